From an optimization exercise on the open Yosys and OpenROAD flow, aimed at small area; shortcuts taken in it are not production practice.
The RTL was checked by simulation tests, not by an equivalence proof against the original design.
Order is by start time. A run may have started before the one above it ended, and the first run may already hold edits.
Not every run is shown, and edits may drop behaviour that the tests do not exercise.

[flow/run.sh]
#!/bin/bash
# synth_recipe.tcl (not shown) runs the flow's synth.tcl, then flattens the netlist and writes it again
# the make line also repeats each setting of config.mk as NAME=value (left out here)
make -C /OpenROAD-flow-scripts/flow DESIGN_CONFIG=/design/flow/config.mk WORK_HOME=/design/flow/orfs CLKGATE_MAP_FILE= SYNTH_SCRIPT=/design/flow/synth_recipe.tcl finish
[flow/config.mk]
export PLATFORM = sky130hd
export DESIGN_NAME = speech_fe_top
export DESIGN_NICKNAME = speech_fe_top
export VERILOG_FILES = /design/flow/design.v
export SDC_FILE = /design/flow/constraint.sdc
export NUM_CORES = 4
export LEC_CHECK = 0
export CAP_MARGIN = 20
export CORE_MARGIN = 2
export CORE_UTILIZATION = 40
export PLACE_DENSITY = 0.6
export SLEW_MARGIN = 20
[flow/constraint.sdc]
create_clock -name core_clock -period 12.5 [get_ports {clk}]
set_input_delay 2.5000 -clock core_clock [delete_from_list [all_inputs] [get_ports {clk}]]
set_output_delay 2.5000 -clock core_clock [all_outputs]
set_load 0.01 [all_outputs]
[flow/design.v]
`default_nettype none
package speech_fe_pkg;
    typedef logic signed [15:0] sample_t;
    typedef logic [$clog2(4)-1:0] chan_t;
    typedef logic [$clog2(32)-1:0] idx_t;
    typedef struct packed {
        chan_t   chan;
        sample_t sample;
    } in_sample_s;
    typedef struct packed {
        chan_t   chan;
        idx_t    index;
        logic    last;
        sample_t sample;
    } win_sample_s;
    function automatic sample_t hamming_coef(input int k);
        case (k)
            0: hamming_coef = 16'sh0A3D;
            1: hamming_coef = 16'sh0B72;
            2: hamming_coef = 16'sh0F03;
            3: hamming_coef = 16'sh14CB;
            4: hamming_coef = 16'sh1C8E;
            5: hamming_coef = 16'sh25F9;
            6: hamming_coef = 16'sh30AB;
            7: hamming_coef = 16'sh3C34;
            8: hamming_coef = 16'sh481A;
            9: hamming_coef = 16'sh53E0;
            10: hamming_coef = 16'sh5F0C;
            11: hamming_coef = 16'sh6928;
            12: hamming_coef = 16'sh71CB;
            13: hamming_coef = 16'sh7899;
            14: hamming_coef = 16'sh7D4C;
            15: hamming_coef = 16'sh7FB2;
            16: hamming_coef = 16'sh7FB2;
            17: hamming_coef = 16'sh7D4C;
            18: hamming_coef = 16'sh7899;
            19: hamming_coef = 16'sh71CB;
            20: hamming_coef = 16'sh6928;
            21: hamming_coef = 16'sh5F0C;
            22: hamming_coef = 16'sh53E0;
            23: hamming_coef = 16'sh481A;
            24: hamming_coef = 16'sh3C34;
            25: hamming_coef = 16'sh30AB;
            26: hamming_coef = 16'sh25F9;
            27: hamming_coef = 16'sh1C8E;
            28: hamming_coef = 16'sh14CB;
            29: hamming_coef = 16'sh0F03;
            30: hamming_coef = 16'sh0B72;
            31: hamming_coef = 16'sh0A3D;
            default: hamming_coef = '0;
        endcase
    endfunction
endpackage
`default_nettype wire
`default_nettype none
module sample_router #(
    localparam int CH_W = $clog2(4)
) (
    input  logic                        clk,
    input  logic                        rst_n,
    input  logic                        in_valid,
    input  logic [CH_W+15:0]            in_data,
    output logic [4-1:0]     lane_wr,
    output logic signed [15:0]          lane_sample
);
    logic [4-1:0] wr_dec;
    logic                    tag_ok;
    logic [CH_W-1:0]         in_chan;
    assign in_chan = in_data[CH_W+15:16];
    assign tag_ok = int'(in_chan) < 4;
    always_comb begin
        wr_dec = '0;
        if (in_valid && tag_ok) begin
            wr_dec[in_chan] = 1'b1;
        end
    end
    always_ff @(posedge clk or negedge rst_n) begin
        if (!rst_n) begin
            lane_wr <= '0;
        end else begin
            lane_wr <= wr_dec;
        end
    end
    always_ff @(posedge clk) begin
        if (in_valid) begin
            lane_sample <= in_data[15:0];
        end
    end
endmodule
`default_nettype wire
`default_nettype none
module frame_lane (
    input  logic                                clk,
    input  logic                                rst_n,
    input  logic                                wr,
    input  logic signed [15:0]                  wr_sample,
    input  logic                                grant,
    output logic                                frame_ready,
    output logic                                rd_valid,
    output logic signed [15:0]                  rd_sample,
    output logic [$clog2(32)-1:0]    rd_index,
    output logic                                rd_last,
    output logic                                overrun
);
    localparam int RING_LEN = 2 * 32;
    localparam int PTR_W    = $clog2(RING_LEN);
    localparam int IDX_W    = $clog2(32);
    localparam logic signed [15:0] PREEMPH = 16'h7C29;
    logic signed [15:0] ring [0:RING_LEN-1];
    logic signed [15:0] coef_rom [0:32-1];
    logic signed [15:0] prev_sample;
    logic [PTR_W-1:0]   wr_ptr;
    logic [PTR_W-1:0]   base_ptr;
    logic [IDX_W-1:0]   hop_cnt;
    logic               first_done;
    logic               frame_done;
    logic               accept;
    logic signed [31:0] pe_prod;
    logic signed [16:0] pe_shift;
    logic signed [16:0] pe_diff;
    logic signed [15:0] pe_out;
    logic [IDX_W-1:0]   fetch_k;
    logic [PTR_W-1:0]   fetch_ptr;
    logic signed [31:0] win_prod;
    for (genvar k = 0; k < 32; k++) begin : g_coef
        assign coef_rom[k] = speech_fe_pkg::hamming_coef(k);
    end
    always_comb begin
        pe_prod  = PREEMPH * prev_sample;
        pe_shift = pe_prod[31:15];
        pe_diff  = {wr_sample[15], wr_sample} - pe_shift;
        if (pe_diff[16] != pe_diff[15]) begin
            pe_out = pe_diff[16] ? 16'sh8000 : 16'sh7FFF;
        end else begin
            pe_out = pe_diff[15:0];
        end
    end
    assign frame_done = wr && (first_done ? (hop_cnt == IDX_W'(16 - 1))
                                          : (hop_cnt == IDX_W'(32 - 1)));
    assign accept = frame_done && !frame_ready && !rd_valid;
    always_ff @(posedge clk or negedge rst_n) begin
        if (!rst_n) begin
            prev_sample <= '0;
            wr_ptr      <= '0;
            hop_cnt     <= '0;
            first_done  <= 1'b0;
        end else if (wr) begin
            prev_sample <= wr_sample;
            wr_ptr      <= wr_ptr + 1'b1;
            if (frame_done) begin
                hop_cnt    <= '0;
                first_done <= 1'b1;
            end else begin
                hop_cnt <= hop_cnt + 1'b1;
            end
        end
    end
    always_ff @(posedge clk) begin
        if (wr) begin
            ring[wr_ptr] <= pe_out;
        end
    end
    always_ff @(posedge clk) begin
        if (accept) begin
            base_ptr <= wr_ptr - PTR_W'(32 - 1);
        end
    end
    always_ff @(posedge clk or negedge rst_n) begin
        if (!rst_n) begin
            frame_ready <= 1'b0;
            overrun     <= 1'b0;
        end else begin
            if (accept) begin
                frame_ready <= 1'b1;
            end else if (grant) begin
                frame_ready <= 1'b0;
            end
            if (frame_done && (frame_ready || rd_valid)) begin
                overrun <= 1'b1;
            end
        end
    end
    assign fetch_k   = rd_valid ? rd_index + 1'b1 : '0;
    assign fetch_ptr = base_ptr + PTR_W'(fetch_k);
    assign win_prod  = ring[fetch_ptr] * coef_rom[fetch_k];
    always_ff @(posedge clk or negedge rst_n) begin
        if (!rst_n) begin
            rd_valid <= 1'b0;
            rd_index <= '0;
            rd_last  <= 1'b0;
        end else if (grant) begin
            rd_valid <= 1'b1;
            rd_index <= '0;
            rd_last  <= 1'b0;
        end else if (rd_valid) begin
            rd_valid <= !rd_last;
            rd_index <= rd_index + 1'b1;
            rd_last  <= !rd_last && (rd_index == IDX_W'(32 - 2));
        end
    end
    always_ff @(posedge clk) begin
        if (grant || rd_valid) begin
            rd_sample <= win_prod[30:15];
        end
    end
endmodule
`default_nettype wire
`default_nettype none
module frame_arbiter #(
    localparam int N     = 4,
    localparam int CH_W  = $clog2(4),
    localparam int IDX_W = $clog2(32)
) (
    input  logic                    clk,
    input  logic                    rst_n,
    input  logic [N-1:0]            frame_ready,
    output logic [N-1:0]            grant,
    input  logic [N-1:0]            rd_valid,
    input  logic [N*16-1:0]         rd_sample,
    input  logic [N*IDX_W-1:0]      rd_index,
    input  logic [N-1:0]            rd_last,
    output logic                    out_valid,
    output logic [CH_W+IDX_W+16:0]  out_data
);
    logic            busy;
    logic [CH_W-1:0] cur;
    logic [CH_W-1:0] cand;
    logic [CH_W-1:0] pick;
    logic            found;
    logic            start;
    logic            stream_last;
    always_comb begin
        pick  = cur;
        cand  = cur;
        found = 1'b0;
        for (int i = 1; i <= N; i++) begin
            cand = CH_W'((int'(cur) + i) % N);
            if (!found && frame_ready[cand]) begin
                pick  = cand;
                found = 1'b1;
            end
        end
    end
    assign start       = !busy && found;
    assign stream_last = rd_valid[cur] && rd_last[cur];
    always_ff @(posedge clk or negedge rst_n) begin
        if (!rst_n) begin
            busy      <= 1'b0;
            cur       <= CH_W'(N - 1);
            grant     <= '0;
            out_valid <= 1'b0;
        end else begin
            grant     <= '0;
            out_valid <= busy && rd_valid[cur];
            if (start) begin
                busy        <= 1'b1;
                cur         <= pick;
                grant[pick] <= 1'b1;
            end else if (busy && stream_last) begin
                busy <= 1'b0;
            end
        end
    end
    always_ff @(posedge clk) begin
        if (busy && rd_valid[cur]) begin
            out_data <= {cur, rd_index[cur*IDX_W +: IDX_W], rd_last[cur],
                         rd_sample[cur*16 +: 16]};
        end
    end
endmodule
`default_nettype wire
`default_nettype none
module speech_fe_top (
    input  logic                        clk,
    input  logic                        rst_n,
    input  logic                        in_valid,
    input  logic [$clog2(4)+15:0] in_data,
    output logic                        out_valid,
    output logic [$clog2(4)+$clog2(32)+16:0] out_data,
    output logic [4-1:0]     overrun
);
    localparam int N     = 4;
    localparam int IDX_W = $clog2(32);
    logic [N-1:0]         lane_wr;
    logic signed [15:0]   lane_sample;
    logic [N-1:0]         frame_ready;
    logic [N-1:0]         grant;
    logic [N-1:0]         rd_valid;
    logic [N-1:0]         rd_last;
    logic [N*16-1:0]      rd_sample;
    logic [N*IDX_W-1:0]   rd_index;
    sample_router u_router (
        .clk         (clk),
        .rst_n       (rst_n),
        .in_valid    (in_valid),
        .in_data     (in_data),
        .lane_wr     (lane_wr),
        .lane_sample (lane_sample)
    );
    for (genvar i = 0; i < N; i++) begin : g_lane
        frame_lane u_lane (
            .clk         (clk),
            .rst_n       (rst_n),
            .wr          (lane_wr[i]),
            .wr_sample   (lane_sample),
            .grant       (grant[i]),
            .frame_ready (frame_ready[i]),
            .rd_valid    (rd_valid[i]),
            .rd_sample   (rd_sample[i*16 +: 16]),
            .rd_index    (rd_index[i*IDX_W +: IDX_W]),
            .rd_last     (rd_last[i]),
            .overrun     (overrun[i])
        );
    end
    frame_arbiter u_arbiter (
        .clk         (clk),
        .rst_n       (rst_n),
        .frame_ready (frame_ready),
        .grant       (grant),
        .rd_valid    (rd_valid),
        .rd_sample   (rd_sample),
        .rd_index    (rd_index),
        .rd_last     (rd_last),
        .out_valid   (out_valid),
        .out_data    (out_data)
    );
endmodule
`default_nettype wire
==> impl_metrics.env, run 1 <==
export IMPL_cpMaxStageDelayCell="fa_4"
export IMPL_dieArea_um2=572000
export IMPL_rr_endpoint="g_lane[2].u_lane.rd_sample[15]$_DFFE_PP_"
export IMPL_grt_use_total_pct=20.2
export IMPL_nFillCells=49200
export IMPL_cpMostUsedCell="fa_1"
export IMPL_max_clock_freq_ghz=0.0834
export IMPL_endpoint="g_lane[2].u_lane.rd_sample[15]$_DFFE_PP_"
export IMPL_synth_most_common_cell="edfxtp_1"
export IMPL_synth_top_cells_by_count="edfxtp_1, inv_1, fa_1"
export IMPL_ios=50
export IMPL_core_area_um2=564000
export IMPL_synth_top_cell_by_area="edfxtp_1"
export IMPL_synth_ff_type="edfxtp_1"
export IMPL_grt_start_max_net_pins=97
export IMPL_yosys_area_top_type_share_pct=56.0
export IMPL_maxCapViolations=0
export IMPL_drv_slew=0
export IMPL_async_flop_share_pct=3.65
export IMPL_wl_um=580000
export IMPL_setup_viol=0
export IMPL_fin_area_um2=255000
export IMPL_drc=0
export IMPL_syn_inst=14700
export IMPL_worstSkewPairLatency_ns=1.06
export IMPL_crit_arrival_ns=12.80
export IMPL_grt_busiest_layer="met2"
export IMPL_avgSynthCellArea_um2=15.4
export IMPL_cts_max_path_buffers=4
export IMPL_initial_core_util_pct=40.1
export IMPL_start_kind="register"
export IMPL_synth_area_top_cells="edfxtp_1, fa_1, mux4_2"
export IMPL_port_buffer_count=49
export IMPL_worst_pin_slew_ns=1.11
export IMPL_die_x_um=756
export IMPL_reg2reg_depth=34
export IMPL_cts_htree_levels=5
export IMPL_maxSlewHeadroom_pct=25.9
export IMPL_dp_hpwl_um=382000
export IMPL_first_pass_iters=6
export IMPL_path_clk_slew_ns=0.07
export IMPL_numCtsBuffers=452
export IMPL_fin_skew_ns=0.0800
export IMPL_gp_congestion=0.890
export IMPL_synth_seq_cells=4384
export IMPL_cp_slowest_stage_delay_ns=1.24
export IMPL_vias_per_cell=5.42
export IMPL_ff2ff_setup_slack_ns=0.51
export IMPL_first_iter_violations=12100
export IMPL_use_met1_pct=28.8
export IMPL_antenna_found_initial=35
export IMPL_postCtsHoldBufs=0
export IMPL_grt_first_pass_wirelength_um=867000
export IMPL_grt_overflow=0
export IMPL_dr_total_vias=125000
export IMPL_cp_data_required_time_ns=13.31
export IMPL_grt_pass1_vias=129000
export IMPL_root_buffer="clkbuf_16"
export IMPL_clkSinkCount=4384
export IMPL_cts_tree="done"
export IMPL_finalHoldViolCount=0
export IMPL_synth_cell_types=101
export IMPL_syn_nets=16900
export IMPL_yosys_warnings=4
export IMPL_wl_per_cell_um=25.1
export IMPL_post_route_period_util_pct=95.9
export IMPL_startpoint="g_lane[2].u_lane.rd_index[0]$_DFFE_PN0P_"
export IMPL_crit_fanout=34
export IMPL_outcome="timing/DRC/antenna clean"
export IMPL_area_growth_pct=12.4
export IMPL_rsz0062_at_grt="no"
export IMPL_synth_edf_count=4224
export IMPL_ant_nets=0
export IMPL_fin_crit_ns=11.99
export IMPL_gr_usage_met3_pct=2.76
export IMPL_hold_path_class="reg2reg"
export IMPL_critical_path_class="reg2reg"
export IMPL_synth_area_um2=226000
export IMPL_placementRows=276
export IMPL_drive_above_1_share_pct=17.1
export IMPL_seq_area_frac_synth_pct=57.8
export IMPL_tns_ns=0
export IMPL_postPlaceCellArea_um2=240000
export IMPL_end_kind="register"
export IMPL_die_y_um=756
export IMPL_r2r_start="g_lane[2].u_lane.rd_index[0]$_DFFE_PN0P_"
export IMPL_grtUsageMet2_pct=32.9
export IMPL_fin_nets=17300
==> registers in the layout, summed over array words and instances (netlist names), 16 cells and up <==
signal and cells:
g_lane.u_lane.prev_sample 64, g_lane.u_lane.base_ptr 24, g_lane.u_lane.rd_index 20, u_router.lane_sample 16
g_lane.u_lane.ring 4096, g_lane.u_lane.wr_ptr 24, u_arbiter.out_data 24, g_lane.u_lane.rd_sample 64
g_lane.u_lane.hop_cnt 20
==> layout by cell type (no fill, tap or decap), types with 29 or more instances in the layout <==
cell type	count
edfxtp_1	4224
inv_1	1638
fa_1	1220
nand2_1	1184
mux4_2	1049
nor2_1	927
ha_1	919
buf_4	565
clkbuf_16	456
a21oi_1	268
xnor2_1	203
o21ai_0	181
nand3_1	169
nor2b_1	160
nand2b_1	155
dfrtp_1	154
a211oi_1	148
mux2i_1	139
and3_1	132
a21o_1	126
or2_2	115
clkbuf_1	105
clkinv_1	102
xor2_1	92
a311oi_1	85
clkinv_2	76
a31oi_1	73
nor3_1	57
nand4_1	53
mux2_2	52
buf_12	51
clkdlybuf4s50_1	48
o21a_1	39
and2_1	38
bufinv_16	37
o22ai_1	35
o211ai_1	29
==> area by class of cell <==
| type | instances | area (um2) | area share (%) |
|---|---|---|---|
| sequential | 4384 | 131000 | 51.4 |
| timing repair buffer | 667 | 5800 | 2.28 |
| antenna | 17 | 42.5 | 0.0167 |
| tap | 7506 | 9390 | 3.69 |
| clock inverter | 281 | 2780 | 1.09 |
| multi-input combinational | 8030 | 87600 | 34.4 |
| clock buffer | 567 | 11900 | 4.67 |
| inverter | 1645 | 6180 | 2.43 |
==> repair_timing <==
| action | in CTS | in global routing |
|---|---|---|
| setup buffers | 0 | 4 |
| gates resized for setup | 0 | 4 |
| setup endpoints to repair | 0 | 7 |
==> stage by stage <==
| step | instances | hold slack [ns] | setup slack [ns] | util, % |
|---|---|---|---|---|
| 5_1_grt | 23100 | 0.520 | 0.0367 | 45.1 |
| 4_1_cts | 23100 | 0.497 | 0.431 | 45.1 |
| 3_5_place_dp | 22200 | 0.476 | 0.491 | 42.5 |
| 2_1_floorplan | 14700 | 0.444 | 1.29 | - |
| 3_3_place_gp | 22200 | 0.475 | 0.437 | 42.5 |
| 6_report | 23100 | 0.485 | 0.513 | 45.1 |
==> cells by family (layout without fill, tap and decap cells) <==
kind of cell	after synthesis	in the layout	share of synthesized area [%]
flip-flops	4384	4384	57.8
AND/OR/NAND/NOR	3067	3067	6.04
buffers and inverters	2301	3160	3.90
adder cells (fa/ha/maj)	2153	2153	16.0
AO/OA/AOI/OAI	1252	1252	3.75
multiplexers	1240	1240	11.3
XOR/XNOR	317	318	1.25
other	0	17	0
==> worst max-delay path, delay by kind of cell, from the launching register on <==
family	cells	cell delay, ns
AO/OA/AOI/OAI	12	3.95
flip-flops	1	0.75
multiplexers	1	0.32
XOR/XNOR	1	0.09
adder cells (fa/ha/maj)	9	4.84
buffers and inverters	6	0.88
AND/OR/NAND/NOR	5	0.82
==> routing by layer <==
metal | routed length, um | vias to the layer above | share of wire (%)
met3 | 37100 | 691 | 6.4
li1 | - | 54500 | -
met2 | 276000 | 4061 | 48
met4 | 14300 | 8 | 2.5
met1 | 252000 | 65800 | 43
met5 | 50 | - | 0.0086
==> worst min path at each step <==
stage	startpoint	endpoint	slack, ns	cells past startpoint
global route	g_lane[1].u_lane.overrun$_DFFE_PN0P_	g_lane[1].u_lane.overrun$_DFFE_PN0P_	0.52	1
CTS	g_lane[1].u_lane.overrun$_DFFE_PN0P_	g_lane[1].u_lane.overrun$_DFFE_PN0P_	0.50	1
detailed placement	g_lane[2].u_lane.overrun$_DFFE_PN0P_	g_lane[2].u_lane.overrun$_DFFE_PN0P_	0.48	1
floorplan	g_lane[0].u_lane.overrun$_DFFE_PN0P_	g_lane[0].u_lane.overrun$_DFFE_PN0P_	0.44	1
global placement	g_lane[2].u_lane.overrun$_DFFE_PN0P_	g_lane[2].u_lane.overrun$_DFFE_PN0P_	0.48	1
finish	g_lane[1].u_lane.overrun$_DFFE_PN0P_	g_lane[1].u_lane.overrun$_DFFE_PN0P_	0.48	1
Power of run 1 is left out: the tool's default activity adds up to more than one toggle a clock period on the data nets, which glitch-free logic cannot reach.
==> run 2: changes to the inputs <==
==> flow/design.v (replaced) <==
`default_nettype none
package speech_fe_pkg;
    typedef logic signed [15:0] sample_t;
    typedef logic [$clog2(4)-1:0] chan_t;
    typedef logic [$clog2(32)-1:0] idx_t;
    typedef struct packed {
        chan_t   chan;
        sample_t sample;
    } in_sample_s;
    typedef struct packed {
        chan_t   chan;
        idx_t    index;
        logic    last;
        sample_t sample;
    } win_sample_s;
    function automatic sample_t hamming_coef(input int k);
        case (k)
            0: hamming_coef = 16'sh0A3D;
            1: hamming_coef = 16'sh0B72;
            2: hamming_coef = 16'sh0F03;
            3: hamming_coef = 16'sh14CB;
            4: hamming_coef = 16'sh1C8E;
            5: hamming_coef = 16'sh25F9;
            6: hamming_coef = 16'sh30AB;
            7: hamming_coef = 16'sh3C34;
            8: hamming_coef = 16'sh481A;
            9: hamming_coef = 16'sh53E0;
            10: hamming_coef = 16'sh5F0C;
            11: hamming_coef = 16'sh6928;
            12: hamming_coef = 16'sh71CB;
            13: hamming_coef = 16'sh7899;
            14: hamming_coef = 16'sh7D4C;
            15: hamming_coef = 16'sh7FB2;
            16: hamming_coef = 16'sh7FB2;
            17: hamming_coef = 16'sh7D4C;
            18: hamming_coef = 16'sh7899;
            19: hamming_coef = 16'sh71CB;
            20: hamming_coef = 16'sh6928;
            21: hamming_coef = 16'sh5F0C;
            22: hamming_coef = 16'sh53E0;
            23: hamming_coef = 16'sh481A;
            24: hamming_coef = 16'sh3C34;
            25: hamming_coef = 16'sh30AB;
            26: hamming_coef = 16'sh25F9;
            27: hamming_coef = 16'sh1C8E;
            28: hamming_coef = 16'sh14CB;
            29: hamming_coef = 16'sh0F03;
            30: hamming_coef = 16'sh0B72;
            31: hamming_coef = 16'sh0A3D;
            default: hamming_coef = '0;
        endcase
    endfunction
endpackage
`default_nettype wire
`default_nettype none
module sample_router #(
    localparam int CH_W = $clog2(4)
) (
    input  logic                 clk,
    input  logic                 rst_n,
    input  logic                 in_valid,
    input  logic [CH_W+15:0]     in_data,
    output logic                 wr_valid,
    output logic [CH_W-1:0]      wr_chan,
    output logic signed [15:0]   wr_sample
);
    always_ff @(posedge clk or negedge rst_n) begin
        if (!rst_n) begin
            wr_valid <= 1'b0;
        end else begin
            wr_valid <= in_valid;
        end
    end
    always_ff @(posedge clk) begin
        wr_chan   <= in_data[CH_W+15:16];
        wr_sample <= in_data[15:0];
    end
endmodule
`default_nettype wire
`default_nettype none
module frame_lane (
    input  logic                clk,
    input  logic                rst_n,
    input  logic                wr,
    input  logic signed [15:0]  wr_y,
    input  logic                rd_busy,      
    input  logic                grant,        
    input  logic                rd_sel,       
    input  logic [4:0]          rd_k,         
    output logic [15:0]         rd_y,         
    output logic                frame_ready,
    output logic                overrun
);
    logic [15:0] ring [0:63];
    logic [5:0]  rd_addr;
    logic [15:0] rd_terms [0:63];
    logic [5:0] wr_ptr;
    logic [1:0] base_blk;
    logic       first_done;
    logic       frame_done;
    logic       accept;
    assign frame_done = wr && (wr_ptr[3:0] == 4'hF) && (first_done || wr_ptr[4]);
    assign accept     = frame_done && !frame_ready && !rd_busy;
    always_ff @(posedge clk or negedge rst_n) begin
        if (!rst_n) begin
            wr_ptr     <= '0;
            first_done <= 1'b0;
        end else if (wr) begin
            wr_ptr <= wr_ptr + 1'b1;
            if (frame_done) begin
                first_done <= 1'b1;
            end
        end
    end
    for (genvar e = 0; e < 64; e++) begin : g_ent
        always_ff @(posedge clk) begin
            if (wr && (wr_ptr == 6'(e))) begin
                ring[e] <= wr_y;
            end
        end
        assign rd_terms[e] = ring[e] & {16{rd_sel && (rd_addr == 6'(e))}};
    end
    always_ff @(posedge clk) begin
        if (accept) begin
            base_blk <= wr_ptr[5:4] - 2'd1;
        end
    end
    always_ff @(posedge clk or negedge rst_n) begin
        if (!rst_n) begin
            frame_ready <= 1'b0;
            overrun     <= 1'b0;
        end else begin
            if (accept) begin
                frame_ready <= 1'b1;
            end else if (grant) begin
                frame_ready <= 1'b0;
            end
            if (frame_done && (frame_ready || rd_busy)) begin
                overrun <= 1'b1;
            end
        end
    end
    assign rd_addr = {base_blk + {1'b0, rd_k[4]}, rd_k[3:0]};
    always_comb begin
        rd_y = '0;
        for (int e = 0; e < 64; e++) begin
            rd_y = rd_y | rd_terms[e];
        end
    end
endmodule
`default_nettype wire
`default_nettype none
module frame_arbiter #(
    localparam int N     = 4,
    localparam int CH_W  = $clog2(4),
    localparam int IDX_W = $clog2(32)
) (
    input  logic                    clk,
    input  logic                    rst_n,
    input  logic [N-1:0]            frame_ready,
    output logic [N-1:0]            grant,
    output logic [N-1:0]            rd_busy,
    output logic [N-1:0]            rd_sel,
    output logic [IDX_W-1:0]        rd_k,
    input  logic [N*16-1:0]         rd_y,
    output logic                    out_valid,
    output logic [CH_W+IDX_W+16:0]  out_data
);
    logic                   g;           
    logic                   rd_valid;    
    logic [CH_W-1:0]        cur;
    logic [IDX_W-1:0]       cnt;         
    logic [CH_W-1:0]        pick;
    logic                   found;
    logic                   busy;
    logic                   start;
    logic [15:0]            ysel;
    logic signed [15:0]     yreg;
    logic signed [15:0]     coef;
    logic signed [31:0]     prod;
    logic [15:0]            osample;
    always_comb begin
        pick  = cur;
        found = 1'b0;
        for (int i = 1; i <= N; i++) begin
            if (!found && frame_ready[CH_W'(int'(cur) + i)]) begin
                pick  = CH_W'(int'(cur) + i);
                found = 1'b1;
            end
        end
    end
    assign busy  = g || rd_valid;
    assign start = !busy && found;
    always_ff @(posedge clk or negedge rst_n) begin
        if (!rst_n) begin
            g         <= 1'b0;
            rd_valid  <= 1'b0;
            cur       <= CH_W'(N - 1);
            out_valid <= 1'b0;
        end else begin
            g         <= start;
            out_valid <= rd_valid;
            if (start) begin
                cur <= pick;
            end
            if (rd_valid && (cnt == IDX_W'(32 - 1))) begin
                rd_valid <= 1'b0;
            end else if (g) begin
                rd_valid <= 1'b1;
            end
        end
    end
    always_ff @(posedge clk) begin
        if (start) begin
            cnt <= IDX_W'(32 - 1);
        end else if (busy) begin
            cnt <= cnt + 1'b1;
        end
    end
    for (genvar i = 0; i < N; i++) begin : g_sel
        assign grant[i]   = g && (cur == CH_W'(i));
        assign rd_busy[i] = rd_valid && (cur == CH_W'(i));
        assign rd_sel[i]  = (cur == CH_W'(i));
    end
    assign rd_k = cnt + 1'b1;
    assign coef = speech_fe_pkg::hamming_coef(int'(cnt));
    assign prod = yreg * coef;
    always_comb begin
        ysel = '0;
        for (int i = 0; i < N; i++) begin
            ysel = ysel | rd_y[i*16 +: 16];
        end
    end
    always_ff @(posedge clk) begin
        yreg    <= ysel;
        osample <= prod[30:15];
    end
    assign out_data = {cur, cnt - 1'b1, cnt == '0, osample};
endmodule
`default_nettype wire
`default_nettype none
module speech_fe_top (
    input  logic                        clk,
    input  logic                        rst_n,
    input  logic                        in_valid,
    input  logic [$clog2(4)+15:0] in_data,
    output logic                        out_valid,
    output logic [$clog2(4)+$clog2(32)+16:0] out_data,
    output logic [4-1:0]     overrun
);
    localparam int N     = 4;
    localparam int CH_W  = $clog2(4);
    localparam int IDX_W = $clog2(32);
    logic                 wr_valid;
    logic [CH_W-1:0]      wr_chan;
    logic signed [15:0]   wr_sample;
    logic [N-1:0]         lane_wr;
    logic [N-1:0]         frame_ready;
    logic [N-1:0]         grant;
    logic [N-1:0]         rd_busy;
    logic [N-1:0]         rd_sel;
    logic [IDX_W-1:0]     rd_k;
    logic [N*16-1:0]      rd_y;
    logic signed [15:0]   prev [0:N-1];
    logic signed [15:0]   xp;
    logic signed [31:0]   pe_prod;
    logic signed [16:0]   pe_diff;
    logic signed [15:0]   pe_out;
    sample_router u_router (
        .clk       (clk),
        .rst_n     (rst_n),
        .in_valid  (in_valid),
        .in_data   (in_data),
        .wr_valid  (wr_valid),
        .wr_chan   (wr_chan),
        .wr_sample (wr_sample)
    );
    for (genvar i = 0; i < N; i++) begin : g_wr
        assign lane_wr[i] = wr_valid && (wr_chan == CH_W'(i));
        always_ff @(posedge clk or negedge rst_n) begin
            if (!rst_n) begin
                prev[i] <= '0;
            end else if (lane_wr[i]) begin
                prev[i] <= wr_sample;
            end
        end
    end
    assign xp      = prev[wr_chan];
    assign pe_prod = ({{16{xp[15]}}, xp} <<< 15) - ({{16{xp[15]}}, xp} <<< 10)
                   + ({{16{xp[15]}}, xp} <<< 5) + ({{16{xp[15]}}, xp} <<< 3)
                   + {{16{xp[15]}}, xp};
    assign pe_diff = {wr_sample[15], wr_sample} - pe_prod[31:15];
    always_comb begin
        if (pe_diff[16] != pe_diff[15]) begin
            pe_out = pe_diff[16] ? 16'sh8000 : 16'sh7FFF;
        end else begin
            pe_out = pe_diff[15:0];
        end
    end
    for (genvar i = 0; i < N; i++) begin : g_lane
        frame_lane u_lane (
            .clk         (clk),
            .rst_n       (rst_n),
            .wr          (lane_wr[i]),
            .wr_y        (pe_out),
            .rd_busy     (rd_busy[i]),
            .rd_sel      (rd_sel[i]),
            .grant       (grant[i]),
            .rd_k        (rd_k),
            .rd_y        (rd_y[i*16 +: 16]),
            .frame_ready (frame_ready[i]),
            .overrun     (overrun[i])
        );
    end
    frame_arbiter u_arbiter (
        .clk         (clk),
        .rst_n       (rst_n),
        .frame_ready (frame_ready),
        .grant       (grant),
        .rd_busy     (rd_busy),
        .rd_sel      (rd_sel),
        .rd_k        (rd_k),
        .rd_y        (rd_y),
        .out_valid   (out_valid),
        .out_data    (out_data)
    );
endmodule
`default_nettype wire
--- a/flow/config.mk
+++ b/flow/config.mk
@@ -7,6 +7,7 @@
 export LEC_CHECK = 0
 export CAP_MARGIN = 20
 export CORE_MARGIN = 2
-export CORE_UTILIZATION = 40
-export PLACE_DENSITY = 0.6
+export CORE_UTILIZATION = 60
+export CTS_BUF_LIST = sky130_fd_sc_hd__clkbuf_8
+export PLACE_DENSITY = 0.72
 export SLEW_MARGIN = 20
==> run 2 against run 1 <==
  * The run now fails in 5_1_grt
  * Synthesized cell count decreased by 28%
  * Area after synthesis shrank 24%
==> impl_metrics.env, run 2 <==
export IMPL_async_flop_share_pct=2.48
export IMPL_synth_top_cell_by_area="edfxtp_1"
export IMPL_lastStage="5_1_grt"
export IMPL_grt_start_max_net_pins=186
export IMPL_yosys_warnings=7
export IMPL_initial_core_util_pct=60.5
export IMPL_synth_cell_types=90
export IMPL_die_y_um=538
export IMPL_root_buffer="clkbuf_8"
export IMPL_die_x_um=538
export IMPL_outcome="stopped before the end"
export IMPL_synth_ff_type="edfxtp_1"
export IMPL_grt_first_pass_wirelength_um=1510000
export IMPL_grt_pass1_vias=140000
export IMPL_synth_seq_cells=4280
export IMPL_syn_inst=10600
export IMPL_syn_nets=11100
export IMPL_postCtsHoldBufs=0
export IMPL_stop_error="[ERROR GRT-0116] Global routing finished with congestion. Check the congestion regions in the DRC Viewer."
export IMPL_placementRows=195
export IMPL_port_buffer_count=49
export IMPL_grt_overflow=67
export IMPL_numCtsBuffers=665
export IMPL_seq_area_frac_synth_pct=74.5
export IMPL_cts_setup_buffers=0
export IMPL_synth_area_um2=171000
export IMPL_yosys_area_top_type_share_pct=72.1
export IMPL_clkSinkCount=4280
export IMPL_grt_use_total_pct=81.8
export IMPL_ios=50
export IMPL_dp_hpwl_um=727000
export IMPL_synth_top_cells_by_count="edfxtp_1, a22oi_1, nand2_1"
export IMPL_cts_resized=0
export IMPL_cts_max_path_buffers=4
export IMPL_avgSynthCellArea_um2=16.1
export IMPL_synth_edf_count=4104
export IMPL_synth_most_common_cell="edfxtp_1"
export IMPL_cts_htree_levels=6
export IMPL_synth_area_top_cells="edfxtp_1, a22oi_1, fa_1"
export IMPL_gp_congestion=1.30
==> run 2: metal layers <==
layer  global-route usage (%)  GRT overflow
met3                     75.6             4
met5                     63.1             2
met4                     74.9            25
met2                     90.0            31
met1                     83.3             5
==> run 2: per-stage QoR <==
step	cell area (um2)	setup WS, ns	cells	util (%)
after CTS	196000	1.98	15900	69.5
after detailed placement	184000	2.04	14700	65.1
after global placement	184000	1.91	14700	65.0
after floorplan	171000	1.10	10600	-
==> run 2: logic make-up after synthesis <==
kind of cell               count (synthesis)  share of synthesized area [%]
muxes                                     40                          0.386
AOI/OAI and AO/OA                       2401                           10.8
DFF                                     4280                           74.5
adders and majority gates                516                           4.95
xor gates and xnor gates                  94                          0.486
buffers and inverters                    903                           2.04
and+or+nand+nor                         2375                           6.92
==> run 2: worst min-delay path by stage <==
stage                     slack [ns]                                      end                                     from  depth (start not counted)
after floorplan                 0.42  g_lane[0].u_lane.first_done$_DFFE_PN0P_  g_lane[0].u_lane.first_done$_DFFE_PN0P_                          1
after global placement          0.43  g_lane[1].u_lane.first_done$_DFFE_PN0P_  g_lane[1].u_lane.first_done$_DFFE_PN0P_                          1
after detailed placement        0.44  g_lane[2].u_lane.first_done$_DFFE_PN0P_  g_lane[2].u_lane.first_done$_DFFE_PN0P_                          1
after CTS                       0.45  g_lane[2].u_lane.first_done$_DFFE_PN0P_  g_lane[2].u_lane.first_done$_DFFE_PN0P_                          1
==> run 3: changes to the inputs <==
--- a/flow/design.v
+++ b/flow/design.v
@@ -88,6 +88,7 @@
     input  logic                rd_sel,       
     input  logic [4:0]          rd_k,         
     output logic [15:0]         rd_y,         
+    output logic                prev_valid,   
     output logic                frame_ready,
     output logic                overrun
 );
@@ -101,6 +102,7 @@
     logic       accept;
     assign frame_done = wr && (wr_ptr[3:0] == 4'hF) && (first_done || wr_ptr[4]);
     assign accept     = frame_done && !frame_ready && !rd_busy;
+    assign prev_valid = (wr_ptr != '0) || first_done;
     always_ff @(posedge clk or negedge rst_n) begin
         if (!rst_n) begin
             wr_ptr     <= '0;
@@ -176,8 +178,7 @@
     logic                   start;
     logic [15:0]            ysel;
     logic signed [15:0]     yreg;
-    logic signed [15:0]     coef;
-    logic signed [31:0]     prod;
+    logic [15:0]            prod;
     logic [15:0]            osample;
     always_comb begin
         pick  = cur;
@@ -223,8 +224,11 @@
         assign rd_sel[i]  = (cur == CH_W'(i));
     end
     assign rd_k = cnt + 1'b1;
-    assign coef = speech_fe_pkg::hamming_coef(int'(cnt));
-    assign prod = yreg * coef;
+    win_mul u_mul (
+        .k (cnt),
+        .y (yreg),
+        .o (prod)
+    );
     always_comb begin
         ysel = '0;
         for (int i = 0; i < N; i++) begin
@@ -233,10 +237,547 @@
     end
     always_ff @(posedge clk) begin
         yreg    <= ysel;
-        osample <= prod[30:15];
+        osample <= prod;
     end
     assign out_data = {cur, cnt - 1'b1, cnt == '0, osample};
 endmodule
+module win_mul (
+    input  logic [4:0]  k,
+    input  logic [15:0] y,
+    output logic [15:0] o
+);
+    logic [7:0] neg, one, two;
+    logic [3:0] kk;
+    assign kk = k[4] ? ~k[3:0] : k[3:0];    
+    always_comb begin
+        case (kk)
+            4'd0: begin neg = 8'h32; one = 8'h6B; two = 8'h10; end
+            4'd1: begin neg = 8'h35; one = 8'h76; two = 8'h09; end
+            4'd2: begin neg = 8'h11; one = 8'h53; two = 8'h00; end
+            4'd3: begin neg = 8'h0B; one = 8'h7F; two = 8'h00; end
+            4'd4: begin neg = 8'h29; one = 8'h34; two = 8'h49; end
+            4'd5: begin neg = 8'h42; one = 8'hA1; two = 8'h52; end
+            4'd6: begin neg = 8'h4F; one = 8'hDF; two = 8'h00; end
+            4'd7: begin neg = 8'h24; one = 8'hAE; two = 8'h00; end
+            4'd8: begin neg = 8'h23; one = 8'hC2; two = 8'h25; end
+            4'd9: begin neg = 8'h04; one = 8'hE0; two = 8'h04; end
+            4'd10: begin neg = 8'h12; one = 8'h96; two = 8'h40; end
+            4'd11: begin neg = 8'h66; one = 8'h5C; two = 8'hA2; end
+            4'd12: begin neg = 8'h4B; one = 8'h4F; two = 8'h90; end
+            4'd13: begin neg = 8'h2A; one = 8'h11; two = 8'hAE; end
+            4'd14: begin neg = 8'h22; one = 8'h3E; two = 8'h80; end
+            4'd15: begin neg = 8'h0D; one = 8'h0E; two = 8'h81; end
+            default: begin neg = '0; one = '0; two = '0; end
+        endcase
+    end
+    logic [17:0] ys;
+    assign ys = {{2{y[15]}}, y};
+    logic [17:0] r0;
+    assign r0[0] = ((one[0] & ys[0])) ^ neg[0];
+    assign r0[1] = ((one[0] & ys[1]) | (two[0] & ys[0])) ^ neg[0];
+    assign r0[2] = ((one[0] & ys[2]) | (two[0] & ys[1])) ^ neg[0];
+    assign r0[3] = ((one[0] & ys[3]) | (two[0] & ys[2])) ^ neg[0];
+    assign r0[4] = ((one[0] & ys[4]) | (two[0] & ys[3])) ^ neg[0];
+    assign r0[5] = ((one[0] & ys[5]) | (two[0] & ys[4])) ^ neg[0];
+    assign r0[6] = ((one[0] & ys[6]) | (two[0] & ys[5])) ^ neg[0];
+    assign r0[7] = ((one[0] & ys[7]) | (two[0] & ys[6])) ^ neg[0];
+    assign r0[8] = ((one[0] & ys[8]) | (two[0] & ys[7])) ^ neg[0];
+    assign r0[9] = ((one[0] & ys[9]) | (two[0] & ys[8])) ^ neg[0];
+    assign r0[10] = ((one[0] & ys[10]) | (two[0] & ys[9])) ^ neg[0];
+    assign r0[11] = ((one[0] & ys[11]) | (two[0] & ys[10])) ^ neg[0];
+    assign r0[12] = ((one[0] & ys[12]) | (two[0] & ys[11])) ^ neg[0];
+    assign r0[13] = ((one[0] & ys[13]) | (two[0] & ys[12])) ^ neg[0];
+    assign r0[14] = ((one[0] & ys[14]) | (two[0] & ys[13])) ^ neg[0];
+    assign r0[15] = ((one[0] & ys[15]) | (two[0] & ys[14])) ^ neg[0];
+    assign r0[16] = ((one[0] & ys[16]) | (two[0] & ys[15])) ^ neg[0];
+    assign r0[17] = ~(((one[0] & ys[17]) | (two[0] & ys[16])) ^ neg[0]);
+    logic [17:0] r1;
+    assign r1[0] = ((one[1] & ys[0])) ^ neg[1];
+    assign r1[1] = ((one[1] & ys[1]) | (two[1] & ys[0])) ^ neg[1];
+    assign r1[2] = ((one[1] & ys[2]) | (two[1] & ys[1])) ^ neg[1];
+    assign r1[3] = ((one[1] & ys[3]) | (two[1] & ys[2])) ^ neg[1];
+    assign r1[4] = ((one[1] & ys[4]) | (two[1] & ys[3])) ^ neg[1];
+    assign r1[5] = ((one[1] & ys[5]) | (two[1] & ys[4])) ^ neg[1];
+    assign r1[6] = ((one[1] & ys[6]) | (two[1] & ys[5])) ^ neg[1];
+    assign r1[7] = ((one[1] & ys[7]) | (two[1] & ys[6])) ^ neg[1];
+    assign r1[8] = ((one[1] & ys[8]) | (two[1] & ys[7])) ^ neg[1];
+    assign r1[9] = ((one[1] & ys[9]) | (two[1] & ys[8])) ^ neg[1];
+    assign r1[10] = ((one[1] & ys[10]) | (two[1] & ys[9])) ^ neg[1];
+    assign r1[11] = ((one[1] & ys[11]) | (two[1] & ys[10])) ^ neg[1];
+    assign r1[12] = ((one[1] & ys[12]) | (two[1] & ys[11])) ^ neg[1];
+    assign r1[13] = ((one[1] & ys[13]) | (two[1] & ys[12])) ^ neg[1];
+    assign r1[14] = ((one[1] & ys[14]) | (two[1] & ys[13])) ^ neg[1];
+    assign r1[15] = ((one[1] & ys[15]) | (two[1] & ys[14])) ^ neg[1];
+    assign r1[16] = ((one[1] & ys[16]) | (two[1] & ys[15])) ^ neg[1];
+    assign r1[17] = ~(((one[1] & ys[17]) | (two[1] & ys[16])) ^ neg[1]);
+    logic [17:0] r2;
+    assign r2[0] = ((one[2] & ys[0])) ^ neg[2];
+    assign r2[1] = ((one[2] & ys[1]) | (two[2] & ys[0])) ^ neg[2];
+    assign r2[2] = ((one[2] & ys[2]) | (two[2] & ys[1])) ^ neg[2];
+    assign r2[3] = ((one[2] & ys[3]) | (two[2] & ys[2])) ^ neg[2];
+    assign r2[4] = ((one[2] & ys[4]) | (two[2] & ys[3])) ^ neg[2];
+    assign r2[5] = ((one[2] & ys[5]) | (two[2] & ys[4])) ^ neg[2];
+    assign r2[6] = ((one[2] & ys[6]) | (two[2] & ys[5])) ^ neg[2];
+    assign r2[7] = ((one[2] & ys[7]) | (two[2] & ys[6])) ^ neg[2];
+    assign r2[8] = ((one[2] & ys[8]) | (two[2] & ys[7])) ^ neg[2];
+    assign r2[9] = ((one[2] & ys[9]) | (two[2] & ys[8])) ^ neg[2];
+    assign r2[10] = ((one[2] & ys[10]) | (two[2] & ys[9])) ^ neg[2];
+    assign r2[11] = ((one[2] & ys[11]) | (two[2] & ys[10])) ^ neg[2];
+    assign r2[12] = ((one[2] & ys[12]) | (two[2] & ys[11])) ^ neg[2];
+    assign r2[13] = ((one[2] & ys[13]) | (two[2] & ys[12])) ^ neg[2];
+    assign r2[14] = ((one[2] & ys[14]) | (two[2] & ys[13])) ^ neg[2];
+    assign r2[15] = ((one[2] & ys[15]) | (two[2] & ys[14])) ^ neg[2];
+    assign r2[16] = ((one[2] & ys[16]) | (two[2] & ys[15])) ^ neg[2];
+    assign r2[17] = ~(((one[2] & ys[17]) | (two[2] & ys[16])) ^ neg[2]);
+    logic [17:0] r3;
+    assign r3[0] = ((one[3] & ys[0])) ^ neg[3];
+    assign r3[1] = ((one[3] & ys[1]) | (two[3] & ys[0])) ^ neg[3];
+    assign r3[2] = ((one[3] & ys[2]) | (two[3] & ys[1])) ^ neg[3];
+    assign r3[3] = ((one[3] & ys[3]) | (two[3] & ys[2])) ^ neg[3];
+    assign r3[4] = ((one[3] & ys[4]) | (two[3] & ys[3])) ^ neg[3];
+    assign r3[5] = ((one[3] & ys[5]) | (two[3] & ys[4])) ^ neg[3];
+    assign r3[6] = ((one[3] & ys[6]) | (two[3] & ys[5])) ^ neg[3];
+    assign r3[7] = ((one[3] & ys[7]) | (two[3] & ys[6])) ^ neg[3];
+    assign r3[8] = ((one[3] & ys[8]) | (two[3] & ys[7])) ^ neg[3];
+    assign r3[9] = ((one[3] & ys[9]) | (two[3] & ys[8])) ^ neg[3];
+    assign r3[10] = ((one[3] & ys[10]) | (two[3] & ys[9])) ^ neg[3];
+    assign r3[11] = ((one[3] & ys[11]) | (two[3] & ys[10])) ^ neg[3];
+    assign r3[12] = ((one[3] & ys[12]) | (two[3] & ys[11])) ^ neg[3];
+    assign r3[13] = ((one[3] & ys[13]) | (two[3] & ys[12])) ^ neg[3];
+    assign r3[14] = ((one[3] & ys[14]) | (two[3] & ys[13])) ^ neg[3];
+    assign r3[15] = ((one[3] & ys[15]) | (two[3] & ys[14])) ^ neg[3];
+    assign r3[16] = ((one[3] & ys[16]) | (two[3] & ys[15])) ^ neg[3];
+    assign r3[17] = ~(((one[3] & ys[17]) | (two[3] & ys[16])) ^ neg[3]);
+    logic [17:0] r4;
+    assign r4[0] = ((one[4] & ys[0])) ^ neg[4];
+    assign r4[1] = ((one[4] & ys[1]) | (two[4] & ys[0])) ^ neg[4];
+    assign r4[2] = ((one[4] & ys[2]) | (two[4] & ys[1])) ^ neg[4];
+    assign r4[3] = ((one[4] & ys[3]) | (two[4] & ys[2])) ^ neg[4];
+    assign r4[4] = ((one[4] & ys[4]) | (two[4] & ys[3])) ^ neg[4];
+    assign r4[5] = ((one[4] & ys[5]) | (two[4] & ys[4])) ^ neg[4];
+    assign r4[6] = ((one[4] & ys[6]) | (two[4] & ys[5])) ^ neg[4];
+    assign r4[7] = ((one[4] & ys[7]) | (two[4] & ys[6])) ^ neg[4];
+    assign r4[8] = ((one[4] & ys[8]) | (two[4] & ys[7])) ^ neg[4];
+    assign r4[9] = ((one[4] & ys[9]) | (two[4] & ys[8])) ^ neg[4];
+    assign r4[10] = ((one[4] & ys[10]) | (two[4] & ys[9])) ^ neg[4];
+    assign r4[11] = ((one[4] & ys[11]) | (two[4] & ys[10])) ^ neg[4];
+    assign r4[12] = ((one[4] & ys[12]) | (two[4] & ys[11])) ^ neg[4];
+    assign r4[13] = ((one[4] & ys[13]) | (two[4] & ys[12])) ^ neg[4];
+    assign r4[14] = ((one[4] & ys[14]) | (two[4] & ys[13])) ^ neg[4];
+    assign r4[15] = ((one[4] & ys[15]) | (two[4] & ys[14])) ^ neg[4];
+    assign r4[16] = ((one[4] & ys[16]) | (two[4] & ys[15])) ^ neg[4];
+    assign r4[17] = ~(((one[4] & ys[17]) | (two[4] & ys[16])) ^ neg[4]);
+    logic [17:0] r5;
+    assign r5[0] = ((one[5] & ys[0])) ^ neg[5];
+    assign r5[1] = ((one[5] & ys[1]) | (two[5] & ys[0])) ^ neg[5];
+    assign r5[2] = ((one[5] & ys[2]) | (two[5] & ys[1])) ^ neg[5];
+    assign r5[3] = ((one[5] & ys[3]) | (two[5] & ys[2])) ^ neg[5];
+    assign r5[4] = ((one[5] & ys[4]) | (two[5] & ys[3])) ^ neg[5];
+    assign r5[5] = ((one[5] & ys[5]) | (two[5] & ys[4])) ^ neg[5];
+    assign r5[6] = ((one[5] & ys[6]) | (two[5] & ys[5])) ^ neg[5];
+    assign r5[7] = ((one[5] & ys[7]) | (two[5] & ys[6])) ^ neg[5];
+    assign r5[8] = ((one[5] & ys[8]) | (two[5] & ys[7])) ^ neg[5];
+    assign r5[9] = ((one[5] & ys[9]) | (two[5] & ys[8])) ^ neg[5];
+    assign r5[10] = ((one[5] & ys[10]) | (two[5] & ys[9])) ^ neg[5];
+    assign r5[11] = ((one[5] & ys[11]) | (two[5] & ys[10])) ^ neg[5];
+    assign r5[12] = ((one[5] & ys[12]) | (two[5] & ys[11])) ^ neg[5];
+    assign r5[13] = ((one[5] & ys[13]) | (two[5] & ys[12])) ^ neg[5];
+    assign r5[14] = ((one[5] & ys[14]) | (two[5] & ys[13])) ^ neg[5];
+    assign r5[15] = ((one[5] & ys[15]) | (two[5] & ys[14])) ^ neg[5];
+    assign r5[16] = ((one[5] & ys[16]) | (two[5] & ys[15])) ^ neg[5];
+    assign r5[17] = ~(((one[5] & ys[17]) | (two[5] & ys[16])) ^ neg[5]);
+    logic [17:0] r6;
+    assign r6[0] = ((one[6] & ys[0])) ^ neg[6];
+    assign r6[1] = ((one[6] & ys[1]) | (two[6] & ys[0])) ^ neg[6];
+    assign r6[2] = ((one[6] & ys[2]) | (two[6] & ys[1])) ^ neg[6];
+    assign r6[3] = ((one[6] & ys[3]) | (two[6] & ys[2])) ^ neg[6];
+    assign r6[4] = ((one[6] & ys[4]) | (two[6] & ys[3])) ^ neg[6];
+    assign r6[5] = ((one[6] & ys[5]) | (two[6] & ys[4])) ^ neg[6];
+    assign r6[6] = ((one[6] & ys[6]) | (two[6] & ys[5])) ^ neg[6];
+    assign r6[7] = ((one[6] & ys[7]) | (two[6] & ys[6])) ^ neg[6];
+    assign r6[8] = ((one[6] & ys[8]) | (two[6] & ys[7])) ^ neg[6];
+    assign r6[9] = ((one[6] & ys[9]) | (two[6] & ys[8])) ^ neg[6];
+    assign r6[10] = ((one[6] & ys[10]) | (two[6] & ys[9])) ^ neg[6];
+    assign r6[11] = ((one[6] & ys[11]) | (two[6] & ys[10])) ^ neg[6];
+    assign r6[12] = ((one[6] & ys[12]) | (two[6] & ys[11])) ^ neg[6];
+    assign r6[13] = ((one[6] & ys[13]) | (two[6] & ys[12])) ^ neg[6];
+    assign r6[14] = ((one[6] & ys[14]) | (two[6] & ys[13])) ^ neg[6];
+    assign r6[15] = ((one[6] & ys[15]) | (two[6] & ys[14])) ^ neg[6];
+    assign r6[16] = ((one[6] & ys[16]) | (two[6] & ys[15])) ^ neg[6];
+    assign r6[17] = ~(((one[6] & ys[17]) | (two[6] & ys[16])) ^ neg[6]);
+    logic [17:0] r7;
+    assign r7[0] = (one[7] & ys[0]);
+    assign r7[1] = (one[7] & ys[1]) | (two[7] & ys[0]);
+    assign r7[2] = (one[7] & ys[2]) | (two[7] & ys[1]);
+    assign r7[3] = (one[7] & ys[3]) | (two[7] & ys[2]);
+    assign r7[4] = (one[7] & ys[4]) | (two[7] & ys[3]);
+    assign r7[5] = (one[7] & ys[5]) | (two[7] & ys[4]);
+    assign r7[6] = (one[7] & ys[6]) | (two[7] & ys[5]);
+    assign r7[7] = (one[7] & ys[7]) | (two[7] & ys[6]);
+    assign r7[8] = (one[7] & ys[8]) | (two[7] & ys[7]);
+    assign r7[9] = (one[7] & ys[9]) | (two[7] & ys[8]);
+    assign r7[10] = (one[7] & ys[10]) | (two[7] & ys[9]);
+    assign r7[11] = (one[7] & ys[11]) | (two[7] & ys[10]);
+    assign r7[12] = (one[7] & ys[12]) | (two[7] & ys[11]);
+    assign r7[13] = (one[7] & ys[13]) | (two[7] & ys[12]);
+    assign r7[14] = (one[7] & ys[14]) | (two[7] & ys[13]);
+    assign r7[15] = (one[7] & ys[15]) | (two[7] & ys[14]);
+    assign r7[16] = (one[7] & ys[16]) | (two[7] & ys[15]);
+    assign r7[17] = ~((one[7] & ys[17]) | (two[7] & ys[16]));
+    logic s1, c2;
+    assign s1 = r0[10] ^ r1[8];
+    assign c2 = r0[10] & r1[8];
+    logic s3, c4;
+    assign s3 = r0[11] ^ r1[9];
+    assign c4 = r0[11] & r1[9];
+    logic s5, c6;
+    assign s5 = r0[12] ^ r1[10] ^ r2[8];
+    assign c6 = (r0[12] & r1[10]) | (r0[12] & r2[8]) | (r1[10] & r2[8]);
+    logic s7, c8;
+    assign s7 = r3[6] ^ r4[4];
+    assign c8 = r3[6] & r4[4];
+    logic s9, c10;
+    assign s9 = r0[13] ^ r1[11] ^ r2[9];
+    assign c10 = (r0[13] & r1[11]) | (r0[13] & r2[9]) | (r1[11] & r2[9]);
+    logic s11, c12;
+    assign s11 = r3[7] ^ r4[5];
+    assign c12 = r3[7] & r4[5];
+    logic s13, c14;
+    assign s13 = r0[14] ^ r1[12] ^ r2[10];
+    assign c14 = (r0[14] & r1[12]) | (r0[14] & r2[10]) | (r1[12] & r2[10]);
+    logic s15, c16;
+    assign s15 = r3[8] ^ r4[6] ^ r5[4];
+    assign c16 = (r3[8] & r4[6]) | (r3[8] & r5[4]) | (r4[6] & r5[4]);
+    logic s17, c18;
+    assign s17 = r0[15] ^ r1[13] ^ r2[11];
+    assign c18 = (r0[15] & r1[13]) | (r0[15] & r2[11]) | (r1[13] & r2[11]);
+    logic s19, c20;
+    assign s19 = r3[9] ^ r4[7] ^ r5[5];
+    assign c20 = (r3[9] & r4[7]) | (r3[9] & r5[5]) | (r4[7] & r5[5]);
+    logic s21, c22;
+    assign s21 = r0[16] ^ r1[14] ^ r2[12];
+    assign c22 = (r0[16] & r1[14]) | (r0[16] & r2[12]) | (r1[14] & r2[12]);
+    logic s23, c24;
+    assign s23 = r3[10] ^ r4[8] ^ r5[6];
+    assign c24 = (r3[10] & r4[8]) | (r3[10] & r5[6]) | (r4[8] & r5[6]);
+    logic s25, c26;
+    assign s25 = r0[17] ^ r1[15] ^ r2[13];
+    assign c26 = (r0[17] & r1[15]) | (r0[17] & r2[13]) | (r1[15] & r2[13]);
+    logic s27, c28;
+    assign s27 = r3[11] ^ r4[9] ^ r5[7];
+    assign c28 = (r3[11] & r4[9]) | (r3[11] & r5[7]) | (r4[9] & r5[7]);
+    logic s29, c30;
+    assign s29 = r6[5] ^ r7[3];
+    assign c30 = r6[5] & r7[3];
+    logic s31, c32;
+    assign s31 = r1[16] ^ r2[14] ^ r3[12];
+    assign c32 = (r1[16] & r2[14]) | (r1[16] & r3[12]) | (r2[14] & r3[12]);
+    logic s33, c34;
+    assign s33 = r4[10] ^ r5[8] ^ r6[6];
+    assign c34 = (r4[10] & r5[8]) | (r4[10] & r6[6]) | (r5[8] & r6[6]);
+    logic s35, c36;
+    assign s35 = r7[4] ^ 1'b1;
+    assign c36 = r7[4] & 1'b1;
+    logic s37, c38;
+    assign s37 = r1[17] ^ r2[15] ^ r3[13];
+    assign c38 = (r1[17] & r2[15]) | (r1[17] & r3[13]) | (r2[15] & r3[13]);
+    logic s39, c40;
+    assign s39 = r4[11] ^ r5[9] ^ r6[7];
+    assign c40 = (r4[11] & r5[9]) | (r4[11] & r6[7]) | (r5[9] & r6[7]);
+    logic s41, c42;
+    assign s41 = r2[16] ^ r3[14] ^ r4[12];
+    assign c42 = (r2[16] & r3[14]) | (r2[16] & r4[12]) | (r3[14] & r4[12]);
+    logic s43, c44;
+    assign s43 = r5[10] ^ r6[8];
+    assign c44 = r5[10] & r6[8];
+    logic s45, c46;
+    assign s45 = r2[17] ^ r3[15] ^ r4[13];
+    assign c46 = (r2[17] & r3[15]) | (r2[17] & r4[13]) | (r3[15] & r4[13]);
+    logic s47, c48;
+    assign s47 = r3[16] ^ r4[14];
+    assign c48 = r3[16] & r4[14];
+    logic s49, c50;
+    assign s49 = r0[6] ^ r1[4];
+    assign c50 = r0[6] & r1[4];
+    logic s51, c52;
+    assign s51 = r0[7] ^ r1[5];
+    assign c52 = r0[7] & r1[5];
+    logic s53, c54;
+    assign s53 = r0[8] ^ r1[6] ^ r2[4];
+    assign c54 = (r0[8] & r1[6]) | (r0[8] & r2[4]) | (r1[6] & r2[4]);
+    logic s55, c56;
+    assign s55 = r3[2] ^ r4[0];
+    assign c56 = r3[2] & r4[0];
+    logic s57, c58;
+    assign s57 = r0[9] ^ r1[7] ^ r2[5];
+    assign c58 = (r0[9] & r1[7]) | (r0[9] & r2[5]) | (r1[7] & r2[5]);
+    logic s59, c60;
+    assign s59 = r3[3] ^ r4[1];
+    assign c60 = r3[3] & r4[1];
+    logic s61, c62;
+    assign s61 = s1 ^ r2[6] ^ r3[4];
+    assign c62 = (s1 & r2[6]) | (s1 & r3[4]) | (r2[6] & r3[4]);
+    logic s63, c64;
+    assign s63 = r4[2] ^ r5[0] ^ neg[5];
+    assign c64 = (r4[2] & r5[0]) | (r4[2] & neg[5]) | (r5[0] & neg[5]);
+    logic s65, c66;
+    assign s65 = s3 ^ r2[7] ^ r3[5];
+    assign c66 = (s3 & r2[7]) | (s3 & r3[5]) | (r2[7] & r3[5]);
+    logic s67, c68;
+    assign s67 = r4[3] ^ r5[1] ^ c2;
+    assign c68 = (r4[3] & r5[1]) | (r4[3] & c2) | (r5[1] & c2);
+    logic s69, c70;
+    assign s69 = s5 ^ s7 ^ r5[2];
+    assign c70 = (s5 & s7) | (s5 & r5[2]) | (s7 & r5[2]);
+    logic s71, c72;
+    assign s71 = r6[0] ^ neg[6] ^ c4;
+    assign c72 = (r6[0] & neg[6]) | (r6[0] & c4) | (neg[6] & c4);
+    logic s73, c74;
+    assign s73 = s9 ^ s11 ^ r5[3];
+    assign c74 = (s9 & s11) | (s9 & r5[3]) | (s11 & r5[3]);
+    logic s75, c76;
+    assign s75 = r6[1] ^ c6 ^ c8;
+    assign c76 = (r6[1] & c6) | (r6[1] & c8) | (c6 & c8);
+    logic s77, c78;
+    assign s77 = s13 ^ s15 ^ r6[2];
+    assign c78 = (s13 & s15) | (s13 & r6[2]) | (s15 & r6[2]);
+    logic s79, c80;
+    assign s79 = r7[0] ^ c10 ^ c12;
+    assign c80 = (r7[0] & c10) | (r7[0] & c12) | (c10 & c12);
+    logic s81, c82;
+    assign s81 = s17 ^ s19 ^ r6[3];
+    assign c82 = (s17 & s19) | (s17 & r6[3]) | (s19 & r6[3]);
+    logic s83, c84;
+    assign s83 = r7[1] ^ c14 ^ c16;
+    assign c84 = (r7[1] & c14) | (r7[1] & c16) | (c14 & c16);
+    logic s85, c86;
+    assign s85 = s21 ^ s23 ^ r6[4];
+    assign c86 = (s21 & s23) | (s21 & r6[4]) | (s23 & r6[4]);
+    logic s87, c88;
+    assign s87 = r7[2] ^ c18 ^ c20;
+    assign c88 = (r7[2] & c18) | (r7[2] & c20) | (c18 & c20);
+    logic s89, c90;
+    assign s89 = s25 ^ s27 ^ s29;
+    assign c90 = (s25 & s27) | (s25 & s29) | (s27 & s29);
+    logic s91, c92;
+    assign s91 = 1'b1 ^ c22 ^ c24;
+    assign c92 = (1'b1 & c22) | (1'b1 & c24) | (c22 & c24);
+    logic s93, c94;
+    assign s93 = s31 ^ s33 ^ s35;
+    assign c94 = (s31 & s33) | (s31 & s35) | (s33 & s35);
+    logic s95, c96;
+    assign s95 = c26 ^ c28 ^ c30;
+    assign c96 = (c26 & c28) | (c26 & c30) | (c28 & c30);
+    logic s97, c98;
+    assign s97 = s37 ^ s39 ^ r7[5];
+    assign c98 = (s37 & s39) | (s37 & r7[5]) | (s39 & r7[5]);
+    logic s99, c100;
+    assign s99 = c32 ^ c34 ^ c36;
+    assign c100 = (c32 & c34) | (c32 & c36) | (c34 & c36);
+    logic s101, c102;
+    assign s101 = s41 ^ s43 ^ r7[6];
+    assign c102 = (s41 & s43) | (s41 & r7[6]) | (s43 & r7[6]);
+    logic s103, c104;
+    assign s103 = 1'b1 ^ c38 ^ c40;
+    assign c104 = (1'b1 & c38) | (1'b1 & c40) | (c38 & c40);
+    logic s105, c106;
+    assign s105 = s45 ^ r5[11] ^ r6[9];
+    assign c106 = (s45 & r5[11]) | (s45 & r6[9]) | (r5[11] & r6[9]);
+    logic s107, c108;
+    assign s107 = r7[7] ^ c42 ^ c44;
+    assign c108 = (r7[7] & c42) | (r7[7] & c44) | (c42 & c44);
+    logic s109, c110;
+    assign s109 = s47 ^ r5[12] ^ r6[10];
+    assign c110 = (s47 & r5[12]) | (s47 & r6[10]) | (r5[12] & r6[10]);
+    logic s111, c112;
+    assign s111 = r7[8] ^ 1'b1 ^ c46;
+    assign c112 = (r7[8] & 1'b1) | (r7[8] & c46) | (1'b1 & c46);
+    logic s113, c114;
+    assign s113 = r3[17] ^ r4[15] ^ r5[13];
+    assign c114 = (r3[17] & r4[15]) | (r3[17] & r5[13]) | (r4[15] & r5[13]);
+    logic s115, c116;
+    assign s115 = r6[11] ^ r7[9] ^ c48;
+    assign c116 = (r6[11] & r7[9]) | (r6[11] & c48) | (r7[9] & c48);
+    logic s117, c118;
+    assign s117 = r4[16] ^ r5[14] ^ r6[12];
+    assign c118 = (r4[16] & r5[14]) | (r4[16] & r6[12]) | (r5[14] & r6[12]);
+    logic s119, c120;
+    assign s119 = r7[10] ^ 1'b1;
+    assign c120 = r7[10] & 1'b1;
+    logic s121, c122;
+    assign s121 = r4[17] ^ r5[15] ^ r6[13];
+    assign c122 = (r4[17] & r5[15]) | (r4[17] & r6[13]) | (r5[15] & r6[13]);
+    logic s123, c124;
+    assign s123 = r5[16] ^ r6[14];
+    assign c124 = r5[16] & r6[14];
+    logic s125, c126;
+    assign s125 = r0[4] ^ r1[2];
+    assign c126 = r0[4] & r1[2];
+    logic s127, c128;
+    assign s127 = r0[5] ^ r1[3];
+    assign c128 = r0[5] & r1[3];
+    logic s129, c130;
+    assign s129 = s49 ^ r2[2] ^ r3[0];
+    assign c130 = (s49 & r2[2]) | (s49 & r3[0]) | (r2[2] & r3[0]);
+    logic s131, c132;
+    assign s131 = s51 ^ r2[3] ^ r3[1];
+    assign c132 = (s51 & r2[3]) | (s51 & r3[1]) | (r2[3] & r3[1]);
+    logic s133, c134;
+    assign s133 = s53 ^ s55 ^ neg[4];
+    assign c134 = (s53 & s55) | (s53 & neg[4]) | (s55 & neg[4]);
+    logic s135, c136;
+    assign s135 = s57 ^ s59 ^ c54;
+    assign c136 = (s57 & s59) | (s57 & c54) | (s59 & c54);
+    logic s137, c138;
+    assign s137 = s61 ^ s63 ^ c58;
+    assign c138 = (s61 & s63) | (s61 & c58) | (s63 & c58);
+    logic s139, c140;
+    assign s139 = s65 ^ s67 ^ c62;
+    assign c140 = (s65 & s67) | (s65 & c62) | (s67 & c62);
+    logic s141, c142;
+    assign s141 = s69 ^ s71 ^ c66;
+    assign c142 = (s69 & s71) | (s69 & c66) | (s71 & c66);
+    logic s143, c144;
+    assign s143 = s73 ^ s75 ^ c70;
+    assign c144 = (s73 & s75) | (s73 & c70) | (s75 & c70);
+    logic s145, c146;
+    assign s145 = s77 ^ s79 ^ c74;
+    assign c146 = (s77 & s79) | (s77 & c74) | (s79 & c74);
+    logic s147, c148;
+    assign s147 = s81 ^ s83 ^ c78;
+    assign c148 = (s81 & s83) | (s81 & c78) | (s83 & c78);
+    logic s149, c150;
+    assign s149 = s85 ^ s87 ^ c82;
+    assign c150 = (s85 & s87) | (s85 & c82) | (s87 & c82);
+    logic s151, c152;
+    assign s151 = s89 ^ s91 ^ c86;
+    assign c152 = (s89 & s91) | (s89 & c86) | (s91 & c86);
+    logic s153, c154;
+    assign s153 = s93 ^ s95 ^ c90;
+    assign c154 = (s93 & s95) | (s93 & c90) | (s95 & c90);
+    logic s155, c156;
+    assign s155 = s97 ^ s99 ^ c94;
+    assign c156 = (s97 & s99) | (s97 & c94) | (s99 & c94);
+    logic s157, c158;
+    assign s157 = s101 ^ s103 ^ c98;
+    assign c158 = (s101 & s103) | (s101 & c98) | (s103 & c98);
+    logic s159, c160;
+    assign s159 = s105 ^ s107 ^ c102;
+    assign c160 = (s105 & s107) | (s105 & c102) | (s107 & c102);
+    logic s161, c162;
+    assign s161 = s109 ^ s111 ^ c106;
+    assign c162 = (s109 & s111) | (s109 & c106) | (s111 & c106);
+    logic s163, c164;
+    assign s163 = s113 ^ s115 ^ c110;
+    assign c164 = (s113 & s115) | (s113 & c110) | (s115 & c110);
+    logic s165, c166;
+    assign s165 = s117 ^ s119 ^ c114;
+    assign c166 = (s117 & s119) | (s117 & c114) | (s119 & c114);
+    logic s167, c168;
+    assign s167 = s121 ^ r7[11] ^ c118;
+    assign c168 = (s121 & r7[11]) | (s121 & c118) | (r7[11] & c118);
+    logic s169, c170;
+    assign s169 = s123 ^ r7[12] ^ 1'b1;
+    assign c170 = (s123 & r7[12]) | (s123 & 1'b1) | (r7[12] & 1'b1);
+    logic s171, c172;
+    assign s171 = r5[17] ^ r6[15] ^ r7[13];
+    assign c172 = (r5[17] & r6[15]) | (r5[17] & r7[13]) | (r6[15] & r7[13]);
+    logic s173, c174;
+    assign s173 = r6[16] ^ r7[14];
+    assign c174 = r6[16] & r7[14];
+    logic s175, c176;
+    assign s175 = r0[2] ^ r1[0];
+    assign c176 = r0[2] & r1[0];
+    logic s177, c178;
+    assign s177 = r0[3] ^ r1[1];
+    assign c178 = r0[3] & r1[1];
+    logic s179, c180;
+    assign s179 = s125 ^ r2[0] ^ neg[2];
+    assign c180 = (s125 & r2[0]) | (s125 & neg[2]) | (r2[0] & neg[2]);
+    logic s181, c182;
+    assign s181 = s127 ^ r2[1] ^ c126;
+    assign c182 = (s127 & r2[1]) | (s127 & c126) | (r2[1] & c126);
+    logic s183, c184;
+    assign s183 = s129 ^ neg[3] ^ c128;
+    assign c184 = (s129 & neg[3]) | (s129 & c128) | (neg[3] & c128);
+    logic s185, c186;
+    assign s185 = s131 ^ c50 ^ c130;
+    assign c186 = (s131 & c50) | (s131 & c130) | (c50 & c130);
+    logic s187, c188;
+    assign s187 = s133 ^ c52 ^ c132;
+    assign c188 = (s133 & c52) | (s133 & c132) | (c52 & c132);
+    logic s189, c190;
+    assign s189 = s135 ^ c56 ^ c134;
+    assign c190 = (s135 & c56) | (s135 & c134) | (c56 & c134);
+    logic s191, c192;
+    assign s191 = s137 ^ c60 ^ c136;
+    assign c192 = (s137 & c60) | (s137 & c136) | (c60 & c136);
+    logic s193, c194;
+    assign s193 = s139 ^ c64 ^ c138;
+    assign c194 = (s139 & c64) | (s139 & c138) | (c64 & c138);
+    logic s195, c196;
+    assign s195 = s141 ^ c68 ^ c140;
+    assign c196 = (s141 & c68) | (s141 & c140) | (c68 & c140);
+    logic s197, c198;
+    assign s197 = s143 ^ c72 ^ c142;
+    assign c198 = (s143 & c72) | (s143 & c142) | (c72 & c142);
+    logic s199, c200;
+    assign s199 = s145 ^ c76 ^ c144;
+    assign c200 = (s145 & c76) | (s145 & c144) | (c76 & c144);
+    logic s201, c202;
+    assign s201 = s147 ^ c80 ^ c146;
+    assign c202 = (s147 & c80) | (s147 & c146) | (c80 & c146);
+    logic s203, c204;
+    assign s203 = s149 ^ c84 ^ c148;
+    assign c204 = (s149 & c84) | (s149 & c148) | (c84 & c148);
+    logic s205, c206;
+    assign s205 = s151 ^ c88 ^ c150;
+    assign c206 = (s151 & c88) | (s151 & c150) | (c88 & c150);
+    logic s207, c208;
+    assign s207 = s153 ^ c92 ^ c152;
+    assign c208 = (s153 & c92) | (s153 & c152) | (c92 & c152);
+    logic s209, c210;
+    assign s209 = s155 ^ c96 ^ c154;
+    assign c210 = (s155 & c96) | (s155 & c154) | (c96 & c154);
+    logic s211, c212;
+    assign s211 = s157 ^ c100 ^ c156;
+    assign c212 = (s157 & c100) | (s157 & c156) | (c100 & c156);
+    logic s213, c214;
+    assign s213 = s159 ^ c104 ^ c158;
+    assign c214 = (s159 & c104) | (s159 & c158) | (c104 & c158);
+    logic s215, c216;
+    assign s215 = s161 ^ c108 ^ c160;
+    assign c216 = (s161 & c108) | (s161 & c160) | (c108 & c160);
+    logic s217, c218;
+    assign s217 = s163 ^ c112 ^ c162;
+    assign c218 = (s163 & c112) | (s163 & c162) | (c112 & c162);
+    logic s219, c220;
+    assign s219 = s165 ^ c116 ^ c164;
+    assign c220 = (s165 & c116) | (s165 & c164) | (c116 & c164);
+    logic s221, c222;
+    assign s221 = s167 ^ c120 ^ c166;
+    assign c222 = (s167 & c120) | (s167 & c166) | (c120 & c166);
+    logic s223, c224;
+    assign s223 = s169 ^ c122 ^ c168;
+    assign c224 = (s169 & c122) | (s169 & c168) | (c122 & c168);
+    logic s225, c226;
+    assign s225 = s171 ^ c124 ^ c170;
+    assign c226 = (s171 & c124) | (s171 & c170) | (c124 & c170);
+    logic s227, c228;
+    assign s227 = s173 ^ 1'b1 ^ c172;
+    assign c228 = (s173 & 1'b1) | (s173 & c172) | (1'b1 & c172);
+    logic s229, c230;
+    assign s229 = r6[17] ^ r7[15] ^ c174;
+    assign c230 = (r6[17] & r7[15]) | (r6[17] & c174) | (r7[15] & c174);
+    logic s231, c232;
+    assign s231 = r7[16] ^ 1'b1;
+    assign c232 = r7[16] & 1'b1;
+    logic [30:0] pa, pb, p;
+    assign pa = {s231 , s229 , s227 , s225 , s223 , s221 , s219 , s217 , s215 , s213 , s211 , s209 , s207 , s205 , s203 , s201 , s199 , s197 , s195 , s193 , s191 , s189 , s187 , s185 , s183 , s181 , s179 , s177 , s175 , r0[1] , r0[0]};
+    assign pb = {c230 , c228 , c226 , c224 , c222 , c220 , c218 , c216 , c214 , c212 , c210 , c208 , c206 , c204 , c202 , c200 , c198 , c196 , c194 , c192 , c190 , c188 , c186 , c184 , c182 , c180 , c178 , c176 , neg[1] , 1'b0 , neg[0]};
+    assign p = pa + pb;
+    assign o = p[30:15];
+endmodule
 `default_nettype wire
 `default_nettype none
 module speech_fe_top (
@@ -256,6 +797,7 @@
     logic signed [15:0]   wr_sample;
     logic [N-1:0]         lane_wr;
     logic [N-1:0]         frame_ready;
+    logic [N-1:0]         prev_valid;
     logic [N-1:0]         grant;
     logic [N-1:0]         rd_busy;
     logic [N-1:0]         rd_sel;
@@ -263,8 +805,6 @@
     logic [N*16-1:0]      rd_y;
     logic signed [15:0]   prev [0:N-1];
     logic signed [15:0]   xp;
-    logic signed [31:0]   pe_prod;
-    logic signed [16:0]   pe_diff;
     logic signed [15:0]   pe_out;
     sample_router u_router (
         .clk       (clk),
@@ -277,26 +817,18 @@
     );
     for (genvar i = 0; i < N; i++) begin : g_wr
         assign lane_wr[i] = wr_valid && (wr_chan == CH_W'(i));
-        always_ff @(posedge clk or negedge rst_n) begin
-            if (!rst_n) begin
-                prev[i] <= '0;
-            end else if (lane_wr[i]) begin
+        always_ff @(posedge clk) begin
+            if (lane_wr[i]) begin
                 prev[i] <= wr_sample;
             end
         end
     end
-    assign xp      = prev[wr_chan];
-    assign pe_prod = ({{16{xp[15]}}, xp} <<< 15) - ({{16{xp[15]}}, xp} <<< 10)
-                   + ({{16{xp[15]}}, xp} <<< 5) + ({{16{xp[15]}}, xp} <<< 3)
-                   + {{16{xp[15]}}, xp};
-    assign pe_diff = {wr_sample[15], wr_sample} - pe_prod[31:15];
-    always_comb begin
-        if (pe_diff[16] != pe_diff[15]) begin
-            pe_out = pe_diff[16] ? 16'sh8000 : 16'sh7FFF;
-        end else begin
-            pe_out = pe_diff[15:0];
-        end
-    end
+    assign xp = prev_valid[wr_chan] ? prev[wr_chan] : '0;
+    pre_emph u_pre (
+        .x  (wr_sample),
+        .xp (xp),
+        .y  (pe_out)
+    );
     for (genvar i = 0; i < N; i++) begin : g_lane
         frame_lane u_lane (
             .clk         (clk),
@@ -308,6 +840,7 @@
             .grant       (grant[i]),
             .rd_k        (rd_k),
             .rd_y        (rd_y[i*16 +: 16]),
+            .prev_valid  (prev_valid[i]),
             .frame_ready (frame_ready[i]),
             .overrun     (overrun[i])
         );
@@ -325,4 +858,222 @@
         .out_data    (out_data)
     );
 endmodule
+module pre_emph (
+    input  logic [15:0] x,
+    input  logic [15:0] xp,
+    output logic [15:0] y
+);
+    logic pe_s1, pe_c2;
+    assign pe_s1 = x[0] ^ ~xp[0];
+    assign pe_c2 = x[0] & ~xp[0];
+    logic pe_s3, pe_c4;
+    assign pe_s3 = pe_s1 ^ xp[5] ^ ~xp[10];
+    assign pe_c4 = (pe_s1 & xp[5]) | (pe_s1 & ~xp[10]) | (xp[5] & ~xp[10]);
+    logic pe_s5, pe_c6;
+    assign pe_s5 = x[1] ^ ~xp[1] ^ xp[6];
+    assign pe_c6 = (x[1] & ~xp[1]) | (x[1] & xp[6]) | (~xp[1] & xp[6]);
+    logic pe_s7, pe_c8;
+    assign pe_s7 = ~xp[11] ^ ~xp[13];
+    assign pe_c8 = ~xp[11] & ~xp[13];
+    logic pe_s9, pe_c10;
+    assign pe_s9 = x[2] ^ ~xp[2] ^ xp[7];
+    assign pe_c10 = (x[2] & ~xp[2]) | (x[2] & xp[7]) | (~xp[2] & xp[7]);
+    logic pe_s11, pe_c12;
+    assign pe_s11 = ~xp[12] ^ ~xp[14];
+    assign pe_c12 = ~xp[12] & ~xp[14];
+    logic pe_s13, pe_c14;
+    assign pe_s13 = x[3] ^ ~xp[3] ^ xp[8];
+    assign pe_c14 = (x[3] & ~xp[3]) | (x[3] & xp[8]) | (~xp[3] & xp[8]);
+    logic pe_s15, pe_c16;
+    assign pe_s15 = ~xp[13] ^ xp[15] ^ 1'b1;
+    assign pe_c16 = (~xp[13] & xp[15]) | (~xp[13] & 1'b1) | (xp[15] & 1'b1);
+    logic pe_s17, pe_c18;
+    assign pe_s17 = x[4] ^ ~xp[4] ^ xp[9];
+    assign pe_c18 = (x[4] & ~xp[4]) | (x[4] & xp[9]) | (~xp[4] & xp[9]);
+    logic pe_s19, pe_c20;
+    assign pe_s19 = ~xp[14] ^ 1'b1;
+    assign pe_c20 = ~xp[14] & 1'b1;
+    logic pe_s21, pe_c22;
+    assign pe_s21 = x[5] ^ ~xp[5] ^ xp[10];
+    assign pe_c22 = (x[5] & ~xp[5]) | (x[5] & xp[10]) | (~xp[5] & xp[10]);
+    logic pe_s23, pe_c24;
+    assign pe_s23 = x[6] ^ ~xp[6];
+    assign pe_c24 = x[6] & ~xp[6];
+    logic pe_s25, pe_c26;
+    assign pe_s25 = x[7] ^ ~xp[7];
+    assign pe_c26 = x[7] & ~xp[7];
+    logic pe_s27, pe_c28;
+    assign pe_s27 = x[8] ^ ~xp[8];
+    assign pe_c28 = x[8] & ~xp[8];
+    logic pe_s29, pe_c30;
+    assign pe_s29 = x[9] ^ ~xp[9];
+    assign pe_c30 = x[9] & ~xp[9];
+    logic pe_s31, pe_c32;
+    assign pe_s31 = ~xp[0] ^ ~xp[2];
+    assign pe_c32 = ~xp[0] & ~xp[2];
+    logic pe_s33, pe_c34;
+    assign pe_s33 = ~xp[1] ^ ~xp[3];
+    assign pe_c34 = ~xp[1] & ~xp[3];
+    logic pe_s35, pe_c36;
+    assign pe_s35 = ~xp[2] ^ ~xp[4];
+    assign pe_c36 = ~xp[2] & ~xp[4];
+    logic pe_s37, pe_c38;
+    assign pe_s37 = ~xp[3] ^ ~xp[5];
+    assign pe_c38 = ~xp[3] & ~xp[5];
+    logic pe_s39, pe_c40;
+    assign pe_s39 = ~xp[4] ^ ~xp[6];
+    assign pe_c40 = ~xp[4] & ~xp[6];
+    logic pe_s41, pe_c42;
+    assign pe_s41 = xp[0] ^ ~xp[5] ^ ~xp[7];
+    assign pe_c42 = (xp[0] & ~xp[5]) | (xp[0] & ~xp[7]) | (~xp[5] & ~xp[7]);
+    logic pe_s43, pe_c44;
+    assign pe_s43 = xp[1] ^ ~xp[6] ^ ~xp[8];
+    assign pe_c44 = (xp[1] & ~xp[6]) | (xp[1] & ~xp[8]) | (~xp[6] & ~xp[8]);
+    logic pe_s45, pe_c46;
+    assign pe_s45 = xp[2] ^ ~xp[7] ^ ~xp[9];
+    assign pe_c46 = (xp[2] & ~xp[7]) | (xp[2] & ~xp[9]) | (~xp[7] & ~xp[9]);
+    logic pe_s47, pe_c48;
+    assign pe_s47 = xp[3] ^ ~xp[8] ^ ~xp[10];
+    assign pe_c48 = (xp[3] & ~xp[8]) | (xp[3] & ~xp[10]) | (~xp[8] & ~xp[10]);
+    logic pe_s49, pe_c50;
+    assign pe_s49 = xp[4] ^ ~xp[9] ^ ~xp[11];
+    assign pe_c50 = (xp[4] & ~xp[9]) | (xp[4] & ~xp[11]) | (~xp[9] & ~xp[11]);
+    logic pe_s51, pe_c52;
+    assign pe_s51 = pe_s3 ^ ~xp[12] ^ xp[15];
+    assign pe_c52 = (pe_s3 & ~xp[12]) | (pe_s3 & xp[15]) | (~xp[12] & xp[15]);
+    logic pe_s53, pe_c54;
+    assign pe_s53 = pe_s5 ^ pe_s7 ^ pe_c2;
+    assign pe_c54 = (pe_s5 & pe_s7) | (pe_s5 & pe_c2) | (pe_s7 & pe_c2);
+    logic pe_s55, pe_c56;
+    assign pe_s55 = pe_s9 ^ pe_s11 ^ pe_c6;
+    assign pe_c56 = (pe_s9 & pe_s11) | (pe_s9 & pe_c6) | (pe_s11 & pe_c6);
+    logic pe_s57, pe_c58;
+    assign pe_s57 = pe_s13 ^ pe_s15 ^ pe_c10;
+    assign pe_c58 = (pe_s13 & pe_s15) | (pe_s13 & pe_c10) | (pe_s15 & pe_c10);
+    logic pe_s59, pe_c60;
+    assign pe_s59 = pe_s17 ^ pe_s19 ^ pe_c14;
+    assign pe_c60 = (pe_s17 & pe_s19) | (pe_s17 & pe_c14) | (pe_s19 & pe_c14);
+    logic pe_s61, pe_c62;
+    assign pe_s61 = pe_s21 ^ xp[15] ^ pe_c18;
+    assign pe_c62 = (pe_s21 & xp[15]) | (pe_s21 & pe_c18) | (xp[15] & pe_c18);
+    logic pe_s63, pe_c64;
+    assign pe_s63 = pe_s23 ^ xp[11] ^ 1'b1;
+    assign pe_c64 = (pe_s23 & xp[11]) | (pe_s23 & 1'b1) | (xp[11] & 1'b1);
+    logic pe_s65, pe_c66;
+    assign pe_s65 = pe_s25 ^ xp[12] ^ 1'b1;
+    assign pe_c66 = (pe_s25 & xp[12]) | (pe_s25 & 1'b1) | (xp[12] & 1'b1);
+    logic pe_s67, pe_c68;
+    assign pe_s67 = pe_s27 ^ xp[13] ^ 1'b1;
+    assign pe_c68 = (pe_s27 & xp[13]) | (pe_s27 & 1'b1) | (xp[13] & 1'b1);
+    logic pe_s69, pe_c70;
+    assign pe_s69 = pe_s29 ^ xp[14] ^ 1'b1;
+    assign pe_c70 = (pe_s29 & xp[14]) | (pe_s29 & 1'b1) | (xp[14] & 1'b1);
+    logic pe_s71, pe_c72;
+    assign pe_s71 = x[10] ^ ~xp[10] ^ ~xp[15];
+    assign pe_c72 = (x[10] & ~xp[10]) | (x[10] & ~xp[15]) | (~xp[10] & ~xp[15]);
+    logic pe_s73, pe_c74;
+    assign pe_s73 = x[11] ^ ~xp[11];
+    assign pe_c74 = x[11] & ~xp[11];
+    logic pe_s75, pe_c76;
+    assign pe_s75 = x[12] ^ ~xp[12];
+    assign pe_c76 = x[12] & ~xp[12];
+    logic pe_s77, pe_c78;
+    assign pe_s77 = x[13] ^ ~xp[13];
+    assign pe_c78 = x[13] & ~xp[13];
+    logic pe_s79, pe_c80;
+    assign pe_s79 = x[14] ^ ~xp[14];
+    assign pe_c80 = x[14] & ~xp[14];
+    logic pe_s81, pe_c82;
+    assign pe_s81 = ~x[15] ^ xp[15];
+    assign pe_c82 = ~x[15] & xp[15];
+    logic pe_s83, pe_c84;
+    assign pe_s83 = ~xp[0] ^ ~xp[3];
+    assign pe_c84 = ~xp[0] & ~xp[3];
+    logic pe_s85, pe_c86;
+    assign pe_s85 = ~xp[1] ^ ~xp[4];
+    assign pe_c86 = ~xp[1] & ~xp[4];
+    logic pe_s87, pe_c88;
+    assign pe_s87 = pe_s31 ^ ~xp[5] ^ 1'b1;
+    assign pe_c88 = (pe_s31 & ~xp[5]) | (pe_s31 & 1'b1) | (~xp[5] & 1'b1);
+    logic pe_s89, pe_c90;
+    assign pe_s89 = pe_s33 ^ ~xp[6] ^ pe_c32;
+    assign pe_c90 = (pe_s33 & ~xp[6]) | (pe_s33 & pe_c32) | (~xp[6] & pe_c32);
+    logic pe_s91, pe_c92;
+    assign pe_s91 = pe_s35 ^ ~xp[7] ^ pe_c34;
+    assign pe_c92 = (pe_s35 & ~xp[7]) | (pe_s35 & pe_c34) | (~xp[7] & pe_c34);
+    logic pe_s93, pe_c94;
+    assign pe_s93 = pe_s37 ^ ~xp[8] ^ pe_c36;
+    assign pe_c94 = (pe_s37 & ~xp[8]) | (pe_s37 & pe_c36) | (~xp[8] & pe_c36);
+    logic pe_s95, pe_c96;
+    assign pe_s95 = pe_s39 ^ ~xp[9] ^ pe_c38;
+    assign pe_c96 = (pe_s39 & ~xp[9]) | (pe_s39 & pe_c38) | (~xp[9] & pe_c38);
+    logic pe_s97, pe_c98;
+    assign pe_s97 = pe_s41 ^ ~xp[10] ^ pe_c40;
+    assign pe_c98 = (pe_s41 & ~xp[10]) | (pe_s41 & pe_c40) | (~xp[10] & pe_c40);
+    logic pe_s99, pe_c100;
+    assign pe_s99 = pe_s43 ^ ~xp[11] ^ pe_c42;
+    assign pe_c100 = (pe_s43 & ~xp[11]) | (pe_s43 & pe_c42) | (~xp[11] & pe_c42);
+    logic pe_s101, pe_c102;
+    assign pe_s101 = pe_s45 ^ ~xp[12] ^ pe_c44;
+    assign pe_c102 = (pe_s45 & ~xp[12]) | (pe_s45 & pe_c44) | (~xp[12] & pe_c44);
+    logic pe_s103, pe_c104;
+    assign pe_s103 = pe_s47 ^ ~xp[13] ^ pe_c46;
+    assign pe_c104 = (pe_s47 & ~xp[13]) | (pe_s47 & pe_c46) | (~xp[13] & pe_c46);
+    logic pe_s105, pe_c106;
+    assign pe_s105 = pe_s49 ^ ~xp[14] ^ pe_c48;
+    assign pe_c106 = (pe_s49 & ~xp[14]) | (pe_s49 & pe_c48) | (~xp[14] & pe_c48);
+    logic pe_s107, pe_c108;
+    assign pe_s107 = pe_s51 ^ 1'b1 ^ pe_c50;
+    assign pe_c108 = (pe_s51 & 1'b1) | (pe_s51 & pe_c50) | (1'b1 & pe_c50);
+    logic pe_s109, pe_c110;
+    assign pe_s109 = pe_s53 ^ pe_c4 ^ pe_c52;
+    assign pe_c110 = (pe_s53 & pe_c4) | (pe_s53 & pe_c52) | (pe_c4 & pe_c52);
+    logic pe_s111, pe_c112;
+    assign pe_s111 = pe_s55 ^ pe_c8 ^ pe_c54;
+    assign pe_c112 = (pe_s55 & pe_c8) | (pe_s55 & pe_c54) | (pe_c8 & pe_c54);
+    logic pe_s113, pe_c114;
+    assign pe_s113 = pe_s57 ^ pe_c12 ^ pe_c56;
+    assign pe_c114 = (pe_s57 & pe_c12) | (pe_s57 & pe_c56) | (pe_c12 & pe_c56);
+    logic pe_s115, pe_c116;
+    assign pe_s115 = pe_s59 ^ pe_c16 ^ pe_c58;
+    assign pe_c116 = (pe_s59 & pe_c16) | (pe_s59 & pe_c58) | (pe_c16 & pe_c58);
+    logic pe_s117, pe_c118;
+    assign pe_s117 = pe_s61 ^ pe_c20 ^ pe_c60;
+    assign pe_c118 = (pe_s61 & pe_c20) | (pe_s61 & pe_c60) | (pe_c20 & pe_c60);
+    logic pe_s119, pe_c120;
+    assign pe_s119 = pe_s63 ^ pe_c22 ^ pe_c62;
+    assign pe_c120 = (pe_s63 & pe_c22) | (pe_s63 & pe_c62) | (pe_c22 & pe_c62);
+    logic pe_s121, pe_c122;
+    assign pe_s121 = pe_s65 ^ pe_c24 ^ pe_c64;
+    assign pe_c122 = (pe_s65 & pe_c24) | (pe_s65 & pe_c64) | (pe_c24 & pe_c64);
+    logic pe_s123, pe_c124;
+    assign pe_s123 = pe_s67 ^ pe_c26 ^ pe_c66;
+    assign pe_c124 = (pe_s67 & pe_c26) | (pe_s67 & pe_c66) | (pe_c26 & pe_c66);
+    logic pe_s125, pe_c126;
+    assign pe_s125 = pe_s69 ^ pe_c28 ^ pe_c68;
+    assign pe_c126 = (pe_s69 & pe_c28) | (pe_s69 & pe_c68) | (pe_c28 & pe_c68);
+    logic pe_s127, pe_c128;
+    assign pe_s127 = pe_s71 ^ pe_c30 ^ pe_c70;
+    assign pe_c128 = (pe_s71 & pe_c30) | (pe_s71 & pe_c70) | (pe_c30 & pe_c70);
+    logic pe_s129, pe_c130;
+    assign pe_s129 = pe_s73 ^ 1'b1 ^ pe_c72;
+    assign pe_c130 = (pe_s73 & 1'b1) | (pe_s73 & pe_c72) | (1'b1 & pe_c72);
+    logic pe_s131, pe_c132;
+    assign pe_s131 = pe_s75 ^ 1'b1 ^ pe_c74;
+    assign pe_c132 = (pe_s75 & 1'b1) | (pe_s75 & pe_c74) | (1'b1 & pe_c74);
+    logic pe_s133, pe_c134;
+    assign pe_s133 = pe_s77 ^ 1'b1 ^ pe_c76;
+    assign pe_c134 = (pe_s77 & 1'b1) | (pe_s77 & pe_c76) | (1'b1 & pe_c76);
+    logic pe_s135, pe_c136;
+    assign pe_s135 = pe_s79 ^ 1'b1 ^ pe_c78;
+    assign pe_c136 = (pe_s79 & 1'b1) | (pe_s79 & pe_c78) | (1'b1 & pe_c78);
+    logic pe_s137, pe_c138;
+    assign pe_s137 = pe_s81 ^ 1'b1 ^ pe_c80;
+    assign pe_c138 = (pe_s81 & 1'b1) | (pe_s81 & pe_c80) | (1'b1 & pe_c80);
+    logic [31:0] sa, sb, s;
+    assign sa = {pe_c82, pe_s137, pe_s135, pe_s133, pe_s131, pe_s129, pe_s127, pe_s125, pe_s123, pe_s121, pe_s119, pe_s117, pe_s115, pe_s113, pe_s111, pe_s109, pe_s107, pe_s105, pe_s103, pe_s101, pe_s99, pe_s97, pe_s95, pe_s93, pe_s91, pe_s89, pe_s87, pe_s85, pe_s83, ~xp[2], ~xp[1], ~xp[0]};
+    assign sb = {pe_c138, pe_c136, pe_c134, pe_c132, pe_c130, pe_c128, pe_c126, pe_c124, pe_c122, pe_c120, pe_c118, pe_c116, pe_c114, pe_c112, pe_c110, pe_c108, pe_c106, pe_c104, pe_c102, pe_c100, pe_c98, pe_c96, pe_c94, pe_c92, pe_c90, pe_c88, pe_c86, pe_c84, 1'b1, 1'b0, 1'b0, 1'b0};
+    assign s = sa + sb;
+    assign y = (s[31] != s[30]) ? (s[31] ? 16'h8000 : 16'h7FFF) : s[30:15];
+endmodule
 `default_nettype wire
--- a/flow/config.mk
+++ b/flow/config.mk
@@ -7,7 +7,8 @@
 export LEC_CHECK = 0
 export CAP_MARGIN = 20
 export CORE_MARGIN = 2
-export CORE_UTILIZATION = 60
-export CTS_BUF_LIST = sky130_fd_sc_hd__clkbuf_8
-export PLACE_DENSITY = 0.72
+export CORE_UTILIZATION = 50
+export CTS_CLUSTER_DIAMETER = 100
+export CTS_CLUSTER_SIZE = 30
+export PLACE_DENSITY = 0.62
 export SLEW_MARGIN = 20
==> run 3 against run 2 <==
  * The run again fails in 5_1_grt
  * Area after synthesis is 3.8% lower
  * Synthesized cell count is 8.6% lower
==> impl_metrics.env, run 3 <==
export IMPL_ios=50
export IMPL_port_buffer_count=49
export IMPL_synth_seq_cells=4265
export IMPL_initial_core_util_pct=50.2
export IMPL_cts_resized=0
export IMPL_yosys_area_top_type_share_pct=76.1
export IMPL_die_y_um=578
export IMPL_lastStage="5_1_grt"
export IMPL_cts_setup_buffers=0
export IMPL_stop_error="[ERROR GRT-0228] Horizontal edge usage exceeds the maximum allowed. (28, 16) usage=65535 limit=3200"
export IMPL_synth_top_cell_by_area="edfxtp_1"
export IMPL_numCtsBuffers=171
export IMPL_async_flop_share_pct=0.985
export IMPL_synth_edf_count=4168
export IMPL_root_buffer="clkbuf_16"
export IMPL_grt_start_max_net_pins=157
export IMPL_dp_hpwl_um=788000
export IMPL_clkSinkCount=4265
export IMPL_synth_area_top_cells="edfxtp_1, a22oi_1, fa_1"
export IMPL_synth_ff_type="edfxtp_1"
export IMPL_outcome="stopped before the end"
export IMPL_postPlaceCellArea_um2=180000
export IMPL_gp_congestion=1.25
export IMPL_cts_max_path_buffers=4
export IMPL_syn_inst=9701
export IMPL_synth_cell_types=83
export IMPL_synth_most_common_cell="edfxtp_1"
export IMPL_dp_slack_ns=3.08
export IMPL_seq_area_frac_synth_pct=77.4
export IMPL_avgSynthCellArea_um2=17.0
export IMPL_syn_nets=10000
export IMPL_synth_area_um2=165000
export IMPL_antenna_found_initial=362
export IMPL_postCtsHoldBufs=0
export IMPL_die_x_um=578
export IMPL_cts_htree_levels=4
export IMPL_placementRows=210
export IMPL_yosys_warnings=8
export IMPL_synth_top_cells_by_count="edfxtp_1, a22oi_1, clkbuf_1"
-- run 3: cell types whose count changed after synthesis, moves of 72 or more --
cell | before | now
a22oi_1 | 1287 | 1650
nand2_1 | 615 | 405
nand3_1 | 308 | 101
and3_1 | 208 | 19
fa_1 | 273 | 124
inv_1 | 378 | 236
a21oi_1 | 210 | 86
and2_1 | 140 | 24
nor2_1 | 482 | 367
a211oi_1 | 19 | 128
nor3_1 | 81 | 167
a2111oi_0 | 87 | 6
o211a_1 | 72 | 0
-- run 3: cell families after synthesis --
logic type | count (synthesis) | synth area share, %
flip-flops | 4265 | 77.4
AO/OA/AOI/OAI | 2605 | 12.1
AND/OR/NAND/NOR | 1564 | 4.69
buffers and inverters | 755 | 1.79
adder cells (fa/ha/maj) | 284 | 2.73
XOR/XNOR | 188 | 1.00
multiplexers | 40 | 0.296
-- run 3: stage by stage --
step | TNS [ns] | cells
4_1_cts | 0 | 14700
2_1_floorplan | -2889.30 | 9701
3_3_place_gp | 0 | 14500
3_5_place_dp | 0 | 14500
-- run 3: worst max-delay path by stage --
stage,endpoint,cells past startpoint,slack (ns)
3_5_place_dp,g_lane[3].u_lane.ring[35][14]$_DFFE_PP_,26,3.08
2_1_floorplan,g_lane[0].u_lane.ring[0][15]$_DFFE_PP_,20,-1.63
4_1_cts,g_lane[2].u_lane.ring[8][14]$_DFFE_PP_,26,3.02
3_3_place_gp,g_lane[1].u_lane.ring[28][14]$_DFFE_PP_,25,2.68
==> run 4: changes to the inputs <==
--- a/flow/design.v
+++ b/flow/design.v
@@ -85,18 +85,14 @@
     input  logic signed [15:0]  wr_y,
     input  logic                rd_busy,      
     input  logic                grant,        
-    input  logic                rd_sel,       
-    input  logic [4:0]          rd_k,         
-    output logic [15:0]         rd_y,         
+    output logic [1023:0]       ring_q,       
+    output logic [1:0]          base_blk,     
     output logic                prev_valid,   
     output logic                frame_ready,
     output logic                overrun
 );
     logic [15:0] ring [0:63];
-    logic [5:0]  rd_addr;
-    logic [15:0] rd_terms [0:63];
     logic [5:0] wr_ptr;
-    logic [1:0] base_blk;
     logic       first_done;
     logic       frame_done;
     logic       accept;
@@ -120,7 +116,7 @@
                 ring[e] <= wr_y;
             end
         end
-        assign rd_terms[e] = ring[e] & {16{rd_sel && (rd_addr == 6'(e))}};
+        assign ring_q[e*16 +: 16] = ring[e];
     end
     always_ff @(posedge clk) begin
         if (accept) begin
@@ -142,13 +138,6 @@
             end
         end
     end
-    assign rd_addr = {base_blk + {1'b0, rd_k[4]}, rd_k[3:0]};
-    always_comb begin
-        rd_y = '0;
-        for (int e = 0; e < 64; e++) begin
-            rd_y = rd_y | rd_terms[e];
-        end
-    end
 endmodule
 `default_nettype wire
 `default_nettype none
@@ -162,9 +151,8 @@
     input  logic [N-1:0]            frame_ready,
     output logic [N-1:0]            grant,
     output logic [N-1:0]            rd_busy,
-    output logic [N-1:0]            rd_sel,
-    output logic [IDX_W-1:0]        rd_k,
-    input  logic [N*16-1:0]         rd_y,
+    input  logic [N*1024-1:0]       ring_q,      
+    input  logic [N*2-1:0]          base_blk,
     output logic                    out_valid,
     output logic [CH_W+IDX_W+16:0]  out_data
 );
@@ -177,6 +165,9 @@
     logic                   busy;
     logic                   start;
     logic [15:0]            ysel;
+    logic [IDX_W-1:0]       rd_k;
+    logic [7:0]             rd_addr;
+    logic [255:0]           rd_sel;
     logic signed [15:0]     yreg;
     logic [15:0]            prod;
     logic [15:0]            osample;
@@ -221,7 +212,6 @@
     for (genvar i = 0; i < N; i++) begin : g_sel
         assign grant[i]   = g && (cur == CH_W'(i));
         assign rd_busy[i] = rd_valid && (cur == CH_W'(i));
-        assign rd_sel[i]  = (cur == CH_W'(i));
     end
     assign rd_k = cnt + 1'b1;
     win_mul u_mul (
@@ -229,12 +219,47 @@
         .y (yreg),
         .o (prod)
     );
-    always_comb begin
-        ysel = '0;
-        for (int i = 0; i < N; i++) begin
-            ysel = ysel | rd_y[i*16 +: 16];
+    assign rd_addr = {cur, base_blk[cur*2 +: 2] + {1'b0, rd_k[4]}, rd_k[3:0]};
+    for (genvar e = 0; e < 256; e++) begin : g_rdsel
+        assign rd_sel[e] = (rd_addr == 8'(e));
+    end
+    logic [15:0] or0 [0:85];
+    logic [15:0] or1 [0:21];
+    logic [15:0] or2 [0:5];
+    logic [15:0] or3 [0:1];
+    for (genvar q = 0; q < 86; q++) begin : g_or0
+        always_comb begin
+            or0[q] = '0;
+            for (int j = 0; j < 3; j++) begin
+                if (3*q + j < 256) begin
+                    or0[q] = or0[q] | (ring_q[(3*q+j)*16 +: 16] & {16{rd_sel[3*q+j]}});
+                end
+            end
+        end
+    end
+    for (genvar q = 0; q < 22; q++) begin : g_or1
+        always_comb begin
+            or1[q] = '0;
+            for (int j = 0; j < 4; j++) begin
+                if (4*q + j < 86) begin
+                    or1[q] = or1[q] | or0[4*q+j];
+                end
+            end
+        end
+    end
+    for (genvar q = 0; q < 6; q++) begin : g_or2
+        always_comb begin
+            or2[q] = '0;
+            for (int j = 0; j < 4; j++) begin
+                if (4*q + j < 22) begin
+                    or2[q] = or2[q] | or1[4*q+j];
+                end
+            end
         end
     end
+    assign or3[0] = or2[0] | or2[1] | or2[2] | or2[3];
+    assign or3[1] = or2[4] | or2[5];
+    assign ysel   = or3[0] | or3[1];
     always_ff @(posedge clk) begin
         yreg    <= ysel;
         osample <= prod;
@@ -800,9 +825,8 @@
     logic [N-1:0]         prev_valid;
     logic [N-1:0]         grant;
     logic [N-1:0]         rd_busy;
-    logic [N-1:0]         rd_sel;
-    logic [IDX_W-1:0]     rd_k;
-    logic [N*16-1:0]      rd_y;
+    logic [N*1024-1:0]    ring_q;
+    logic [N*2-1:0]       base_blk;
     logic signed [15:0]   prev [0:N-1];
     logic signed [15:0]   xp;
     logic signed [15:0]   pe_out;
@@ -836,10 +860,9 @@
             .wr          (lane_wr[i]),
             .wr_y        (pe_out),
             .rd_busy     (rd_busy[i]),
-            .rd_sel      (rd_sel[i]),
             .grant       (grant[i]),
-            .rd_k        (rd_k),
-            .rd_y        (rd_y[i*16 +: 16]),
+            .ring_q      (ring_q[i*1024 +: 1024]),
+            .base_blk    (base_blk[i*2 +: 2]),
             .prev_valid  (prev_valid[i]),
             .frame_ready (frame_ready[i]),
             .overrun     (overrun[i])
@@ -851,9 +874,8 @@
         .frame_ready (frame_ready),
         .grant       (grant),
         .rd_busy     (rd_busy),
-        .rd_sel      (rd_sel),
-        .rd_k        (rd_k),
-        .rd_y        (rd_y),
+        .ring_q      (ring_q),
+        .base_blk    (base_blk),
         .out_valid   (out_valid),
         .out_data    (out_data)
     );
==> flow/flow/run.sh (new file) <==
#!/bin/bash
# Own layout flow: the standard layout (standard.sh) with two changes.
#  1. Synthesis maps the logic with an area-recovering ABC script
#     (flow/abc.script: &dch then &nf with area recovery, no buffering or
#     sizing; placement repairs fanout and slew as usual). Only the ABC
#     script differs: the rest of synthesis, and so the registers and their
#     names, are the standard ones.
#  2. Clock tree synthesis uses larger sink clusters (fewer leaf buffers).
#     If an attempt fails, the next one is tried with default clustering.
# Each attempt's make output goes to flow_<attempt>_<step>.log here; ORFS's
# own per-step logs stay under orfs/logs (failed attempts under orfs_<attempt>).
set -uo pipefail
here=$(pwd)

rm -rf "$here/abc_scripts"
cp -r "$FLOW_HOME/scripts" "$here/abc_scripts"
cp "$here/flow/abc.script" "$here/abc_scripts/abc_speed.script"

attempt() {
  local name=$1; shift
  rm -rf "$here/orfs"
  if bash "$here/standard.sh" SCRIPTS_DIR="$here/abc_scripts" synth \
       > "$here/flow_${name}_synth.log" 2>&1 &&
     bash "$here/standard.sh" "$@" finish \
       > "$here/flow_${name}_finish.log" 2>&1 &&
     [[ -s "$here/out/final.def" ]]; then
    return 0
  fi
  mv "$here/orfs" "$here/orfs_${name}" 2>/dev/null
  rm -f "$here/out/final.def"
  return 1
}

attempt a CTS_CLUSTER_SIZE=30 CTS_CLUSTER_DIAMETER=100 ||
  attempt b CTS_CLUSTER_SIZE=24 CTS_CLUSTER_DIAMETER=80 ||
  attempt c
==> flow/flow/abc.script (new file) <==
&get -n
&st
&dch
&nf -R 1000
&put
==> flow/standard.sh (new file) <==
#!/bin/bash
# synth_recipe.tcl (not shown) runs the flow's synth.tcl, then flattens the netlist and writes it again
# the make line also repeats each setting of config.mk as NAME=value (left out here)
make -C /OpenROAD-flow-scripts/flow DESIGN_CONFIG=/design/flow/config.mk WORK_HOME=/design/flow/orfs CLKGATE_MAP_FILE= SYNTH_SCRIPT=/design/flow/synth_recipe.tcl "${@:-finish}"
--- a/flow/config.mk
+++ b/flow/config.mk
@@ -8,7 +8,6 @@
 export CAP_MARGIN = 20
 export CORE_MARGIN = 2
 export CORE_UTILIZATION = 50
-export CTS_CLUSTER_DIAMETER = 100
-export CTS_CLUSTER_SIZE = 30
 export PLACE_DENSITY = 0.62
 export SLEW_MARGIN = 20
+export SYNTH_HIERARCHICAL = 1
removed: flow/run.sh
==> run 4 against run 3 <==
  * The run now finishes clean
  * Area after synthesis down 4.3%
  * Synthesized cell count down 16%
==> impl_metrics.env, run 4 <==
export IMPL_outcome="timing/DRC/antenna clean"
export IMPL_first_iter_violations=20100
export IMPL_cp_data_required_time_ns=13.02
export IMPL_synth_xor_area_share_pct=1.11
export IMPL_setup_slack_ns=3.38
export IMPL_wl_per_cell_um=34.5
export IMPL_drc=0
export IMPL_yosys_warnings=17
export IMPL_maxCapViolations=0
export IMPL_fin_nets=9245
export IMPL_rsz0062_at_grt="no"
export IMPL_finalCoreUtilization_pct=55.2
export IMPL_synth_area_top_cells="edfxtp_1, a222oi_1, fa_1"
export IMPL_largest_register_ffs=4096
export IMPL_async_flop_share_pct=0.985
export IMPL_synthSimpleGateAreaFrac_pct=4.37
export IMPL_cp_slowest_stage_delay_ns=0.88
export IMPL_synth_comb_area_leader="compound AO/OA/AOI/OAI gates"
export IMPL_synth_top_cells_by_count="edfxtp_1, a222oi_1, nor2_1"
export IMPL_dr_total_vias=90900
export IMPL_synth_most_common_cell="edfxtp_1"
export IMPL_die_x_um=565
export IMPL_root_buffer="clkbuf_16"
export IMPL_cts_setup_buffers=0
export IMPL_grt_use_total_pct=27.9
export IMPL_ff2ff_setup_slack_ns=3.38
export IMPL_post_route_period_util_pct=73.0
export IMPL_cts_tree="done"
export IMPL_worst_pin_slew_ns=1.27
export IMPL_drv_slew=0
export IMPL_dieArea_um2=319000
export IMPL_cts_max_path_buffers=4
export IMPL_crit_fanout=217
export IMPL_synth_fa_ha_area_share_pct=2.79
export IMPL_fin_crit_ns=9.12
export IMPL_dp_hpwl_um=278000
export IMPL_core_area_um2=314000
export IMPL_ant_nets=0
export IMPL_cpMaxStageDelayCell="o21ai_4"
export IMPL_critical_path_class="reg2reg"
export IMPL_wl_um=455000
export IMPL_grt_pass1_vias=85600
export IMPL_port_buffer_count=49
export IMPL_cts_resized=0
export IMPL_fin_skew_ns=0.0671
export IMPL_yosys_area_top_type_share_pct=79.5
export IMPL_synth_compound_area_share_pct=10.3
export IMPL_synth_area_um2=157000
export IMPL_end_kind="register"
export IMPL_synth_ff_type="edfxtp_1"
export IMPL_synth_top_cell_by_area="edfxtp_1"
export IMPL_top_regs="g_lane.u_lane.ring: 4096 flops, prev: 64 flops, g_lane.u_lane.wr_ptr: 24 flops"
export IMPL_finalHoldViolCount=0
export IMPL_regMostFlops="g_lane.u_lane.ring"
export IMPL_path_clk_slew_ns=0.12
export IMPL_grt_start_max_net_pins=221
export IMPL_start_kind="register"
export IMPL_first_pass_iters=13
export IMPL_placementRows=206
export IMPL_tns_ns=0
export IMPL_hold_path_class="reg2reg"
export IMPL_cts_htree_levels=4
export IMPL_synth_cell_types=45
export IMPL_avgSynthCellArea_um2=19.3
export IMPL_numCtsBuffers=167
export IMPL_syn_inst=8172
export IMPL_dp_slack_ns=3.52
export IMPL_vias_per_cell=6.89
export IMPL_setup_viol=0
export IMPL_clkSinkCount=4265
export IMPL_maxSlewHeadroom_pct=15.5
export IMPL_grt_overflow=0
export IMPL_area_growth_pct=10.1
export IMPL_synthMuxAreaShare_pct=0.0691
export IMPL_critPathBufInv=8
export IMPL_grt_first_pass_wirelength_um=637000
export IMPL_synth_seq_cells=4265
export IMPL_gp_congestion=0.903
export IMPL_antenna_found_initial=16
export IMPL_initial_core_util_pct=50.1
export IMPL_ios=50
export IMPL_syn_nets=8471
export IMPL_seq_area_frac_synth_pct=80.9
export IMPL_worstSkewPairLatency_ns=0.95
export IMPL_layout_common_cells="edfxtp_1, a222oi_1, buf_4"
export IMPL_drive_above_1_share_pct=10.7
export IMPL_synth_edf_count=4168
export IMPL_cp_top_family="compound AO/OA/AOI/OAI gates"
export IMPL_crit_arrival_ns=9.65
export IMPL_postCtsHoldBufs=0
export IMPL_max_clock_freq_ghz=0.110
export IMPL_cpMostUsedCell="clkinv_1"
export IMPL_final_common_cell="edfxtp_1"
export IMPL_die_y_um=565
-- run 4: changes by cell type after synthesis, moves of 149 or more --
cell / previous run / this run
a22oi_1: 1650 / 108
a222oi_1: 57 / 1377
clkbuf_1: 418 / 0
inv_1: 236 / 0
a22o_1: 236 / 13
nor2_1: 367 / 585
clkinv_1: 0 / 217
nor3_1: 167 / 18
-- run 4: area by class of cell --
class                      instances  area (um2)
tap                             4160        5200
clock inverter                    17         318
sequential                      4265      127000
timing repair buffer             608        5030
fill                           23700      141000
antenna                            9        22.5
clock buffer                     231        4500
inverter                         217         822
multi-input combinational       3687       30100
-- run 4: modules after synthesis, one instance, submodules excluded --
module         area (um2)  flip-flops and latches  times used  cells
speech_fe_top        2290                      64           1    122
pre_emph             2840                       0           1    384
win_mul              6240                       0           1    765
frame_lane          31600                    1035           4   1155
frame_arbiter       19200                      42           1   2262
sample_router         385                      19           1     19
-- run 4: logic make-up (layout without fill, tap and decap cells) --
kind of cell / Yosys count / after routing
AOI/OAI and AO/OA: 1759 / 1759
xor gates and xnor gates: 199 / 199
adders and majority gates: 280 / 280
buffers and inverters: 220 / 1073
DFF: 4265 / 4265
muxes: 8 / 8
other: 0 / 9
and+or+nand+nor: 1441 / 1441
-- run 4: routing by layer --
metal | up-vias | part of all wire (%) | GRT usage (%)
li1 | 37500 | - | -
met1 | 46900 | 39 | 40.7
met2 | 5912 | 45 | 42.5
met4 | 14 | 3.7 | 9.23
met3 | 597 | 12 | 5.30
met5 | - | 0.024 | 0
-- run 4: worst paths after layout --
kind | start | cells after the start | endpoint
hold / removal | g_lane[2].u_lane.first_done$_DFFE_PN0P_ | 1 | g_lane[2].u_lane.first_done$_DFFE_PN0P_
setup / recovery | g_lane[1].u_lane.wr_ptr[4]$_DFFE_PN0P_ | 26 | g_lane[1].u_lane.ring[42][11]$_DFFE_PP_
min in group asynchronous | rst_n | 2 | u_router.wr_valid$_DFF_PN0_
max in group asynchronous | rst_n | 2 | g_lane[3].u_lane.wr_ptr[0]$_DFFE_PN0P_
hold reg to reg | g_lane[2].u_lane.first_done$_DFFE_PN0P_ | 1 | g_lane[2].u_lane.first_done$_DFFE_PN0P_
setup reg to reg | g_lane[1].u_lane.wr_ptr[4]$_DFFE_PN0P_ | 26 | g_lane[1].u_lane.ring[42][11]$_DFFE_PP_
-- run 4: worst register-to-register path, cell delays in order, from the launching register on --
cell and delay, ns:
dfrtp_1 0.50, clkinv_1 0.17, ha_1 0.27, nand4b_1 0.46
a222oi_1 0.20, a21boi_1 0.18, buf_4 0.24, a21oi_1 0.55
clkinv_1 0.36, fa_1 0.61, clkinv_1 0.07, fa_1 0.37
clkinv_1 0.07, fa_1 0.39, clkinv_1 0.06, ha_1 0.28
a21oi_1 0.21, o21ai_0 0.18, a21oi_1 0.25, nor4_1 0.07
nor3_1 0.16, o21ai_0 0.12, xnor2_1 0.62, xnor2_2 0.10
buf_4 0.29, o21ai_4 0.89, buf_12 0.65
-- run 4: metrics by stage --
stage          instance area (um2)  instances  hold WS [ns]
2_1_floorplan               157000       8172         0.443
3_5_place_dp                168000      12900         0.476
4_1_cts                     173000      13200         0.507
6_report                    173000      13200         0.505
3_3_place_gp                168000      12900         0.466
5_1_grt                     173000      13200         0.530
Power of run 4 is left out for the same reason.
==> run 5: changes to the inputs <==
==> flow/flow/run.sh (replaced) <==
#!/bin/bash
# Own layout flow: the standard layout (standard.sh) with three changes.
#  1. Synthesis maps the logic with an area-recovering ABC script
#     (flow/abc.script: &dch then &nf with area recovery, no buffering or
#     sizing; placement repairs fanout and slew as usual). Only the ABC
#     script differs: the rest of synthesis, and so the registers and their
#     names, are the standard ones.
#  2. The constraints get a max-fanout design rule (flow/fanout.sdc appended
#     to the standard flow's constraint.sdc; clock, delays and loads unchanged), so the
#     resizer splits the very wide nets (the ring's write-data bus) into
#     smaller buffered nets that route cleanly.
#  3. Clock tree synthesis uses larger sink clusters (fewer leaf buffers).
#     If an attempt fails, the next one is tried with smaller clusters.
# Each attempt's make output goes to flow_<attempt>_<step>.log here; ORFS's
# own per-step logs stay under orfs/logs (failed attempts under orfs_<attempt>).
set -uo pipefail
here=$(pwd)

rm -rf "$here/abc_scripts"
cp -r "$FLOW_HOME/scripts" "$here/abc_scripts"
cp "$here/flow/abc.script" "$here/abc_scripts/abc_speed.script"
cat "$here/constraint.sdc" "$here/flow/fanout.sdc" > "$here/layout.sdc"

attempt() {
  local name=$1; shift
  rm -rf "$here/orfs"
  if bash "$here/standard.sh" SCRIPTS_DIR="$here/abc_scripts" SDC_FILE="$here/layout.sdc" synth \
       > "$here/flow_${name}_synth.log" 2>&1 &&
     bash "$here/standard.sh" SDC_FILE="$here/layout.sdc" "$@" finish \
       > "$here/flow_${name}_finish.log" 2>&1 &&
     [[ -s "$here/out/final.def" ]]; then
    return 0
  fi
  mv "$here/orfs" "$here/orfs_${name}" 2>/dev/null
  rm -f "$here/out/final.def"
  return 1
}

attempt a CTS_CLUSTER_SIZE=24 CTS_CLUSTER_DIAMETER=70 ||
  attempt b CTS_CLUSTER_SIZE=20 CTS_CLUSTER_DIAMETER=60 ||
  attempt c
==> flow/flow/fanout.sdc (new file) <==
set_max_fanout 24 [current_design]
==> run 5 against run 4 <==
  * Still clean
  * Wire length up 9.3%
  * Flip-flop and latch count did not move
  * Global-route usage rose by 2.7 points
  * Sequential share of layout area fell by 1.1 points
  * Maximum frequency decreased by 0.62%
==> impl_metrics.env, run 5 <==
export IMPL_maxCapViolations=0
export IMPL_finalCoreUtilization_pct=56.0
export IMPL_final_common_cell="edfxtp_1"
export IMPL_hold_slack_ns=0.493
export IMPL_clkSinkCount=4265
export IMPL_cts_setup_buffers=0
export IMPL_antenna_found_initial=21
export IMPL_critPathBufInv=12
export IMPL_area_growth_pct=11.7
export IMPL_gp_congestion=0.903
export IMPL_die_y_um=565
export IMPL_cpMostUsedCell="buf_4"
export IMPL_syn_inst=8172
export IMPL_outcome="timing/DRC/antenna clean"
export IMPL_core_area_um2=314000
export IMPL_path_depth=31
export IMPL_setup_viol=0
export IMPL_synth_top_cell_by_area="edfxtp_1"
export IMPL_start_kind="register"
export IMPL_ff2ff_setup_slack_ns=3.32
export IMPL_cts_max_path_buffers=4
export IMPL_crit_fanout=23
export IMPL_cts_tree="done"
export IMPL_drive_above_1_share_pct=14.1
export IMPL_grt_start_max_net_pins=26
export IMPL_yosys_area_top_type_share_pct=79.5
export IMPL_ant_nets=0
export IMPL_synth_ff_type="edfxtp_1"
export IMPL_first_iter_violations=21700
export IMPL_holdPathStages=1
export IMPL_cpMaxStageDelayCell="nand2_1"
export IMPL_top_regs="g_lane.u_lane.ring: 4096 flops, prev: 64 flops, g_lane.u_lane.wr_ptr: 24 flops"
export IMPL_dp_hpwl_um=308000
export IMPL_regMostFlops="g_lane.u_lane.ring"
export IMPL_critical_path_class="reg2reg"
export IMPL_wl_per_cell_um=37.0
export IMPL_synth_area_um2=157000
export IMPL_first_pass_iters=11
export IMPL_initial_core_util_pct=50.1
export IMPL_rr_endpoint="g_lane[2].u_lane.ring[56][10]$_DFFE_PP_"
export IMPL_hold_path_class="reg2reg"
export IMPL_synth_most_common_cell="edfxtp_1"
export IMPL_synth_cell_types=45
export IMPL_dr_total_vias=94700
export IMPL_synth_top_cells_by_count="edfxtp_1, a222oi_1, nor2_1"
export IMPL_wl_um=497000
export IMPL_path_clk_slew_ns=0.09
export IMPL_drv_slew=0
export IMPL_rsz0062_at_grt="no"
export IMPL_finalHoldViolCount=0
export IMPL_fin_nets=9433
export IMPL_fin_skew_ns=0.0834
export IMPL_end_kind="register"
export IMPL_reg2reg_depth=31
export IMPL_vias_per_cell=7.06
export IMPL_synth_seq_cells=4265
export IMPL_r2r_start="g_lane[1].u_lane.wr_ptr[2]$_DFFE_PN0P_"
export IMPL_largest_register_ffs=4096
export IMPL_worstSkewPairLatency_ns=0.98
export IMPL_synth_area_top_cells="edfxtp_1, a222oi_1, fa_1"
export IMPL_postCtsHoldBufs=0
export IMPL_placementRows=206
export IMPL_synth_edf_count=4168
export IMPL_grt_pass1_vias=90400
export IMPL_cts_resized=0
export IMPL_crit_arrival_ns=9.96
export IMPL_async_flop_share_pct=0.985
export IMPL_root_buffer="clkbuf_16"
export IMPL_port_buffer_count=49
export IMPL_worst_pin_slew_ns=1.24
export IMPL_hold_start="g_lane[1].u_lane.first_done$_DFFE_PN0P_"
export IMPL_post_route_period_util_pct=73.4
export IMPL_maxSlewHeadroom_pct=16.8
export IMPL_cts_htree_levels=4
export IMPL_dieArea_um2=319000
export IMPL_die_x_um=565
export IMPL_cp_data_required_time_ns=13.28
export IMPL_layout_common_cells="edfxtp_1, a222oi_1, buf_4"
export IMPL_cp_slowest_stage_delay_ns=0.67
export IMPL_grt_use_total_pct=30.6
export IMPL_syn_nets=8471
export IMPL_fin_crit_ns=9.18
export IMPL_ios=50
export IMPL_avgSynthCellArea_um2=19.3
export IMPL_max_clock_freq_ghz=0.109
export IMPL_yosys_warnings=17
export IMPL_drc=0
export IMPL_worstHoldEndpoint="g_lane[1].u_lane.first_done$_DFFE_PN0P_"
export IMPL_grt_first_pass_wirelength_um=689000
export IMPL_grt_overflow=0
export IMPL_seq_area_frac_synth_pct=80.9
export IMPL_numCtsBuffers=212
export IMPL_cp_top_family="buffers and inverters"
-- run 5: cell counts after synthesis --
Identical to the previous run, type by type.
-- run 5: cell families (layout without fill, tap and decap cells) --
| family | after synthesis | count (layout) | share of synthesized area, % |
|---|---|---|---|
| mux | 8 | 8 | 0.0691 |
| xor+xnor | 199 | 199 | 1.11 |
| simple gates | 1441 | 1441 | 4.37 |
| compound gates | 1759 | 1759 | 10.3 |
| other cells | 0 | 6 | 0 |
| buf+inv | 220 | 1299 | 0.532 |
| fa+ha+maj | 280 | 280 | 2.79 |
| flops | 4265 | 4265 | 80.9 |
-- run 5: through the flow --
stage	setup TNS (ns)	instance area [um2]	instances	worst slack, ns
final	0	176000	13400	3.32
after CTS	0	176000	13400	3.42
after global routing	0	176000	13400	2.68
after floorplan	-3592.79	157000	8172	-0.936
after detailed placement	0	169000	13100	3.51
after global placement	0	169000	13100	3.42
-- run 5: final cells by class --
| cell class | count | area, um2 |
|---|---|---|
| Antenna cell | 6 | 15.0 |
| Clock buffer | 281 | 5660 |
| Clock inverter | 50 | 644 |
| Fill cell | 23600 | 138000 |
| Inverter | 217 | 815 |
| Multi-Input combinational cell | 3687 | 30400 |
| Sequential cell | 4265 | 127000 |
| Tap cell | 4160 | 5200 |
| Timing Repair Buffer | 751 | 5820 |
-- run 5: worst max path at each step --
stage	startpoint	endpoint	slack, ns
finish	g_lane[1].u_lane.wr_ptr[2]$_DFFE_PN0P_	g_lane[2].u_lane.ring[56][10]$_DFFE_PP_	3.32
global route	g_lane[1].u_lane.wr_ptr[2]$_DFFE_PN0P_	g_lane[2].u_lane.ring[56][10]$_DFFE_PP_	2.68
CTS	g_lane[1].u_lane.wr_ptr[4]$_DFFE_PN0P_	g_lane[2].u_lane.ring[58][10]$_DFFE_PP_	3.42
detailed placement	g_lane[1].u_lane.wr_ptr[0]$_DFFE_PN0P_	g_lane[2].u_lane.ring[56][10]$_DFFE_PP_	3.51
global placement	g_lane[1].u_lane.wr_ptr[0]$_DFFE_PN0P_	g_lane[1].u_lane.ring[38][11]$_DFFE_PP_	3.42
floorplan	g_lane[0].u_lane.wr_ptr[2]$_DFFE_PN0P_	g_lane[0].u_lane.ring[0][0]$_DFFE_PP_	-0.94
-- run 5: per-module statistics from Yosys (local to each module, per instance) --
| module | cell area [um2] | flip-flops and latches |
|---|---|---|
| frame_lane | 31600 | 1035 |
| frame_arbiter | 19200 | 42 |
| sample_router | 385 | 19 |
| win_mul | 6240 | 0 |
| pre_emph | 2840 | 0 |
| speech_fe_top | 2290 | 64 |
-- run 5: layer usage --
layer,part of all wire (%),vias up,global-route usage [%]
li1,-,38000,-
met5,0.018,-,0
met3,14,950,7.13
met2,46,7318,47.1
met4,4.7,12,12.4
met1,36,48400,42.2
-- run 5: worst register-to-register path, delay by kind of cell, from the launching register on --
family                     cells  cell delay, ns
buffers and inverters         12            2.39
DFF                            1            0.48
and+or+nand+nor                5            1.84
xor gates and xnor gates       1            0.39
adders and majority gates      5            1.74
AOI/OAI and AO/OA              8            2.16
Power of run 5 is left out for the same reason.
==> run 6: changes to the inputs <==
==> flow/flow/run.sh (replaced) <==
#!/bin/bash
# Own layout flow: the standard layout (standard.sh) with two changes.
#  1. Synthesis maps the logic with an area-recovering ABC script
#     (flow/abc.script: &dch then &nf with area recovery, no buffering or
#     sizing; placement repairs fanout and slew as usual). Only the ABC
#     script differs: the rest of synthesis, and so the registers and their
#     names, are the standard ones.
#  2. Clock tree synthesis uses larger sink clusters (fewer leaf buffers).
#     If an attempt fails, the next one is tried with default clustering.
# Each attempt's make output goes to flow_<attempt>_<step>.log here; ORFS's
# own per-step logs stay under orfs/logs (failed attempts under orfs_<attempt>).
set -uo pipefail
here=$(pwd)

rm -rf "$here/abc_scripts"
cp -r "$FLOW_HOME/scripts" "$here/abc_scripts"
cp "$here/flow/abc.script" "$here/abc_scripts/abc_speed.script"

attempt() {
  local name=$1; shift
  rm -rf "$here/orfs"
  if bash "$here/standard.sh" SCRIPTS_DIR="$here/abc_scripts" synth \
       > "$here/flow_${name}_synth.log" 2>&1 &&
     bash "$here/standard.sh" "$@" finish \
       > "$here/flow_${name}_finish.log" 2>&1 &&
     [[ -s "$here/out/final.def" ]]; then
    return 0
  fi
  mv "$here/orfs" "$here/orfs_${name}" 2>/dev/null
  rm -f "$here/out/final.def"
  return 1
}

attempt a CTS_CLUSTER_SIZE=30 CTS_CLUSTER_DIAMETER=100 ||
  attempt b CTS_CLUSTER_SIZE=24 CTS_CLUSTER_DIAMETER=80 ||
  attempt c
--- a/flow/config.mk
+++ b/flow/config.mk
@@ -7,7 +7,7 @@
 export LEC_CHECK = 0
 export CAP_MARGIN = 20
 export CORE_MARGIN = 2
-export CORE_UTILIZATION = 50
-export PLACE_DENSITY = 0.62
+export CORE_UTILIZATION = 56
+export PLACE_DENSITY = 0.68
 export SLEW_MARGIN = 20
 export SYNTH_HIERARCHICAL = 1
removed: flow/flow/fanout.sdc
==> run 6 against run 5 <==
  * Via count fell by 3.5%
  * Clock skew fell by 0.022 ns
  * Cell area fell by 2.0%
  * Synthesized cell count did not move
  * Core utilization rose by 5.7 points
==> impl_metrics.env, run 6 <==
export IMPL_critical_path_class="reg2reg"
export IMPL_wl_um=440000
export IMPL_async_flop_share_pct=0.985
export IMPL_multi_input_area_um2=30000
export IMPL_fin_skew_ns=0.0619
export IMPL_cts_max_path_buffers=4
export IMPL_gp_congestion=0.902
export IMPL_syn_nets=8471
export IMPL_grt_pass1_vias=86300
export IMPL_seq_area_frac_synth_pct=80.9
export IMPL_synth_comb_area_leader="compound AO/OA/AOI/OAI gates"
export IMPL_fin_area_um2=172000
export IMPL_grt_first_pass_wirelength_um=623000
export IMPL_drv_slew=0
export IMPL_core_area_um2=279000
export IMPL_cts_resized=0
export IMPL_yosys_area_top_type_share_pct=79.5
export IMPL_cts_tree="done"
export IMPL_synth_top_cells_by_count="edfxtp_1, a222oi_1, nor2_1"
export IMPL_synth_fa_ha_area_share_pct=2.79
export IMPL_synthSimpleGateAreaFrac_pct=4.37
export IMPL_fin_crit_ns=9.14
export IMPL_wl_per_cell_um=34.4
export IMPL_grt_overflow=0
export IMPL_worst_pin_slew_ns=1.35
export IMPL_drc=0
export IMPL_drive_above_1_share_pct=10.2
export IMPL_synth_seq_cells=4265
export IMPL_worstSkewPairLatency_ns=0.93
export IMPL_cp_top_family="compound AO/OA/AOI/OAI gates"
export IMPL_cpMaxStageDelayCell="o21ai_4"
export IMPL_ant_nets=0
export IMPL_first_pass_iters=13
export IMPL_outcome="timing/DRC/antenna clean"
export IMPL_antenna_found_initial=23
export IMPL_grt_use_total_pct=30.2
export IMPL_postPlaceCellArea_um2=167000
export IMPL_synth_xor_area_share_pct=1.11
export IMPL_hold_path_class="reg2reg"
export IMPL_synth_most_common_cell="edfxtp_1"
export IMPL_synth_area_um2=157000
export IMPL_nFillCells=19400
export IMPL_numCtsBuffers=168
export IMPL_synth_ff_type="edfxtp_1"
export IMPL_end_kind="register"
export IMPL_regMostFlops="g_lane.u_lane.ring"
export IMPL_finalHoldViolCount=0
export IMPL_crit_arrival_ns=9.65
export IMPL_port_buffer_count=49
export IMPL_path_clk_slew_ns=0.11
export IMPL_dr_total_vias=91300
export IMPL_crit_fanout=165
export IMPL_post_route_period_util_pct=73.1
export IMPL_vias_per_cell=7.16
export IMPL_top_regs="g_lane.u_lane.ring: 4096 flops, prev: 64 flops, g_lane.u_lane.wr_ptr: 24 flops"
export IMPL_synth_cell_types=45
export IMPL_area_growth_pct=9.51
export IMPL_regArea_um2=127000
export IMPL_dp_hpwl_um=274000
export IMPL_cp_slowest_stage_delay_ns=0.80
export IMPL_rsz0062_at_grt="no"
export IMPL_placementRows=194
export IMPL_yosys_warnings=17
export IMPL_max_clock_freq_ghz=0.109
export IMPL_ios=50
export IMPL_fin_nets=9225
export IMPL_critPathBufInv=8
export IMPL_maxCapViolations=0
export IMPL_initial_core_util_pct=56.3
export IMPL_die_y_um=534
export IMPL_maxSlewHeadroom_pct=10.1
export IMPL_synth_edf_count=4168
export IMPL_grt_start_max_net_pins=216
export IMPL_cts_htree_levels=4
export IMPL_synth_area_top_cells="edfxtp_1, a222oi_1, fa_1"
export IMPL_cts_setup_buffers=0
export IMPL_postCtsHoldBufs=0
export IMPL_final_common_cell="edfxtp_1"
export IMPL_synth_compound_area_share_pct=10.3
export IMPL_dieArea_um2=285000
export IMPL_root_buffer="clkbuf_16"
export IMPL_largest_register_ffs=4096
export IMPL_setup_viol=0
export IMPL_syn_inst=8172
export IMPL_synth_top_cell_by_area="edfxtp_1"
export IMPL_layout_common_cells="edfxtp_1, a222oi_1, buf_4"
export IMPL_start_kind="register"
export IMPL_synthMuxAreaShare_pct=0.0691
export IMPL_cpMostUsedCell="clkinv_1"
export IMPL_avgSynthCellArea_um2=19.3
export IMPL_clkSinkCount=4265
export IMPL_cp_data_required_time_ns=13.01
export IMPL_first_iter_violations=21200
export IMPL_die_x_um=534
-- run 6: cell counts after synthesis --
Identical to the previous run, type by type.
-- run 6: worst paths after layout --
kind | start | to | slack, ns | cells past startpoint
setup / recovery | g_lane[1].u_lane.wr_ptr[2]$_DFFE_PN0P_ | g_lane[2].u_lane.ring[15][11]$_DFFE_PP_ | 3.36 | 27
hold / removal | g_lane[1].u_lane.first_done$_DFFE_PN0P_ | g_lane[1].u_lane.first_done$_DFFE_PN0P_ | 0.51 | 1
setup reg to reg | g_lane[1].u_lane.wr_ptr[2]$_DFFE_PN0P_ | g_lane[2].u_lane.ring[15][11]$_DFFE_PP_ | 3.36 | 27
hold reg to reg | g_lane[1].u_lane.first_done$_DFFE_PN0P_ | g_lane[1].u_lane.first_done$_DFFE_PN0P_ | 0.51 | 1
max in group asynchronous | rst_n | u_router.wr_valid$_DFF_PN0_ | 10.21 | 1
min in group asynchronous | rst_n | g_lane[1].u_lane.wr_ptr[3]$_DFFE_PN0P_ | 1.67 | 1
-- run 6: metal layers --
layer / share of wire, % / vias to the layer above / GRT usage (%)
met1: 37 / 46500 / 43.5
met3: 13 / 704 / 5.58
li1: - / 37500 / -
met4: 4.2 / 8 / 11.3
met5: 0.012 / - / 0
met2: 46 / 6605 / 46.5
-- run 6: cell families (layout without fill, tap and decap cells) --
logic type	count (synthesis)	in the layout
AOI/OAI and AO/OA	1759	1759
xor gates and xnor gates	199	199
adders and majority gates	280	280
buffers and inverters	220	1068
DFF	4265	4265
muxes	8	8
other	0	18
and+or+nand+nor	1441	1441
-- run 6: through the flow --
| step | TNS (ns) | worst slack, ns | std cells | hold slack, ns | utilization (%) |
|---|---|---|---|---|---|
| after global placement | 0 | 3.55 | 12500 | 0.470 | 59.9 |
| after CTS | 0 | 3.35 | 12700 | 0.505 | 61.7 |
| final | 0 | 3.36 | 12800 | 0.507 | 61.7 |
| after detailed placement | 0 | 3.39 | 12500 | 0.480 | 59.9 |
| after global routing | 0 | 2.90 | 12800 | 0.539 | 61.7 |
| after floorplan | -3592.79 | -0.936 | 8172 | 0.443 | - |
-- run 6: cell type report --
type | count | area share, %
Antenna cell | 18 | 0.0261
Clock buffer | 251 | 2.66
Clock inverter | 13 | 0.128
Inverter | 217 | 0.477
Multi-Input combinational cell | 3687 | 17.4
Sequential cell | 4265 | 73.8
Tap cell | 3724 | 2.70
Timing Repair Buffer | 587 | 2.74
-- run 6: Yosys stat by module (local to each module, per instance) --
module	cells	area [um2]	times used
frame_lane	1155	31600	4
frame_arbiter	2262	19200	1
win_mul	765	6240	1
pre_emph	384	2840	1
speech_fe_top	122	2290	1
sample_router	19	385	1
-- run 6: worst reg2reg max path, cell delays in order, from the launching register on --
cell,delay (ns)
dfrtp_1,0.50
nor2_1,0.30
nand4b_1,0.73
a222oi_1,0.67
a21boi_1,0.23
buf_4,0.23
a21oi_1,0.11
clkinv_1,0.13
ha_1,0.24
clkinv_1,0.07
fa_1,0.40
clkinv_1,0.07
fa_1,0.17
clkinv_1,0.09
fa_1,0.54
clkinv_1,0.07
ha_1,0.35
a21oi_1,0.20
o21ai_0,0.17
a21oi_1,0.23
nor4_1,0.07
nor3_1,0.20
o21ai_0,0.13
xnor2_1,0.65
xnor2_2,0.10
buf_4,0.29
o21ai_4,0.80
buf_12,0.39
Power of run 6 is left out for the same reason.

==> re-timing with driven ports <==
No port has a modelled driver above. Below, the same layouts with a new extraction and two added sets of constraints.
Step 1, drivers: a clkbuf_16 drives clk and a buf_2 each remaining input, both assumed.
Step 2 moves the port delays by t, midway between the first and last clock arrival at a register: inputs arrive t later, outputs are due t later. That takes back most of the time a late clock gives input paths.
a / b / c = ideal / step 1 / step 2; a / b = the first two.
| run | t (ns) | setup WS [ns] | cell pins on the clock port's net |
|---|---|---|---|
| run 1 | 1.134 | 0.513 / 0.513 / 0.513 | 1 |
| run 4 | 1.018 | 3.376 / 3.376 / 3.376 | 1 |
| run 5 | 1.040 | 3.319 / 3.319 / 3.319 | 1 |
| run 6 | 0.990 | 3.356 / 3.356 / 3.356 | 1 |
After both steps every run listed still meets setup and hold.
